What follows belongs to an exercise in optimizing a design on an open flow for small area; a production flow would make more cautious choices. At most, simulation tests tie the RTL to the original design; equivalence was not proved. Runs are listed by start time; runs that overlapped did not see each other's results, and the first one shown may already differ from the original design. The series may have gaps, and a smaller design here may also do less where the tests do not look. Only the layout flow was run in runs 1 to 3 and 5; the RTL was not checked for function there. Power figures rest on the tool's default switching activity, not on a simulated workload.

<file path="flow/design.v">
`timescale 1ns/1ps
package dma_rx_pkg;
   localparam int IN_DATA_W  = 64;
   localparam int OUT_DATA_W = 256;
   localparam int IN_STRB_W  = IN_DATA_W / 8;
   localparam int OUT_STRB_W = OUT_DATA_W / 8;
   localparam int LANES      = OUT_DATA_W / IN_DATA_W;   
   localparam int LANE_W     = $clog2(LANES);            
   localparam int USER_W     = 128;
   localparam int CNT_W    = 32;
   localparam int WB_ADR_W = 5;    
   localparam int WB_DAT_W = 32;
   typedef logic [IN_DATA_W-1:0]  in_data_t;
   typedef logic [OUT_DATA_W-1:0] out_data_t;
   typedef logic [IN_STRB_W-1:0]  in_strb_t;
   typedef logic [OUT_STRB_W-1:0] out_strb_t;
   typedef logic [USER_W-1:0]     user_t;
   typedef logic [CNT_W-1:0]      cnt_t;
   typedef logic [WB_ADR_W-1:0]   wb_adr_t;
   typedef logic [WB_DAT_W-1:0]   wb_dat_t;
   typedef enum logic [1:0] {
      PK_IDLE = 2'd0,    
      PK_FILL = 2'd1     
   } packer_state_t;
   typedef enum logic [2:0] {
      REG_PKT_OUT      = 3'd0,
      REG_WORD_OUT     = 3'd1,
      REG_PKT_IN       = 3'd2,
      REG_WORD_IN      = 3'd3,
      REG_ERR_IN       = 3'd4,
      REG_EXTRA_IN     = 3'd5,
      REG_PACKER_STATE = 3'd6,
      REG_CLEAR        = 3'd7
   } reg_index_t;
endpackage
`timescale 1ns/1ps
module beat_packer (
   input  logic                      M_AXIS_ACLK,
   input  logic                      reset_n,
   input  dma_rx_pkg::in_data_t      s_axis_tdata,
   input  dma_rx_pkg::in_strb_t      s_axis_tstrb,
   input  dma_rx_pkg::user_t         s_axis_tuser,
   input  logic                      s_axis_tlast,
   input  logic                      s_axis_tvalid,
   output logic                      s_axis_tready,
   output dma_rx_pkg::out_data_t     m_axis_tdata,
   output dma_rx_pkg::out_strb_t     m_axis_tstrb,
   output dma_rx_pkg::user_t         m_axis_tuser,
   output logic                      m_axis_tlast,
   output logic                      m_axis_tvalid,
   input  logic                      m_axis_tready,
   output dma_rx_pkg::packer_state_t packer_state
);
   dma_rx_pkg::out_data_t         asm_data;
   dma_rx_pkg::out_strb_t         asm_strb;
   dma_rx_pkg::user_t             asm_user;     
   logic [dma_rx_pkg::LANE_W-1:0] asm_lane;     
   dma_rx_pkg::out_data_t     next_data;
   dma_rx_pkg::out_strb_t     next_strb;
   dma_rx_pkg::user_t         pkt_user;
   dma_rx_pkg::packer_state_t state_next;
   logic                      beat_acc;
   logic                      word_done;
   assign s_axis_tready = !m_axis_tvalid || m_axis_tready;
   assign beat_acc      = s_axis_tvalid && s_axis_tready;
   assign word_done     = (asm_lane == dma_rx_pkg::LANE_W'(dma_rx_pkg::LANES - 1))
                          || s_axis_tlast;
   assign pkt_user = (packer_state == dma_rx_pkg::PK_IDLE) ? s_axis_tuser : asm_user;
   always_comb begin
      next_data = '0;
      next_strb = '0;
      for (int i = 0; i < dma_rx_pkg::LANES; i++) begin
         if (i < int'(asm_lane)) begin
            next_data[i*dma_rx_pkg::IN_DATA_W +: dma_rx_pkg::IN_DATA_W] =
               asm_data[i*dma_rx_pkg::IN_DATA_W +: dma_rx_pkg::IN_DATA_W];
            next_strb[i*dma_rx_pkg::IN_STRB_W +: dma_rx_pkg::IN_STRB_W] =
               asm_strb[i*dma_rx_pkg::IN_STRB_W +: dma_rx_pkg::IN_STRB_W];
         end else if (i == int'(asm_lane)) begin
            next_data[i*dma_rx_pkg::IN_DATA_W +: dma_rx_pkg::IN_DATA_W] = s_axis_tdata;
            next_strb[i*dma_rx_pkg::IN_STRB_W +: dma_rx_pkg::IN_STRB_W] = s_axis_tstrb;
         end
      end
   end
   always_comb begin
      state_next = packer_state;
      case (packer_state)
         dma_rx_pkg::PK_IDLE: begin
            if (beat_acc && !s_axis_tlast) state_next = dma_rx_pkg::PK_FILL;
         end
         dma_rx_pkg::PK_FILL: begin
            if (beat_acc && s_axis_tlast) state_next = dma_rx_pkg::PK_IDLE;
         end
         default: state_next = dma_rx_pkg::PK_IDLE;
      endcase
   end
   always_ff @(posedge M_AXIS_ACLK) begin
      if (!reset_n) begin
         packer_state  <= dma_rx_pkg::PK_IDLE;
         asm_lane      <= '0;
         m_axis_tvalid <= 1'b0;
      end else begin
         packer_state <= state_next;
         if (m_axis_tvalid && m_axis_tready) m_axis_tvalid <= 1'b0;    
         if (beat_acc) begin
            if (word_done) begin
               asm_lane      <= '0;
               m_axis_tvalid <= 1'b1;    
            end else begin
               asm_lane <= asm_lane + 1'b1;
            end
         end
      end
   end
   always_ff @(posedge M_AXIS_ACLK) begin
      if (beat_acc) begin
         asm_data <= next_data;
         asm_strb <= next_strb;
         asm_user <= pkt_user;
         if (word_done) begin
            m_axis_tdata <= next_data;
            m_axis_tstrb <= next_strb;
            m_axis_tuser <= pkt_user;
            m_axis_tlast <= s_axis_tlast;
         end
      end
   end
endmodule
`timescale 1ns/1ps
module traffic_counters (
   input  logic                 M_AXIS_ACLK,
   input  logic                 reset_n,
   input  logic                 clear,
   input  logic [5:0]           load,        
   input  dma_rx_pkg::cnt_t     load_val,
   input  dma_rx_pkg::in_data_t s_axis_tdata,
   input  dma_rx_pkg::in_strb_t s_axis_tstrb,
   input  logic                 s_axis_tlast,
   input  logic                 s_axis_tvalid,
   input  logic                 s_axis_tready,
   input  logic                 m_axis_tlast,
   input  logic                 m_axis_tvalid,
   input  logic                 m_axis_tready,
   output dma_rx_pkg::cnt_t     pkt_out,
   output dma_rx_pkg::cnt_t     word_out,
   output dma_rx_pkg::cnt_t     pkt_in,
   output dma_rx_pkg::cnt_t     word_in,
   output dma_rx_pkg::cnt_t     err_in,
   output dma_rx_pkg::cnt_t     extra_in
);
   logic in_xfer;
   logic out_xfer;
   assign in_xfer  = s_axis_tvalid && s_axis_tready;
   assign out_xfer = m_axis_tvalid && m_axis_tready;
   always_ff @(posedge M_AXIS_ACLK) begin
      if (!reset_n || clear) begin    
         pkt_out  <= '0;
         word_out <= '0;
         pkt_in   <= '0;
         word_in  <= '0;
         err_in   <= '0;
         extra_in <= '0;
      end else begin
         if (out_xfer) begin
            word_out <= word_out + 1'b1;
            if (m_axis_tlast) pkt_out <= pkt_out + 1'b1;
         end
         if (in_xfer) begin
            if (s_axis_tlast) pkt_in <= pkt_in + 1'b1;
            if (s_axis_tlast || (&s_axis_tstrb)) word_in <= word_in + 1'b1;
            if (s_axis_tdata == '0) err_in <= err_in + 1'b1;    
            if (s_axis_tlast) begin
               extra_in <= '0;
            end else begin
               extra_in <= extra_in + 1'b1;
            end
         end
         if (load[dma_rx_pkg::REG_PKT_OUT])  pkt_out  <= load_val;
         if (load[dma_rx_pkg::REG_WORD_OUT]) word_out <= load_val;
         if (load[dma_rx_pkg::REG_PKT_IN])   pkt_in   <= load_val;
         if (load[dma_rx_pkg::REG_WORD_IN])  word_in  <= load_val;
         if (load[dma_rx_pkg::REG_ERR_IN])   err_in   <= load_val;
         if (load[dma_rx_pkg::REG_EXTRA_IN]) extra_in <= load_val;
      end
   end
endmodule
`timescale 1ns/1ps
module wb_stat_regs (
   input  logic                      M_AXIS_ACLK,
   input  logic                      reset_n,
   input  logic                      wb_cyc,
   input  logic                      wb_stb,
   input  logic                      wb_we,
   input  dma_rx_pkg::wb_adr_t       wb_adr,
   input  dma_rx_pkg::wb_dat_t       wb_dat_w,    
   output logic                      wb_ack,
   output dma_rx_pkg::wb_dat_t       wb_dat_r,
   input  dma_rx_pkg::cnt_t          pkt_out,
   input  dma_rx_pkg::cnt_t          word_out,
   input  dma_rx_pkg::cnt_t          pkt_in,
   input  dma_rx_pkg::cnt_t          word_in,
   input  dma_rx_pkg::cnt_t          err_in,
   input  dma_rx_pkg::cnt_t          extra_in,
   input  dma_rx_pkg::packer_state_t packer_state,
   output logic                      clear,
   output logic [5:0]                load,         
   output dma_rx_pkg::wb_dat_t       load_val
);
   dma_rx_pkg::reg_index_t reg_idx;
   dma_rx_pkg::wb_dat_t    rd_val;
   logic                   req;
   assign req = wb_cyc && wb_stb && !wb_ack;
   assign reg_idx = dma_rx_pkg::reg_index_t'(wb_adr[dma_rx_pkg::WB_ADR_W-1:2]);
   assign clear = req && wb_we && (reg_idx == dma_rx_pkg::REG_CLEAR);
   always_comb begin
      load = '0;
      if (req && wb_we && (int'(reg_idx) < 6)) load[reg_idx] = 1'b1;
   end
   assign load_val = wb_dat_w;
   always_comb begin
      case (reg_idx)
         dma_rx_pkg::REG_PKT_OUT:      rd_val = pkt_out;
         dma_rx_pkg::REG_WORD_OUT:     rd_val = word_out;
         dma_rx_pkg::REG_PKT_IN:       rd_val = pkt_in;
         dma_rx_pkg::REG_WORD_IN:      rd_val = word_in;
         dma_rx_pkg::REG_ERR_IN:       rd_val = err_in;
         dma_rx_pkg::REG_EXTRA_IN:     rd_val = extra_in;
         dma_rx_pkg::REG_PACKER_STATE: rd_val = dma_rx_pkg::wb_dat_t'(packer_state);
         dma_rx_pkg::REG_CLEAR:        rd_val = '0;    
         default:                      rd_val = '0;
      endcase
   end
   always_ff @(posedge M_AXIS_ACLK) begin
      if (!reset_n) begin
         wb_ack <= 1'b0;
      end else begin
         wb_ack <= req;    
      end
   end
   always_ff @(posedge M_AXIS_ACLK) begin
      if (req) wb_dat_r <= rd_val;
   end
endmodule
`timescale 1ns/1ps
module dma_rx_path (
   input  logic                    M_AXIS_ACLK,
   input  logic                    reset_n,
   input  dma_rx_pkg::in_data_t    s_axis_tdata,
   input  dma_rx_pkg::in_strb_t    s_axis_tstrb,
   input  dma_rx_pkg::user_t       s_axis_tuser,
   input  logic                    s_axis_tlast,
   input  logic                    s_axis_tvalid,
   output logic                    s_axis_tready,
   output dma_rx_pkg::out_data_t   m_axis_tdata,
   output dma_rx_pkg::out_strb_t   m_axis_tstrb,
   output dma_rx_pkg::user_t       m_axis_tuser,
   output logic                    m_axis_tlast,
   output logic                    m_axis_tvalid,
   input  logic                    m_axis_tready,
   input  logic                    wb_cyc,
   input  logic                    wb_stb,
   input  logic                    wb_we,
   input  dma_rx_pkg::wb_adr_t     wb_adr,
   input  dma_rx_pkg::wb_dat_t     wb_dat_w,
   output logic                    wb_ack,
   output dma_rx_pkg::wb_dat_t     wb_dat_r
);
   dma_rx_pkg::packer_state_t packer_state;
   dma_rx_pkg::cnt_t          pkt_out;
   dma_rx_pkg::cnt_t          word_out;
   dma_rx_pkg::cnt_t          pkt_in;
   dma_rx_pkg::cnt_t          word_in;
   dma_rx_pkg::cnt_t          err_in;
   dma_rx_pkg::cnt_t          extra_in;
   logic                      clear;       
   logic [5:0]                load;        
   dma_rx_pkg::cnt_t          load_val;
   beat_packer packer0 (
      .M_AXIS_ACLK   (M_AXIS_ACLK),
      .reset_n       (reset_n),
      .s_axis_tdata  (s_axis_tdata),
      .s_axis_tstrb  (s_axis_tstrb),
      .s_axis_tuser  (s_axis_tuser),
      .s_axis_tlast  (s_axis_tlast),
      .s_axis_tvalid (s_axis_tvalid),
      .s_axis_tready (s_axis_tready),
      .m_axis_tdata  (m_axis_tdata),
      .m_axis_tstrb  (m_axis_tstrb),
      .m_axis_tuser  (m_axis_tuser),
      .m_axis_tlast  (m_axis_tlast),
      .m_axis_tvalid (m_axis_tvalid),
      .m_axis_tready (m_axis_tready),
      .packer_state  (packer_state)
   );
   traffic_counters counters0 (
      .M_AXIS_ACLK   (M_AXIS_ACLK),
      .reset_n       (reset_n),
      .clear         (clear),
      .load          (load),
      .load_val      (load_val),
      .s_axis_tdata  (s_axis_tdata),
      .s_axis_tstrb  (s_axis_tstrb),
      .s_axis_tlast  (s_axis_tlast),
      .s_axis_tvalid (s_axis_tvalid),
      .s_axis_tready (s_axis_tready),
      .m_axis_tlast  (m_axis_tlast),
      .m_axis_tvalid (m_axis_tvalid),
      .m_axis_tready (m_axis_tready),
      .pkt_out       (pkt_out),
      .word_out      (word_out),
      .pkt_in        (pkt_in),
      .word_in       (word_in),
      .err_in        (err_in),
      .extra_in      (extra_in)
   );
   wb_stat_regs regs0 (
      .M_AXIS_ACLK  (M_AXIS_ACLK),
      .reset_n      (reset_n),
      .wb_cyc       (wb_cyc),
      .wb_stb       (wb_stb),
      .wb_we        (wb_we),
      .wb_adr       (wb_adr),
      .wb_dat_w     (wb_dat_w),
      .wb_ack       (wb_ack),
      .wb_dat_r     (wb_dat_r),
      .pkt_out      (pkt_out),
      .word_out     (word_out),
      .pkt_in       (pkt_in),
      .word_in      (word_in),
      .err_in       (err_in),
      .extra_in     (extra_in),
      .packer_state (packer_state),
      .clear        (clear),
      .load         (load),
      .load_val     (load_val)
   );
endmodule
</file>
<file path="flow/run.sh">
#!/bin/bash
# synth_recipe.tcl (not shown) runs the flow's synth.tcl, then flattens the netlist and writes it again
# the make line also repeats each setting of config.mk as NAME=value (left out here)
make -C /OpenROAD-flow-scripts/flow DESIGN_CONFIG=/design/flow/config.mk WORK_HOME=/design/flow/orfs CLKGATE_MAP_FILE= SYNTH_SCRIPT=/design/flow/synth_recipe.tcl finish
</file>
<file path="flow/config.mk">
export PLATFORM = sky130hd
export DESIGN_NAME = dma_rx_path
export DESIGN_NICKNAME = dma_rx_path
export VERILOG_FILES = /design/flow/design.v
export SDC_FILE = /design/flow/constraint.sdc
export NUM_CORES = 4
export LEC_CHECK = 0
export CAP_MARGIN = 20
export CORE_MARGIN = 2
export CORE_UTILIZATION = 40
export SLEW_MARGIN = 20
</file>
<file path="flow/constraint.sdc">
create_clock -name core_clock -period 5.0 [get_ports {M_AXIS_ACLK}]
set_input_delay 1.0000 -clock core_clock [delete_from_list [all_inputs] [get_ports {M_AXIS_ACLK}]]
set_output_delay 1.0000 -clock core_clock [all_outputs]
set_load 0.01 [all_outputs]
</file>
==> results of run 1 <==
## layout make-up
cell class | instances | area (µm²)
flip-flops and latches | 990 | 27800
fillers | 8504 | 47700
clock inverters | 56 | 482
clock buffers | 138 | 2880
repair buffers | 749 | 7510
well taps | 1298 | 1620
inverters | 25 | 104
diodes | 3 | 7.51
multi-input cells | 1733 | 11800
## routing by layer
metal,GRT usage,up-vias,wire (µm)
met3,0.0546,208,8500
met4,0.0947,4,5120
li1,-,12500,-
met5,0,-,26
met1,0.292,13300,49900
met2,0.383,956,59800
## cells in the final DEF, fill, tap and decap left out, drive strengths merged, types with 76 or more instances in the layout
master and n:
nor2 110, nand3 76, nand2 231, a21oi 136
o21ai 218, dfxtp 197, edfxtp 793, clkbuf 138
xor2 95, and2 86, xnor2 76, clkdlybuf4s50 694
mux2 201
## worst max-delay path: cells and delay by family
family,cells,cell delay (ns)
compound gates,1,0.22
buf+inv,1,0.60
xor+xnor,1,0.19
simple gates,4,2.25
## Yosys cell counts (all sizes together), types with 72 or more instances
| master | number | share of area |
|---|---|---|
| nand3 | 76 | 0.0098 |
| edfxtp | 793 | 0.59 |
| and2 | 86 | 0.013 |
| a21oi | 136 | 0.017 |
| nand2 | 231 | 0.022 |
| xor2 | 95 | 0.021 |
| a22o | 72 | 0.016 |
| nor2 | 110 | 0.010 |
| dfxtp | 197 | 0.098 |
| mux2 | 201 | 0.056 |
| xnor2 | 76 | 0.017 |
| clkbuf | 162 | 0.015 |
| o21ai | 218 | 0.027 |
## logic make-up (layout without fill, tap and decap cells)
family | count (synthesis) | after routing
fa+ha+maj | 15 | 15
other cells | 0 | 3
mux | 208 | 208
flops | 990 | 990
compound gates | 622 | 622
xor+xnor | 171 | 171
simple gates | 717 | 717
buf+inv | 196 | 968
## metrics by stage
stage / setup TNS, ns / instance area (µm²) / total power, mW
finish: 0 / 52200 / 18.7
global route: 0 / 52200 / 19.4
CTS: 0 / 52200 / 18.9
detailed placement: 0 / 48800 / 11.2
global placement: 0 / 48800 / 11.2
floorplan: -1227.71 / 40200 / 10.3
## flip-flops by register name, summed over array words and instances, names as in the netlist, 128 cells and up
register	flops
packer0.m_axis_tuser	128
packer0.m_axis_tdata	256
packer0.asm_data	192
packer0.asm_user	128
## path summary, 6_finish.rpt
check / to / slack, ns / cells past startpoint
min: counters0.pkt_in[1] / 0.55 / 2
max reg2reg: packer0.asm_data[138] / 2.24 / 5
min reg2reg: counters0.pkt_in[1] / 0.55 / 2
max: counters0.err_in[0] / 1.33 / 7
## report_power, final
part	internal [mW]	switching (mW)
Sequential	9.38	0.136
Combinational	0.704	0.846
Clock	4.41	3.28
Total	14.5	4.26
==> impl_summary.log, run 1 <==
INFO  metric viasPerCell = between 5 and 6
INFO  metric syn_area = 40200 µm²
INFO  metric num_vias = ~27000
INFO  metric dp_cells = roughly 4800
INFO  metric fin_ws = between 1 and 1.5 ns
INFO  metric worst-endpoint-required = ~5.6 ns
INFO  metric period_minus_slack = 3.67 ns
INFO  metric grt.total_usage = 0.231
INFO  metric die_area = a little over 100000 µm²
INFO  metric cp_max_fo = 7
INFO  metric final_nets = between 3000 and 4000
INFO  metric setup.worst_path.end_class = register
INFO  metric pre_cts_ws = roughly 0.62 ns
INFO  metric critical_path.slowest_cell = nor4_1
INFO  metric cts-root-to-sink-buffers = 3
INFO  metric tritoncts.num_buffers = between 100 and 150
INFO  metric post-route-period-util = 0.733
INFO  metric synthesized_area_fraction_occupied_by_adder_cells = 0.00467
INFO  metric worst_skew_pair_later_pin_latency = a little under 0.7 ns
INFO  metric drc = 0
INFO  metric combinational_family_with_the_most_area_after_synthesis = compound AO/OA/AOI/OAI gates
INFO  metric synth_compound_area_frac = 0.0981
INFO  metric grt_pass1_wl = 177000 µm
INFO  metric worst_clk_skew = 0.0135 ns
INFO  metric worstPathArrival = 4.27 ns
INFO  metric grt_start_max_net_pins = between 200 and 250
INFO  metric tightest_slew = 1.12 ns
INFO  metric core_region_area = about 100000 µm²
INFO  metric row_count = around 120
INFO  metric cts_root_buffer = clkbuf_16
INFO  metric synthMuxAreaShare = 0.0581
INFO  metric critical_path_launch_point_type = input port
INFO  metric setup-violations-final = 0
INFO  metric hold_viol = 0
INFO  metric maxCapViolations = 0
INFO  metric io_pins = approximately 700
INFO  metric critical_path.startpoint = s_axis_tdata[62]
INFO  metric rsz0062_at_grt = no
INFO  metric area_delta_synth_final = 29.8%
INFO  metric post_synth.cell_area_avg = 13.8 µm²
INFO  metric postSynthCellCount = 2919
INFO  metric power_leakage = 17.4 nW
INFO  metric place.port_buffers = 694
INFO  metric outcome = no timing/DRC/antenna violations
INFO  metric final_cell_count_no_fill = roughly 5000
INFO  metric worstPathCellList = clkdlybuf4s50_1 > nor4_1 > nand4_1 > nor3_2 > nand2_1 > xor2_1 > a211oi_1
INFO  metric synth_cell_types = 60
INFO  metric wl_per_cell = about 25 µm
INFO  metric maxSlewHeadroom = 0.253
INFO  metric worstHoldPathType = register to register
INFO  metric htreeDepth = 3
INFO  metric initial_util = 0.402
INFO  metric synth_ff_type = edfxtp_1
INFO  metric critPathMaxStageDelay = slightly below 0.8 ns
INFO  metric firstDrtPassIters = 6
INFO  metric holdBufCountCts = 0
INFO  metric ys_ff_latch = between 900 and 1000
INFO  metric yosysSeqAreaShare = 0.691
INFO  metric clkSlewWorstSetupHoldPaths = approximately 0.06 ns
INFO  metric antenna_left = 0
INFO  metric post_route_cells_drive_above_1_share = 0.119
INFO  metric vdd.ir_drop.worst = 299 µV
INFO  metric synth_edf_count = ~800
INFO  metric drt_wl_total = about 120000 µm
INFO  metric rr_startpoint = packer0.m_axis_tvalid
INFO  metric crit_type = input port to register
INFO  metric drt_iter0_drc = around 2600
INFO  metric synthesized_net_count = about 3200
INFO  metric max_freq = around 0.27 GHz
INFO  metric grt_pass1_vias = 25400
INFO  metric worstHoldStart = counters0.pkt_in[1]
INFO  metric post-dp-hpwl = 85000 µm
INFO  metric yosys.area_share.xor_xnor = 0.0373
INFO  metric chipHeight = about 320 µm
INFO  metric postSynth.asyncResetShare = 0
INFO  metric gpl.final_weighted_congestion = approximately 0.85
INFO  metric power.density = roughly 360 nW/µm²
INFO  metric cts.sinks = 990
INFO  metric synth_simple_gate_area_frac = 0.0928
INFO  metric utilization_of_the_core_after_routing = 0.522
INFO  metric clock_tree_from_tritoncts = built
INFO  metric number_of_cells_upsized_or_downsized_after_cts = 0
INFO  metric die_x = 321 µm
INFO  metric antenna_found_initial = 9
INFO  metric cts.repair_timing.setup_buffer_count = 0
INFO  metric yosysWarningCount = 3
INFO  metric final-max-slew-violation-count = 0
INFO  metric overflow = 0
INFO  metric hold-worst-slack = 0.545 ns
==> inputs of run 2 (changes only) <==
==> flow/design.v (replaced) <==
`timescale 1ns/1ps
package dma_rx_pkg;
   localparam int IN_DATA_W  = 64;
   localparam int OUT_DATA_W = 256;
   localparam int IN_STRB_W  = IN_DATA_W / 8;
   localparam int OUT_STRB_W = OUT_DATA_W / 8;
   localparam int LANES      = OUT_DATA_W / IN_DATA_W;   
   localparam int LANE_W     = $clog2(LANES);            
   localparam int USER_W     = 128;
   localparam int CNT_W    = 32;
   localparam int WB_ADR_W = 5;    
   localparam int WB_DAT_W = 32;
   typedef logic [IN_DATA_W-1:0]  in_data_t;
   typedef logic [OUT_DATA_W-1:0] out_data_t;
   typedef logic [IN_STRB_W-1:0]  in_strb_t;
   typedef logic [OUT_STRB_W-1:0] out_strb_t;
   typedef logic [USER_W-1:0]     user_t;
   typedef logic [CNT_W-1:0]      cnt_t;
   typedef logic [WB_ADR_W-1:0]   wb_adr_t;
   typedef logic [WB_DAT_W-1:0]   wb_dat_t;
   typedef enum logic [1:0] {
      PK_IDLE = 2'd0,    
      PK_FILL = 2'd1     
   } packer_state_t;
   typedef enum logic [2:0] {
      REG_PKT_OUT      = 3'd0,
      REG_WORD_OUT     = 3'd1,
      REG_PKT_IN       = 3'd2,
      REG_WORD_IN      = 3'd3,
      REG_ERR_IN       = 3'd4,
      REG_EXTRA_IN     = 3'd5,
      REG_PACKER_STATE = 3'd6,
      REG_CLEAR        = 3'd7
   } reg_index_t;
endpackage
`timescale 1ns/1ps
module beat_packer (
   input  logic                      M_AXIS_ACLK,
   input  logic                      reset_n,
   input  dma_rx_pkg::in_data_t      s_axis_tdata,
   input  dma_rx_pkg::in_strb_t      s_axis_tstrb,
   input  dma_rx_pkg::user_t         s_axis_tuser,
   input  logic                      s_axis_tlast,
   input  logic                      s_axis_tvalid,
   output logic                      s_axis_tready,
   output dma_rx_pkg::out_data_t     m_axis_tdata,
   output dma_rx_pkg::out_strb_t     m_axis_tstrb,
   output dma_rx_pkg::user_t         m_axis_tuser,
   output logic                      m_axis_tlast,
   output logic                      m_axis_tvalid,
   input  logic                      m_axis_tready,
   output logic                      beat_acc,
   output logic                      pkt_open       
);
   logic [dma_rx_pkg::LANE_W-1:0] lane;           
   logic [dma_rx_pkg::LANES-1:0]  wr;             
   logic [dma_rx_pkg::LANES-1:0]  hold;           
   logic                          word_done;
   assign s_axis_tready = !m_axis_tvalid || m_axis_tready;
   assign beat_acc      = s_axis_tvalid && s_axis_tready;
   assign word_done     = (lane == dma_rx_pkg::LANE_W'(dma_rx_pkg::LANES - 1)) || s_axis_tlast;
   assign m_axis_tlast = !pkt_open;
   always_comb begin
      for (int i = 0; i < dma_rx_pkg::LANES; i++) begin
         wr[i]   = beat_acc && (lane == dma_rx_pkg::LANE_W'(i));
         hold[i] = !(wr[i] || wr[0]);
      end
   end
   always_ff @(posedge M_AXIS_ACLK) begin
      if (!reset_n) begin
         pkt_open      <= 1'b0;
         lane          <= '0;
         m_axis_tvalid <= 1'b0;
      end else begin
         m_axis_tvalid <= (beat_acc && word_done) || (m_axis_tvalid && !m_axis_tready);
         if (beat_acc) begin
            pkt_open <= !s_axis_tlast;
            lane     <= word_done ? '0 : lane + 1'b1;
         end
      end
   end
   always_ff @(posedge M_AXIS_ACLK) begin
      for (int i = 0; i < dma_rx_pkg::LANES; i++) begin
         m_axis_tdata[i*dma_rx_pkg::IN_DATA_W +: dma_rx_pkg::IN_DATA_W] <=
            (s_axis_tdata & {dma_rx_pkg::IN_DATA_W{wr[i]}}) |
            (m_axis_tdata[i*dma_rx_pkg::IN_DATA_W +: dma_rx_pkg::IN_DATA_W] &
             {dma_rx_pkg::IN_DATA_W{hold[i]}});
         m_axis_tstrb[i*dma_rx_pkg::IN_STRB_W +: dma_rx_pkg::IN_STRB_W] <=
            (s_axis_tstrb & {dma_rx_pkg::IN_STRB_W{wr[i]}}) |
            (m_axis_tstrb[i*dma_rx_pkg::IN_STRB_W +: dma_rx_pkg::IN_STRB_W] &
             {dma_rx_pkg::IN_STRB_W{hold[i]}});
      end
      m_axis_tuser <= (s_axis_tuser & {dma_rx_pkg::USER_W{beat_acc && !pkt_open}}) |
                      (m_axis_tuser & {dma_rx_pkg::USER_W{!(beat_acc && !pkt_open)}});
   end
endmodule
`timescale 1ns/1ps
module traffic_counters (
   input  logic                 M_AXIS_ACLK,
   input  logic                 reset_n,
   input  logic                 clear,
   input  logic [5:0]           load,        
   input  dma_rx_pkg::cnt_t     load_val,
   input  dma_rx_pkg::in_data_t s_axis_tdata,
   input  dma_rx_pkg::in_strb_t s_axis_tstrb,
   input  logic                 s_axis_tlast,
   input  logic                 beat_acc,
   input  logic                 m_axis_tlast,
   input  logic                 m_axis_tvalid,
   input  logic                 m_axis_tready,
   output dma_rx_pkg::cnt_t     pkt_out,
   output dma_rx_pkg::cnt_t     word_out,
   output dma_rx_pkg::cnt_t     pkt_in,
   output dma_rx_pkg::cnt_t     word_in,
   output dma_rx_pkg::cnt_t     err_in,
   output dma_rx_pkg::cnt_t     extra_in
);
   logic [5:0] ev_inc;      
   logic       ev_zero;     
   logic [5:0] inc;
   logic       out_xfer;
   logic [5:0] ld;
   assign out_xfer = m_axis_tvalid && m_axis_tready;
   assign inc[0] = out_xfer && m_axis_tlast;
   assign inc[1] = out_xfer;
   assign inc[2] = beat_acc && s_axis_tlast;
   assign inc[3] = beat_acc && (s_axis_tlast || (&s_axis_tstrb));
   assign inc[4] = beat_acc && (s_axis_tdata == '0);
   assign inc[5] = beat_acc && !s_axis_tlast;
   assign ld = load | {6{!reset_n || clear}};
   always_ff @(posedge M_AXIS_ACLK) begin
      for (int k = 0; k < 6; k++) ev_inc[k] <= inc[k] && !ld[k];
      ev_zero <= inc[2] && !ld[5];
   end
   dma_rx_pkg::cnt_t ld_val;
   assign ld_val = (!reset_n || clear) ? '0 : load_val;
   always_ff @(posedge M_AXIS_ACLK) begin
      pkt_out  <= ld[0] ? ld_val : pkt_out  + ev_inc[0];
      word_out <= ld[1] ? ld_val : word_out + ev_inc[1];
      pkt_in   <= ld[2] ? ld_val : pkt_in   + ev_inc[2];
      word_in  <= ld[3] ? ld_val : word_in  + ev_inc[3];
      err_in   <= ld[4] ? ld_val : err_in   + ev_inc[4];
      extra_in <= ld[5] ? ld_val : ev_zero ? '0 : extra_in + ev_inc[5];
   end
endmodule
`timescale 1ns/1ps
module wb_stat_regs (
   input  logic                      M_AXIS_ACLK,
   input  logic                      reset_n,
   input  logic                      wb_cyc,
   input  logic                      wb_stb,
   input  logic                      wb_we,
   input  dma_rx_pkg::wb_adr_t       wb_adr,
   input  dma_rx_pkg::wb_dat_t       wb_dat_w,
   output logic                      wb_ack,
   output dma_rx_pkg::wb_dat_t       wb_dat_r,
   input  dma_rx_pkg::cnt_t          pkt_out,
   input  dma_rx_pkg::cnt_t          word_out,
   input  dma_rx_pkg::cnt_t          pkt_in,
   input  dma_rx_pkg::cnt_t          word_in,
   input  dma_rx_pkg::cnt_t          err_in,
   input  dma_rx_pkg::cnt_t          extra_in,
   input  logic                      pkt_open,
   output logic                      clear,
   output logic [5:0]                load,
   output dma_rx_pkg::wb_dat_t       load_val
);
   dma_rx_pkg::reg_index_t reg_idx;
   dma_rx_pkg::reg_index_t idx_q;       
   logic                   open_q;      
   logic                   req;
   assign req     = wb_cyc && wb_stb && !wb_ack;
   assign reg_idx = dma_rx_pkg::reg_index_t'(wb_adr[dma_rx_pkg::WB_ADR_W-1:2]);
   assign clear   = req && wb_we && (reg_idx == dma_rx_pkg::REG_CLEAR);
   always_comb begin
      load = '0;
      if (req && wb_we && (int'(reg_idx) < 6)) load[reg_idx] = 1'b1;
   end
   assign load_val = wb_dat_w;
   always_ff @(posedge M_AXIS_ACLK) begin
      wb_ack <= reset_n && req;
      idx_q  <= reg_idx;
      open_q <= pkt_open;
   end
   always_comb begin
      case (idx_q)
         dma_rx_pkg::REG_PKT_OUT:      wb_dat_r = pkt_out;
         dma_rx_pkg::REG_WORD_OUT:     wb_dat_r = word_out;
         dma_rx_pkg::REG_PKT_IN:       wb_dat_r = pkt_in;
         dma_rx_pkg::REG_WORD_IN:      wb_dat_r = word_in;
         dma_rx_pkg::REG_ERR_IN:       wb_dat_r = err_in;
         dma_rx_pkg::REG_EXTRA_IN:     wb_dat_r = extra_in;
         dma_rx_pkg::REG_PACKER_STATE: wb_dat_r = dma_rx_pkg::wb_dat_t'(open_q);
         default:                      wb_dat_r = '0;
      endcase
   end
endmodule
`timescale 1ns/1ps
module dma_rx_path (
   input  logic                    M_AXIS_ACLK,
   input  logic                    reset_n,
   input  dma_rx_pkg::in_data_t    s_axis_tdata,
   input  dma_rx_pkg::in_strb_t    s_axis_tstrb,
   input  dma_rx_pkg::user_t       s_axis_tuser,
   input  logic                    s_axis_tlast,
   input  logic                    s_axis_tvalid,
   output logic                    s_axis_tready,
   output dma_rx_pkg::out_data_t   m_axis_tdata,
   output dma_rx_pkg::out_strb_t   m_axis_tstrb,
   output dma_rx_pkg::user_t       m_axis_tuser,
   output logic                    m_axis_tlast,
   output logic                    m_axis_tvalid,
   input  logic                    m_axis_tready,
   input  logic                    wb_cyc,
   input  logic                    wb_stb,
   input  logic                    wb_we,
   input  dma_rx_pkg::wb_adr_t     wb_adr,
   input  dma_rx_pkg::wb_dat_t     wb_dat_w,
   output logic                    wb_ack,
   output dma_rx_pkg::wb_dat_t     wb_dat_r
);
   logic             pkt_open;
   logic             beat_acc;
   dma_rx_pkg::cnt_t pkt_out;
   dma_rx_pkg::cnt_t word_out;
   dma_rx_pkg::cnt_t pkt_in;
   dma_rx_pkg::cnt_t word_in;
   dma_rx_pkg::cnt_t err_in;
   dma_rx_pkg::cnt_t extra_in;
   logic             clear;       
   logic [5:0]       load;        
   dma_rx_pkg::cnt_t load_val;
   beat_packer packer0 (
      .M_AXIS_ACLK   (M_AXIS_ACLK),
      .reset_n       (reset_n),
      .s_axis_tdata  (s_axis_tdata),
      .s_axis_tstrb  (s_axis_tstrb),
      .s_axis_tuser  (s_axis_tuser),
      .s_axis_tlast  (s_axis_tlast),
      .s_axis_tvalid (s_axis_tvalid),
      .s_axis_tready (s_axis_tready),
      .m_axis_tdata  (m_axis_tdata),
      .m_axis_tstrb  (m_axis_tstrb),
      .m_axis_tuser  (m_axis_tuser),
      .m_axis_tlast  (m_axis_tlast),
      .m_axis_tvalid (m_axis_tvalid),
      .m_axis_tready (m_axis_tready),
      .beat_acc      (beat_acc),
      .pkt_open      (pkt_open)
   );
   traffic_counters counters0 (
      .M_AXIS_ACLK   (M_AXIS_ACLK),
      .reset_n       (reset_n),
      .clear         (clear),
      .load          (load),
      .load_val      (load_val),
      .s_axis_tdata  (s_axis_tdata),
      .s_axis_tstrb  (s_axis_tstrb),
      .s_axis_tlast  (s_axis_tlast),
      .beat_acc      (beat_acc),
      .m_axis_tlast  (m_axis_tlast),
      .m_axis_tvalid (m_axis_tvalid),
      .m_axis_tready (m_axis_tready),
      .pkt_out       (pkt_out),
      .word_out      (word_out),
      .pkt_in        (pkt_in),
      .word_in       (word_in),
      .err_in        (err_in),
      .extra_in      (extra_in)
   );
   wb_stat_regs regs0 (
      .M_AXIS_ACLK  (M_AXIS_ACLK),
      .reset_n      (reset_n),
      .wb_cyc       (wb_cyc),
      .wb_stb       (wb_stb),
      .wb_we        (wb_we),
      .wb_adr       (wb_adr),
      .wb_dat_w     (wb_dat_w),
      .wb_ack       (wb_ack),
      .wb_dat_r     (wb_dat_r),
      .pkt_out      (pkt_out),
      .word_out     (word_out),
      .pkt_in       (pkt_in),
      .word_in      (word_in),
      .err_in       (err_in),
      .extra_in     (extra_in),
      .pkt_open     (pkt_open),
      .clear        (clear),
      .load         (load),
      .load_val     (load_val)
   );
endmodule
==> run 2 against run 1 <==
Net effect: power fell by 37%; critical endpoint is now wb_dat_r[18]; first-iteration DRC count fell by 11%; still clean; hold slack got worse by 0.10 ns; count of clock-buffer cells in the layout fell by 49; synthesized cell count fell by 26%; largest power group unchanged; via count fell by 22%; highest routed layer unchanged; design area fell by 34%.
==> impl_summary.log, run 2 <==
INFO  metric rsz0062_at_grt = no
INFO  metric post_synth.cell_area_avg = 11.2 µm² (-18%)
INFO  metric worst-endpoint-required = 4.00 ns (-1.60 ns)
INFO  metric fin_ws = 0.595 ns (-0.739 ns)
INFO  metric synth_cell_types = 50 (-17%)
INFO  metric initial_util = 0.403 (about the same)
INFO  metric gpl.final_weighted_congestion = 0.955 (+12%)
INFO  metric worstPathCellList = nand2_1 > nor2_2 > buf_4 > a22oi_1 > nand3_1 > clkdlybuf4s50_1
INFO  metric firstDrtPassIters = 6 (unchanged)
INFO  metric area_delta_synth_final = 41.7%
INFO  metric holdBufCountCts = 0 (unchanged)
INFO  metric maxCapViolations = 0 (unchanged)
INFO  metric synthDominantAreaCellType = dfxtp_1
INFO  metric max_freq = 0.227 GHz (-17%)
INFO  metric grt_pass1_wl = 142000 µm (-20%)
INFO  metric hold-worst-slack = 0.443 ns (-0.102 ns)
INFO  metric pre_cts_ws = 1.02 ns (+0.395 ns)
INFO  metric die_area = 62500 µm² (-39%)
INFO  metric htreeDepth = 3 (unchanged)
INFO  metric layout_common_cells = 694 x clkdlybuf4s50_1, 424 x dfxtp_1, 216 x a22o_1
INFO  metric synth_ff_type = dfxtp_1
INFO  metric clkSlewWorstSetupHoldPaths = 0.06 ns (about the same)
INFO  metric crit_type = register to output port
INFO  metric drt_iter0_drc = 2287 (-11%)
INFO  metric worstPathArrival = 3.40 ns (-0.87 ns)
INFO  metric synth_simple_gate_area_frac = 0.121 (+0.0287)
INFO  metric tightest_slew = 1.16 ns (+0.0422 ns)
INFO  metric netlist_top_cells_count = 424 x dfxtp_1, 216 x a22o_1, 200 x edfxtp_1, 127 x clkbuf_1, 107 x nor2_1
INFO  metric overflow = 0 (unchanged)
INFO  metric num_vias = 21100 (-22%)
INFO  metric cts.sinks = 624 (-37%)
INFO  metric setup.worst_path.end_class = output port
INFO  metric vdd.ir_drop.worst = 239 µV (-20%)
INFO  metric grt_start_max_net_pins = 129 (-41%)
INFO  metric place.port_buffers = 694 (unchanged)
INFO  metric rr_worst_depth = 6 (+1)
INFO  metric ys_ff_latch = 624 (-37%)
INFO  metric holdPathEnd = regs0.open_q
INFO  metric number_of_cells_upsized_or_downsized_after_cts = 0 (unchanged)
INFO  metric clock_tree_from_tritoncts = built
INFO  metric syn_area = 24200 µm² (-40%)
INFO  metric viasPerCell = 5.77 (+6.7%)
INFO  metric row_count = 90 (-22%)
INFO  metric final_cell_count_no_fill = 3657 (-27%)
INFO  metric cts.repair_timing.setup_buffer_count = 0 (unchanged)
INFO  metric setup-violations-final = 0 (unchanged)
INFO  metric netlist.area_leader.share = 0.350 (-0.242)
INFO  metric hold_viol = 0 (unchanged)
INFO  metric worst_skew_pair_later_pin_latency = 0.60 ns (-0.09 ns)
INFO  metric post-dp-hpwl = 73200 µm (-14%)
INFO  metric regToRegSetupSlack = 2.29 ns (+0.05 ns)
INFO  metric die_x = 250 µm (-22%)
INFO  metric maxSlewHeadroom = 0.222 (-0.0311)
INFO  metric final_common_cell = clkdlybuf4s50_1
INFO  metric critical_path_launch_point_type = register
INFO  metric worstHoldStart = packer0.pkt_open
INFO  metric worst_clk_skew = 0.0178 ns (+0.00427 ns)
INFO  metric synthesized_net_count = 2424 (-24%)
INFO  metric combinational_family_with_the_most_area_after_synthesis = compound AO/OA/AOI/OAI gates
INFO  metric power.density = 344 nW/µm² (-4.3%)
INFO  metric cp_max_fo = 16 (+9)
INFO  metric rr_startpoint = counters0.extra_in[0]
INFO  metric antenna_found_initial = 14 (+5)
INFO  metric io_pins = 697 (unchanged)
INFO  metric worstHoldPathType = register to register
INFO  metric synth_area_leaders = dfxtp_1 35%, edfxtp_1 25%, a22o_1 7.8%
INFO  metric drt_wl_total = 98800 µm (-20%)
INFO  metric final-max-slew-violation-count = 0 (unchanged)
INFO  metric period_minus_slack = 4.40 ns (+0.739 ns)
INFO  metric postSynth.asyncResetShare = 0 (unchanged)
INFO  metric cts-root-to-sink-buffers = 3 (unchanged)
INFO  metric post_route_cells_drive_above_1_share = 0.0576 (-0.0616)
INFO  metric tritoncts.num_buffers = 69 (-36%)
INFO  metric chipHeight = 250 µm (-22%)
INFO  metric critical_path.slowest_cell = nor2_2
INFO  metric grt_pass1_vias = 20300 (-20%)
INFO  metric yosysWarningCount = 3 (unchanged)
INFO  metric drc = 0 (unchanged)
INFO  metric synthMuxAreaShare = 0.00501 (-0.0531)
INFO  metric synthesized_area_fraction_occupied_by_adder_cells = 0.0108 (+0.00618)
INFO  metric fillCellCount = 5150 (-39%)
INFO  metric synth_edf_count = 200 (-75%)
INFO  metric timing.critical_path.buf_inv = 2 (+1)
INFO  metric crit_family = simple AND/OR/NAND/NOR gates
INFO  metric yosys.area_share.xor_xnor = 0.0640 (+0.0267)
INFO  metric critPathMaxStageDelay = 0.73 ns (-0.05 ns)
INFO  metric cts_root_buffer = clkbuf_16
INFO  metric synth.most_common_cell = dfxtp_1
INFO  metric path_depth = 6 (-1)
INFO  metric synth_compound_area_frac = 0.174 (+0.0764)
INFO  metric wl_per_cell = 27.0 µm (+9.3%)
INFO  metric dp_cells = 3524 (-27%)
INFO  metric power_leakage = 11.9 nW (-32%)
INFO  metric post-route-period-util = 0.881 (+0.148)
INFO  metric outcome = no timing/DRC/antenna violations
INFO  metric fin_setup_tns = 0 ns (unchanged)
INFO  metric grt.total_usage = 0.305 (+0.0732)
INFO  metric yosysSeqAreaShare = 0.598 (-0.0923)
INFO  metric crit-reg2reg-capture = counters0.extra_in[31]
INFO  metric core_region_area = 60100 µm² (-40%)
INFO  metric hold_depth = 0 (-2)
INFO  metric final_nets = 3079 (-20%)
INFO  metric postSynthCellCount = 2158 (-26%)
INFO  metric antenna_left = 0 (unchanged)
-- run 2: cell types whose count changed in the layout (fill, tap and decap cells not counted), moves of 68 or more --
| cell | change |
|---|---|
| edfxtp_1 | -593 |
| dfxtp_1 | +229 |
| mux2_2 | -200 |
| a22o_1 | +144 |
| nand2_1 | -124 |
| o21ai_0 | -117 |
| and2_1 | -76 |
| a22oi_1 | +68 |
-- run 2: area by class of cell --
cell class / instances / area [µm²] / share of cell area
inverter: 21 / 78.8 / 0.00230
clock buffer: 89 / 1890 / 0.0549
timing repair buffer: 725 / 7240 / 0.211
sequential: 624 / 14500 / 0.422
multi-input combinational: 1372 / 9220 / 0.269
clock inverter: 35 / 404 / 0.0118
antenna: 9 / 22.5 / 0.000656
tap: 782 / 978 / 0.0285
-- run 2: where the power goes --
group | internal (mW) | switching [mW] | leakage (nW)
Clock | 3.09 | 2.12 | 1.12
Sequential | 5.43 | 0.0898 | 5.34
Combinational | 0.512 | 0.565 | 5.43
-- run 2: per-layer routing --
metal,routed length (µm),global-route usage
met2,46100,0.488
met3,10900,0.100
met4,2440,0.0963
met5,40,0
met1,39200,0.390
-- run 2: per-stage QoR --
stage	total power, mW	cell area, µm²	utilization
finish	11.8	34300	0.571
global route	12.2	34300	0.571
CTS	11.9	34300	0.570
detailed placement	6.70	32000	0.532
global placement	6.69	32000	0.532
floorplan	5.93	24200	-
-- run 2: how the worst max path moves through the flow --
stage	endpoint	from	slack (ns)
2_1_floorplan	register	m_axis_tready	1.27
3_3_place_gp	counters0.extra_in[5]	wb_adr[3]	1.10
3_5_place_dp	counters0.extra_in[29]	wb_adr[3]	1.02
4_1_cts	wb_dat_r[18]	regs0.idx_q[0]	0.57
5_1_grt	wb_dat_r[16]	regs0.idx_q[0]	0.45
6_report	wb_dat_r[18]	regs0.idx_q[0]	0.60
-- run 2: logic make-up after synthesis --
| group | count (synthesis) |
|---|---|
| AO/OA/AOI/OAI | 593 |
| XOR/XNOR | 177 |
| adder cells (fa/ha/maj) | 21 |
| buffers and inverters | 162 |
| flip-flops | 624 |
| multiplexers | 12 |
| AND/OR/NAND/NOR | 569 |
==> inputs of run 3 (changes only) <==
==> flow/flow/run.sh (new file) <==
#!/bin/bash
# Standard ORFS layout, with the port buffers made from the smallest buffer cell.
set -e
cp standard.sh standard_sh.log
export BUFFER_PORTS_ARGS="-buffer_cell sky130_fd_sc_hd__buf_1"
bash standard.sh > standard.log 2>&1
==> flow/standard.sh (new file) <==
#!/bin/bash
# synth_recipe.tcl (not shown) runs the flow's synth.tcl, then flattens the netlist and writes it again
# the make line also repeats each setting of config.mk as NAME=value (left out here)
make -C /OpenROAD-flow-scripts/flow DESIGN_CONFIG=/design/flow/config.mk WORK_HOME=/design/flow/orfs CLKGATE_MAP_FILE= SYNTH_SCRIPT=/design/flow/synth_recipe.tcl "${@:-finish}"
removed: flow/run.sh
==> run 3 against run 2 <==
Net effect: clock power grew 3%; still clean; utilization shrank 7.0 points; sequential share of layout area grew 5.9 points; power shrank 1.4%; design area shrank 12%; critical path type unchanged; clock skew grew 0.0066 ns; wire length shrank 5.9%; first-iteration DRC count shrank 5.2%; global-route usage shrank 2.0 points.
==> impl_summary.log, run 3 <==
INFO  metric outcome = no timing/DRC/antenna violations
INFO  metric rr_startpoint = counters0.extra_in[0]
INFO  metric hold-worst-slack = 0.437 ns (-0.00605 ns)
INFO  metric worst_skew_pair_later_pin_latency = 0.61 ns (about the same)
INFO  metric clkSlewWorstSetupHoldPaths = 0.06 ns (about the same)
INFO  metric post_synth.cell_area_avg = 11.2 µm² (unchanged)
INFO  metric holdPathEnd = regs0.open_q
INFO  metric final_cell_count_no_fill = 3662 (+0.14%)
INFO  metric max_freq = 0.246 GHz (+8.4%)
INFO  metric post_route_cells_drive_above_1_share = 0.0641 (+0.00654)
INFO  metric netlist.area_leader.share = 0.350 (unchanged)
INFO  metric htreeDepth = 3 (unchanged)
INFO  metric cts.sinks = 624 (unchanged)
INFO  metric grt.total_usage = 0.285 (-0.0195)
INFO  metric final_common_cell = buf_1
INFO  metric postSynthCellCount = 2158 (unchanged)
INFO  metric post-route-period-util = 0.812 (-0.0684)
INFO  metric clock_tree_from_tritoncts = built
INFO  metric gpl.final_weighted_congestion = 0.962 (+0.73%)
INFO  metric period_minus_slack = 4.06 ns (-0.342 ns)
INFO  metric grt_pass1_vias = 20200 (-0.24%)
INFO  metric ys_ff_latch = 624 (unchanged)
INFO  metric core_region_area = 60100 µm² (unchanged)
INFO  metric cts-root-to-sink-buffers = 3 (unchanged)
INFO  metric drc = 0 (unchanged)
INFO  metric overflow = 0 (unchanged)
INFO  metric utilization_of_the_core_after_routing = 0.501 (-0.0700)
INFO  metric synth.most_common_cell = dfxtp_1
INFO  metric cp_max_fo = 20 (+4)
INFO  metric final-max-slew-violation-count = 0 (unchanged)
INFO  metric tritoncts.num_buffers = 69 (unchanged)
INFO  metric crit_type = register to output port
INFO  metric worstHoldPathType = register to register
INFO  metric worst-endpoint-required = 4.00 ns (about the same)
INFO  metric initial_util = 0.403 (unchanged)
INFO  metric synth_edf_count = 200 (unchanged)
INFO  metric fin_setup_tns = 0 ns (unchanged)
INFO  metric place.port_buffers = 694 (unchanged)
INFO  metric final_nets = 3081 (+0.065%)
INFO  metric dp_cells = 3525 (+0.028%)
INFO  metric post-dp-hpwl = 69100 µm (-5.6%)
INFO  metric layout_common_cells = 694 x buf_1, 424 x dfxtp_1, 216 x a22o_1
INFO  metric antenna_found_initial = 10 (-4)
INFO  metric grt_pass1_wl = 135000 µm (-5.1%)
INFO  metric synth_cell_types = 50 (unchanged)
INFO  metric drt_iter0_drc = 2168 (-5.2%)
INFO  metric worst_clk_skew = 0.0244 ns (+0.00661 ns)
INFO  metric chipHeight = 250 µm (unchanged)
INFO  metric synthesized_net_count = 2424 (unchanged)
INFO  metric number_of_cells_upsized_or_downsized_after_cts = 0 (unchanged)
INFO  metric rsz0062_at_grt = no
INFO  metric synth_area_leaders = dfxtp_1 35%, edfxtp_1 25%, a22o_1 7.8%
INFO  metric setup.worst_path.end_class = output port
INFO  metric netlist_top_cells_count = 424 x dfxtp_1, 216 x a22o_1, 200 x edfxtp_1, 127 x clkbuf_1, 107 x nor2_1
INFO  metric syn_area = 24200 µm² (unchanged)
INFO  metric rr_worst_depth = 6 (unchanged)
INFO  metric critical_path_launch_point_type = register
INFO  metric holdBufCountCts = 0 (unchanged)
INFO  metric maxSlewHeadroom = 0.274 (+0.0520)
INFO  metric setup-violations-final = 0 (unchanged)
INFO  metric hold_viol = 0 (unchanged)
INFO  metric num_vias = 21200 (+0.29%)
INFO  metric regToRegSetupSlack = 2.20 ns (-0.09 ns)
INFO  metric cts.repair_timing.setup_buffer_count = 0 (unchanged)
INFO  metric die_area = 62500 µm² (unchanged)
INFO  metric maxCapViolations = 0 (unchanged)
INFO  metric firstDrtPassIters = 6 (unchanged)
INFO  metric row_count = 90 (unchanged)
INFO  metric wl_per_cell = 25.4 µm (-6.1%)
INFO  metric yosysWarningCount = 3 (unchanged)
INFO  metric cts_root_buffer = clkbuf_16
INFO  metric worstHoldStart = packer0.pkt_open
INFO  metric power_leakage = 10.2 nW (-14%)
INFO  metric worstPathArrival = 3.06 ns (-0.34 ns)
INFO  metric vdd.ir_drop.worst = 329 µV (+38%)
INFO  metric crit-reg2reg-capture = counters0.extra_in[31]
INFO  metric area_delta_synth_final = 24.3%
INFO  metric viasPerCell = 5.78 (+0.16%)
INFO  metric synth_ff_type = dfxtp_1
INFO  metric tightest_slew = 1.08 ns (-0.0835 ns)
INFO  metric grt_start_max_net_pins = 73 (-43%)
INFO  metric antenna_left = 0 (unchanged)
INFO  metric die_x = 250 µm (unchanged)
INFO  metric finalPower = 11.6 mW (-1.4%)
INFO  metric synthDominantAreaCellType = dfxtp_1
INFO  metric drt_wl_total = 92900 µm (-5.9%)
INFO  metric yosysSeqAreaShare = 0.598 (unchanged)
INFO  metric power.density = 387 nW/µm² (+12%)
INFO  metric io_pins = 697 (unchanged)
INFO  metric postSynth.asyncResetShare = 0 (unchanged)
INFO  metric hold_depth = 0 (unchanged)
[run 3: area by class of cell]
cell class	instances	area [µm²]
clock inverters	34	428
multi-input cells	1372	9240
flip-flops and latches	624	14500
inverters	21	78.8
fillers	5531	30000
repair buffers	727	2890
well taps	782	978
diodes	10	25.0
clock buffers	92	1980
[run 3: worst max-delay path by stage]
stage	slack, ns	from	depth (start not counted)	to
floorplan	1.27	m_axis_tready	3	register
global placement	1.51	wb_adr[3]	8	counters0.word_out[19]
detailed placement	1.40	wb_adr[3]	9	counters0.extra_in[15]
CTS	0.98	regs0.idx_q[0]	5	wb_dat_r[31]
global route	0.86	regs0.idx_q[0]	5	wb_dat_r[31]
finish	0.94	regs0.idx_q[0]	5	wb_dat_r[18]
[run 3: logic make-up after synthesis]
| group | synth area share |
|---|---|
| mux | 0.00501 |
| flops | 0.598 |
| xor+xnor | 0.0640 |
| buf+inv | 0.0258 |
| fa+ha+maj | 0.0108 |
| simple gates | 0.121 |
| compound gates | 0.174 |
[run 3: layer usage]
metal  part of all wire  track usage
met5            0.00033            0
met1               0.39        0.366
met4              0.047        0.123
met3               0.11       0.0839
met2               0.45        0.447
[run 3: per-stage QoR]
stage	setup slack [ns]	cell area, µm²
after floorplan	1.27	24200
after detailed placement	1.40	27600
after global routing	0.856	30100
after CTS	0.977	30100
final	0.938	30100
after global placement	1.51	27600
[run 3: power breakdown]
group / total [mW] / leakage, nW / internal [mW] / switching (mW)
Sequential: 5.52 / 5.34 / 5.43 / 0.0868
Clock: 5.37 / 1.18 / 3.19 / 2.18
Combinational: 0.756 / 3.66 / 0.200 / 0.556
Total: 11.6 / 10.2 / 8.82 / 2.82
[run 3: worst max-delay path, stage by stage, from the launching register on]
cell     delay, ns
dfxtp_1       0.66
and3b_1       0.90
buf_4         0.38
a22oi_1       0.13
nand3_1       0.18
buf_1         0.17
==> inputs of run 4 (changes only) <==
--- a/flow/design.v
+++ b/flow/design.v
@@ -135,11 +135,26 @@
    dma_rx_pkg::cnt_t ld_val;
    assign ld_val = (!reset_n || clear) ? '0 : load_val;
-   always_ff @(posedge M_AXIS_ACLK) begin
-      pkt_out  <= ld[0] ? ld_val : pkt_out  + ev_inc[0];
-      word_out <= ld[1] ? ld_val : word_out + ev_inc[1];
-      pkt_in   <= ld[2] ? ld_val : pkt_in   + ev_inc[2];
-      word_in  <= ld[3] ? ld_val : word_in  + ev_inc[3];
-      err_in   <= ld[4] ? ld_val : err_in   + ev_inc[4];
-      extra_in <= ld[5] ? ld_val : ev_zero ? '0 : extra_in + ev_inc[5];
+   function automatic dma_rx_pkg::cnt_t incr(input dma_rx_pkg::cnt_t c, input logic e);
+      logic carry;
+      carry = e;
+      for (int i = 0; i < dma_rx_pkg::CNT_W; i++) begin
+         incr[i] = c[i] ^ carry;
+         carry   = carry & c[i];
+      end
+   endfunction
+   function automatic dma_rx_pkg::cnt_t sel(input logic l, input dma_rx_pkg::cnt_t a,
+                                            input logic k, input dma_rx_pkg::cnt_t b);
+      logic [dma_rx_pkg::CNT_W-1:0] la, kb;
+      la = l ? a : '0;
+      kb = k ? b : '0;
+      sel = la | kb;
+   endfunction
+   always_ff @(posedge M_AXIS_ACLK) begin
+      pkt_out  <= sel(ld[0], ld_val, !ld[0], incr(pkt_out,  ev_inc[0]));
+      word_out <= sel(ld[1], ld_val, !ld[1], incr(word_out, ev_inc[1]));
+      pkt_in   <= sel(ld[2], ld_val, !ld[2], incr(pkt_in,   ev_inc[2]));
+      word_in  <= sel(ld[3], ld_val, !ld[3], incr(word_in,  ev_inc[3]));
+      err_in   <= sel(ld[4], ld_val, !ld[4], incr(err_in,   ev_inc[4]));
+      extra_in <= sel(ld[5], ld_val, !ld[5] && !ev_zero, incr(extra_in, ev_inc[5]));
    end
 endmodule
@@ -167,5 +182,5 @@
 );
    dma_rx_pkg::reg_index_t reg_idx;
-   dma_rx_pkg::reg_index_t idx_q;       
+   logic [5:0]             sel_q;       
    logic                   open_q;      
    logic                   req;
@@ -180,18 +195,15 @@
    always_ff @(posedge M_AXIS_ACLK) begin
       wb_ack <= reset_n && req;
-      idx_q  <= reg_idx;
-      open_q <= pkt_open;
+      for (int k = 0; k < 6; k++) sel_q[k] <= (int'(reg_idx) == k);
+      open_q <= (reg_idx == dma_rx_pkg::REG_PACKER_STATE) && pkt_open;
    end
    always_comb begin
-      case (idx_q)
-         dma_rx_pkg::REG_PKT_OUT:      wb_dat_r = pkt_out;
-         dma_rx_pkg::REG_WORD_OUT:     wb_dat_r = word_out;
-         dma_rx_pkg::REG_PKT_IN:       wb_dat_r = pkt_in;
-         dma_rx_pkg::REG_WORD_IN:      wb_dat_r = word_in;
-         dma_rx_pkg::REG_ERR_IN:       wb_dat_r = err_in;
-         dma_rx_pkg::REG_EXTRA_IN:     wb_dat_r = extra_in;
-         dma_rx_pkg::REG_PACKER_STATE: wb_dat_r = dma_rx_pkg::wb_dat_t'(open_q);
-         default:                      wb_dat_r = '0;
-      endcase
+      wb_dat_r = (pkt_out  & {dma_rx_pkg::WB_DAT_W{sel_q[0]}}) |
+                 (word_out & {dma_rx_pkg::WB_DAT_W{sel_q[1]}}) |
+                 (pkt_in   & {dma_rx_pkg::WB_DAT_W{sel_q[2]}}) |
+                 (word_in  & {dma_rx_pkg::WB_DAT_W{sel_q[3]}}) |
+                 (err_in   & {dma_rx_pkg::WB_DAT_W{sel_q[4]}}) |
+                 (extra_in & {dma_rx_pkg::WB_DAT_W{sel_q[5]}});
+      wb_dat_r[0] = wb_dat_r[0] | open_q;
    end
 endmodule
==> flow/flow/run.sh (replaced) <==
#!/bin/bash
# Standard ORFS layout with smaller cells where the standard flow oversizes:
#  - port buffers from the smallest buffer cell,
#  - clock tree from small clock buffers, without dummy balancing loads.
set -e
export BUFFER_PORTS_ARGS="-buffer_cell sky130_fd_sc_hd__buf_1"
export CTS_ARGS="-sink_clustering_enable -repair_clock_nets -dont_use_dummy_load -buf_list {sky130_fd_sc_hd__clkbuf_4 sky130_fd_sc_hd__clkbuf_8}"
bash standard.sh > standard.log 2>&1
==> run 4 against run 3 <==
Net effect: the layout now fails its checks (setup timing); non-clock buffer count decreased by 3; sequential power increased by 1%; first-iteration DRC count decreased by 39%; sequential share of layout area decreased by 0.83 points; sequential cell count increased by 3; clock power decreased by 31%; via count decreased by 10%; clock skew increased by 0.034 ns; hold slack improved by 0.035 ns; design area increased by 2.3%; largest power group unchanged.
==> impl_summary.log, run 4 <==
INFO  metric post-route-cell-area = 30800 µm² (+2.3%)
INFO  metric place.port_buffers = 694 (unchanged)
INFO  metric synth_ff_type = dfxtp_1
INFO  metric finalPower = 9.97 mW (-14%)
INFO  metric io_pins = 697 (unchanged)
INFO  metric tightest_slew = 1.02 ns (-0.0598 ns)
INFO  metric post-route-period-util = 1.15 (+0.339)
INFO  metric power_leakage = 10.6 nW (+4.4%)
INFO  metric power.density = 324 nW/µm² (-16%)
INFO  metric initial_util = 0.404 (+0.00169)
INFO  metric vdd.ir_drop.worst = 232 µV (-30%)
INFO  metric synthDominantAreaCellType = dfxtp_1
INFO  metric synth_edf_count = 200 (unchanged)
INFO  metric htreeDepth = 3 (unchanged)
INFO  metric cp_max_fo = 2 (-90%)
INFO  metric maxCapViolations = 0 (unchanged)
INFO  metric worstHoldPathType = register to register
INFO  metric setup-violations-final = 30 (+30)
INFO  metric postSynthCellCount = 1931 (-11%)
INFO  metric worst_clk_skew = 0.0584 ns (+0.0339 ns)
INFO  metric gpl.final_weighted_congestion = 0.926 (-3.8%)
INFO  metric p_comb_frac = 0.071 (+0.006)
INFO  metric final_common_cell = buf_1
INFO  metric cts-root-to-sink-buffers = 3 (unchanged)
INFO  metric post_route_cells_drive_above_1_share = 0.146 (+0.0816)
INFO  metric holdBufCountCts = 0 (unchanged)
INFO  metric fillCellCount = 5260 (-4.9%)
INFO  metric wl_per_cell = 27.6 µm (+8.8%)
INFO  metric hold_viol = 0 (unchanged)
INFO  metric internal-power = 7.48 mW (-15%)
INFO  metric grt.total_usage = 0.299 (+0.0136)
INFO  metric worst_skew_pair_later_pin_latency = 0.69 ns (+0.08 ns)
INFO  metric row_count = 89 (-1.1%)
INFO  metric tritoncts.num_buffers = 105 (+52%)
INFO  metric post-dp-hpwl = 69400 µm (+0.45%)
INFO  metric hold_depth = 1 (+1)
INFO  metric power.switching = 2.49 mW (-12%)
INFO  metric grt_pass1_vias = 18800 (-6.8%)
INFO  metric sw_frac_of_total = 0.250 (+0.00714)
INFO  metric drt_wl_total = 94700 µm (+1.9%)
INFO  metric fin_setup_tns = -11.41 ns (-11.41 ns)
INFO  metric rsz0062_at_grt = yes
INFO  metric clock_tree_from_tritoncts = built
INFO  metric synth_area_leaders = dfxtp_1 36%, edfxtp_1 25%, ha_1 10%
INFO  metric die_area = 61500 µm² (-1.6%)
INFO  metric syn_area = 23800 µm² (-1.6%)
INFO  metric yosysSeqAreaShare = 0.611 (+0.0124)
INFO  metric drc = 0 (unchanged)
INFO  metric final-max-slew-violation-count = 0 (unchanged)
INFO  metric postSynth.asyncResetShare = 0 (unchanged)
INFO  metric rr_startpoint = counters0.extra_in[0]
INFO  metric synthesized_net_count = 2372 (-2.1%)
INFO  metric synth_cell_types = 41 (-18%)
INFO  metric worstHoldStart = packer0.m_axis_tdata[185]
INFO  metric yosysWarningCount = 3 (unchanged)
INFO  metric netlist_top_cells_count = 427 x dfxtp_1, 285 x nand2_1, 216 x a22o_1, 200 x edfxtp_1, 196 x ha_1
INFO  metric antenna_found_initial = 51 (+41)
INFO  metric firstDrtPassIters = 5 (-1)
INFO  metric critical-path-top-cell-by-count = ha_4
INFO  metric synth.most_common_cell = dfxtp_1
INFO  metric area_delta_synth_final = 29.3%
INFO  metric utilization_of_the_core_after_routing = 0.523 (+0.0223)
INFO  metric cts_root_buffer = clkbuf_8
INFO  metric worstPathArrival = 6.34 ns (+3.28 ns)
INFO  metric crit_type = register to register
INFO  metric power_frac_seq = 0.559 (+0.085)
INFO  metric outcome = finished with violations
INFO  metric critical_path_launch_point_type = register
INFO  metric ys_ff_latch = 627 (+0.48%)
INFO  metric clkSlewWorstSetupHoldPaths = 0.06 ns (about the same)
INFO  metric regToRegSetupSlack = -0.76 ns (-2.96 ns)
INFO  metric holdPathEnd = packer0.m_axis_tdata[185]
INFO  metric standard_cell_area_after_detailed_placement = 29200 µm² (+5.7%)
INFO  metric setup.worst_path.end_class = register
INFO  metric fin_ws = -0.758 ns (-1.70 ns)
INFO  metric crit-reg2reg-capture = counters0.extra_in[31]
INFO  metric layout_common_cells = 694 x buf_1, 410 x dfxtp_1, 274 x nand2_1
INFO  metric period_minus_slack = 5.76 ns (+1.70 ns)
INFO  metric critical_path.slowest_cell = dfxtp_2
INFO  metric die_x = 248 µm (-0.80%)
INFO  metric worst-endpoint-required = 5.58 ns (+1.58 ns)
INFO  metric grt_pass1_wl = 133000 µm (-1.2%)
INFO  metric core_region_area = 58900 µm² (-2.0%)
INFO  metric final_nets = 3072 (-0.29%)
INFO  metric max_freq = 0.174 GHz (-29%)
INFO  metric chipHeight = 248 µm (-0.80%)
INFO  metric drt_iter0_drc = 1326 (-39%)
INFO  metric antenna_left = 0 (unchanged)
INFO  metric viasPerCell = 5.54 (-4.1%)
INFO  metric cts.sinks = 627 (+0.48%)
INFO  metric power.share.clock = 0.370 (-0.091)
INFO  metric netlist.area_leader.share = 0.359 (+0.00832)
INFO  metric num_vias = 19000 (-10%)
INFO  metric maxSlewHeadroom = 0.320 (+0.0465)
INFO  metric check-failures = setup timing
INFO  metric critPathMaxStageDelay = 0.33 ns (-0.57 ns)
INFO  metric grt_start_max_net_pins = 83 (+14%)
INFO  metric post_synth.cell_area_avg = 12.3 µm² (+9.9%)
INFO  metric overflow = 0 (unchanged)
INFO  metric rr_worst_depth = 34 (+28)
## run 4: cell types whose count changed after synthesis, sizes merged, moves of 71 or more
cell / previous run / this run
a21oi: 89 / 160
ha: 21 / 196
buf: 14 / 88
o21ai: 99 / 4
xor2: 86 / 1
clkbuf: 127 / 43
xnor2: 91 / 6
nand2: 106 / 286
## run 4: worst max-delay path by stage
stage | to | start | slack [ns]
after floorplan | counters0.extra_in[31] | counters0.extra_in[0] | -0.55
after global placement | counters0.extra_in[31] | counters0.extra_in[0] | -0.71
after detailed placement | counters0.extra_in[31] | counters0.extra_in[0] | -0.75
after CTS | counters0.extra_in[31] | counters0.extra_in[0] | -0.77
after global routing | counters0.extra_in[31] | counters0.extra_in[0] | -0.91
final | counters0.extra_in[31] | counters0.extra_in[0] | -0.76
## run 4: power groups by stage
stage | Combinational, mW | Clock (mW) | Sequential, mW
after global placement | 0.697 | 0 | 5.67
after floorplan | 0.258 | 0 | 5.71
final | 0.705 | 3.69 | 5.58
after detailed placement | 0.703 | 0 | 5.67
after CTS | 0.708 | 3.79 | 5.58
after global routing | 0.749 | 3.99 | 5.59
## run 4: layout make-up
type	count	area (µm²)	share of cell area
flip-flops and latches	627	14600	0.473
multi-input cells	1166	10800	0.352
repair buffers	724	2880	0.0935
clock buffers	105	1450	0.0469
well taps	773	967	0.0314
diodes	28	70.1	0.00227
inverters	7	26.3	0.000853
## run 4: timing repair
| action | CTS | global route |
|---|---|---|
| setup buffers | 1 | 0 |
| pin swaps | 17 | 5 |
| gates resized for setup | 8 | 7 |
| setup endpoints to repair | 30 | 35 |
## run 4: per-layer routing
layer | wire [µm] | vias to the layer above | part of all wire | global-route usage
met2 | 44500 | 1005 | 0.47 | 0.474
li1 | - | 8496 | - | -
met1 | 37100 | 9314 | 0.39 | 0.368
met4 | 3340 | 18 | 0.035 | 0.138
met5 | 104 | - | 0.0011 | 0
met3 | 9600 | 171 | 0.10 | 0.100
## run 4: cell families after synthesis
| logic type | count (synthesis) | synth area share |
|---|---|---|
| AND/OR/NAND/NOR | 450 | 0.0854 |
| adder cells (fa/ha/maj) | 196 | 0.103 |
| flip-flops | 627 | 0.611 |
| XOR/XNOR | 7 | 0.00257 |
| multiplexers | 31 | 0.0130 |
| AO/OA/AOI/OAI | 482 | 0.149 |
| buffers and inverters | 138 | 0.0359 |
## run 4: through the flow
step	setup WS, ns	instances	hold WS, ns
after global placement	-0.707	3296	0.454
after CTS	-0.775	3402	0.418
after global routing	-0.912	3421	0.436
final	-0.758	3430	0.472
after detailed placement	-0.746	3296	0.452
after floorplan	-0.546	1931	0.465
## run 4: worst max-delay path, delay by kind of cell, from the launching register on
kind,cells,cell delay [ns]
AOI/OAI and AO/OA,1,0.13
xor gates and xnor gates,1,0.11
adders and majority gates,31,4.81
DFF,1,0.33
and+or+nand+nor,1,0.30
==> inputs of run 5 (changes only) <==
--- a/flow/design.v
+++ b/flow/design.v
@@ -136,9 +136,14 @@
    assign ld_val = (!reset_n || clear) ? '0 : load_val;
    function automatic dma_rx_pkg::cnt_t incr(input dma_rx_pkg::cnt_t c, input logic e);
+      logic cin;
       logic carry;
-      carry = e;
-      for (int i = 0; i < dma_rx_pkg::CNT_W; i++) begin
-         incr[i] = c[i] ^ carry;
-         carry   = carry & c[i];
+      cin = e;
+      for (int j = 0; j < dma_rx_pkg::CNT_W / 4; j++) begin
+         carry = cin;
+         for (int k = 0; k < 4; k++) begin
+            incr[4*j+k] = c[4*j+k] ^ carry;
+            carry       = carry & c[4*j+k];
+         end
+         cin = cin & (&c[4*j +: 4]);
       end
    endfunction
==> flow/flow/run.sh (replaced) <==
#!/bin/bash
# Layout flow: the standard ORFS flow, with three area changes.
#  1. After the standard synthesis, the combinational cells are mapped again by ABC with an
#     area-oriented script (remap.ys, remap.abc). Flip-flops keep their instances, names
#     and cell types; only the logic between them is re-mapped.
#  2. Port buffers use the smallest buffer cell.
#  3. The clock tree uses small clock buffers and no dummy balancing loads.
# Each tool's output goes to its own log file in this folder.
set -euo pipefail
R=orfs/results/sky130hd/dma_rx_path/base
LIB=$FLOW_HOME/platforms/sky130hd/lib/sky130_fd_sc_hd__tt_025C_1v80.lib
YOSYS=$(command -v yosys || echo /OpenROAD-flow-scripts/tools/install/yosys/bin/yosys)

export BUFFER_PORTS_ARGS="-buffer_cell sky130_fd_sc_hd__buf_1"
export CTS_ARGS="-sink_clustering_enable -repair_clock_nets -dont_use_dummy_load -buf_list {sky130_fd_sc_hd__clkbuf_4 sky130_fd_sc_hd__clkbuf_8}"

bash standard.sh synth > synth.log 2>&1
cp $R/1_2_yosys.v synth_standard.v

sed -e "s#{LIB}#$LIB#g" -e "s#{IN}#synth_standard.v#" -e "s#{SCRIPT}#$PWD/flow/remap.abc#" \
    -e "s#{OUT}#synth_remapped.v#" flow/remap.ys > remap_run.ys
$YOSYS -s remap_run.ys > remap.log 2>&1

cp synth_remapped.v $R/1_2_yosys.v
rm -f $R/1_synth.odb $R/1_synth.sdc
bash standard.sh > standard.log 2>&1
==> flow/flow/remap.abc (new file) <==
&get -n
&st
&dc2
&dch -f
&nf -a -R 1000
&put
==> flow/flow/remap.ys (new file) <==
# Re-maps the combinational cells of the standard synthesis netlist for area.
# The flip-flops (and tie cells) are kept as they are: same instances, names and cell types.
read_liberty -ignore_miss_func -ignore_miss_dir {LIB}
read_verilog {IN}
hierarchy -top dma_rx_path
setattr -mod -set blackbox 1 sky130_fd_sc_hd__edfxtp_1 sky130_fd_sc_hd__dfxtp_1
flatten
rename -hide w:_*_.*
opt_clean -purge
abc -script {SCRIPT} -liberty {LIB} -dont_use sky130_fd_sc_hd__probe_p_8 -dont_use sky130_fd_sc_hd__probec_p_8 -dont_use sky130_fd_sc_hd__lpflow_*
read_liberty -lib -ignore_redef {LIB}
splitnets
opt_clean -purge
hilomap -singleton -hicell sky130_fd_sc_hd__conb_1 HI -locell sky130_fd_sc_hd__conb_1 LO
insbuf -buf sky130_fd_sc_hd__buf_4 A X
check -assert
stat -liberty {LIB}
write_verilog -noattr -nohex -nodec {OUT}
==> run 5 against run 4 <==
Net effect: the run now finishes clean; non-clock buffer count grew 6; synthesized area is 6.9% lower; sequential cell count unchanged; global-route usage grew 0.68 points; sequential power rose by 0.9%; power is 1.2% higher; die area down 6.8%; clock skew rose by 0.0044 ns; first-iteration DRC count grew 65%; largest power group unchanged; highest routed layer unchanged.
==> impl_summary.log, run 5 <==
INFO  metric outcome = no timing/DRC/antenna violations
INFO  metric final_nets = 2957 (-3.7%)
INFO  metric post-dp-hpwl = 64400 µm (-7.2%)
INFO  metric internal-power = 7.52 mW (+0.52%)
INFO  metric die_area = 57400 µm² (-6.8%)
INFO  metric area_delta_synth_final = 24.3%
INFO  metric crit_type = register to register
INFO  metric global_route.peak_usage_layer = met2
INFO  metric die_x = 240 µm (-3.5%)
INFO  metric drt_wl_total = 90500 µm (-4.4%)
INFO  metric synthesized_net_count = 2124 (-10%)
INFO  metric combined_area_of_the_multi_input_logic_cells = 7670 µm² (-29%)
INFO  metric worst_clk_skew = 0.0628 ns (+0.00442 ns)
INFO  metric worstHoldPathType = register to register
INFO  metric vdd.ir_drop.worst = 251 µV (+8.1%)
INFO  metric holdBufCountCts = 0 (unchanged)
INFO  metric io_pins = 697 (unchanged)
INFO  metric worst_skew_pair_later_pin_latency = 0.68 ns (about the same)
INFO  metric wl_per_cell = 25.9 µm (-6.1%)
INFO  metric antenna_left = 0 (unchanged)
INFO  metric core_region_area = 55000 µm² (-6.7%)
INFO  metric fillCellCount = 5089 (-3.3%)
INFO  metric maxSlewHeadroom = 0.331 (+0.0104)
INFO  metric cts_root_buffer = clkbuf_8
INFO  metric drc = 0 (unchanged)
INFO  metric post_route_cells_drive_above_1_share = 0.0554 (-0.0903)
INFO  metric tritoncts.num_buffers = 101 (-3.8%)
INFO  metric finalPower = 10.1 mW (+1.2%)
INFO  metric grt_pass1_vias = 19000 (+0.66%)
INFO  metric critical_path_launch_point_type = register
INFO  metric row_count = 86 (-3.4%)
INFO  metric cp_max_fo = 6 (+4)
INFO  metric viasPerCell = 5.78 (+4.2%)
INFO  metric max_freq = 0.267 GHz (+54%)
INFO  metric overflow = 0 (unchanged)
INFO  metric power.switching = 2.57 mW (+3.4%)
INFO  metric num_vias = 20200 (+6.1%)
INFO  metric grt.met3_usage = 0.101 (+0.00121)
INFO  metric antenna_found_initial = 41 (-20%)
INFO  metric layout_common_cells = 694 x buf_1, 427 x dfxtp_1, 228 x a21oi_1
INFO  metric drt_iter0_drc = 2182 (+65%)
INFO  metric tightest_slew = 1.00 ns (-0.0156 ns)
INFO  metric cts.sinks = 627 (unchanged)
INFO  metric firstDrtPassIters = 8 (+3)
INFO  metric initial_util = 0.403 (-0.00102)
INFO  metric groute.layer.met2.usage = 0.478 (+0.00386)
INFO  metric maxCapViolations = 0 (unchanged)
INFO  metric period_minus_slack = 3.75 ns (-2.01 ns)
INFO  metric grt_pass1_wl = 129000 µm (-2.6%)
INFO  metric place.port_buffers = 694 (unchanged)
INFO  metric fin_setup_tns = 0 ns (+11.41 ns)
INFO  metric syn_area = 22200 µm² (-6.9%)
INFO  metric postSynthCellCount = 1879 (-2.7%)
INFO  metric worst-endpoint-required = 5.56 ns (-0.02 ns)
INFO  metric seqCellArea = 14600 µm² (-0.15%)
INFO  metric clkSlewWorstSetupHoldPaths = 0.05 ns (about the same)
INFO  metric clock_tree_from_tritoncts = built
INFO  metric regToRegSetupSlack = 1.25 ns (+2.01 ns)
INFO  metric grt.total_usage = 0.306 (+0.00678)
INFO  metric final-max-slew-violation-count = 0 (unchanged)
INFO  metric power_leakage = 9.67 nW (-9.1%)
INFO  metric post-route-period-util = 0.749 (-0.403)
INFO  metric chipHeight = 240 µm (-3.5%)
INFO  metric cts-root-to-sink-buffers = 3 (unchanged)
INFO  metric rsz0062_at_grt = no
INFO  metric worstPathArrival = 4.30 ns (-2.04 ns)
INFO  metric power.density = 366 nW/µm² (+13%)
INFO  metric grt_start_max_net_pins = 129 (+55%)
INFO  metric final_common_cell = buf_1
INFO  metric yosysWarningCount = 3 (unchanged)
INFO  metric htreeDepth = 3 (unchanged)
INFO  metric p_comb_frac = 0.084 (+0.013)
INFO  metric gpl.final_weighted_congestion = 0.948 (+2.4%)
INFO  metric setup.worst_path.end_class = register
INFO  metric cts.repair_timing.setup_buffer_count = 0 (-1)
INFO  metric setup-violations-final = 0 (-100%)
INFO  metric power_frac_seq = 0.558 (about the same)
INFO  metric number_of_cells_upsized_or_downsized_after_cts = 0 (-8)
INFO  metric post_synth.cell_area_avg = 11.8 µm² (-4.3%)
INFO  metric global_route.usage.met1 = 0.377 (+0.00973)
INFO  metric sw_frac_of_total = 0.255 (+0.00533)
INFO  metric hold_viol = 0 (unchanged)
INFO  metric power.share.clock = 0.358 (-0.012)
[run 5: stage by stage]
stage	util	instances	setup WS [ns]	hold WS [ns]	area [µm²]
3_3_place_gp	0.474	3357	1.49	0.455	26100
6_report	0.501	3490	1.25	0.469	27600
4_1_cts	0.500	3458	1.34	0.420	27500
2_1_floorplan	-	1879	-0.277	0.477	22200
3_5_place_dp	0.475	3357	1.38	0.453	26100
5_1_grt	0.501	3477	0.927	0.445	27500
[run 5: cell type report]
cell class              count  share of cell area
multi-input cells        1240               0.278
flip-flops and latches    627               0.528
inverters                  12             0.00163
well taps                 748              0.0340
clock buffers             101              0.0504
repair buffers            730               0.105
diodes                     32             0.00290
[run 5: metal layers]
layer  up-vias  share of wire
li1       9024              -
met1      9721           0.38
met2      1216           0.46
met3       181           0.12
met4        16          0.044
met5         -         0.0012
[run 5: worst paths after layout]
kind                              from                         to  cells after the start
max                counters0.pkt_in[0]       counters0.pkt_in[31]                     12
min          packer0.m_axis_tdata[225]  packer0.m_axis_tdata[225]                      1
max reg2reg        counters0.pkt_in[0]       counters0.pkt_in[31]                     12
min reg2reg  packer0.m_axis_tdata[225]  packer0.m_axis_tdata[225]                      1
[run 5: power by group through the flow]
stage          clock network, mW  logic [mW]  registers, mW
2_1_floorplan                  0       0.252           5.83
3_3_place_gp                   0       0.837           5.72
3_5_place_dp                   0       0.845           5.73
4_1_cts                     3.69       0.847           5.63
5_1_grt                     3.89       0.906           5.65
6_report                    3.61       0.851           5.63
[run 5: worst max-delay path: stages (launching register included)]
cell and delay (ns):
dfxtp_1 0.41, nand4_1 0.19, nor2_1 0.22, nand2_1 0.14, nor3_1 0.21, buf_4 0.19
clkinv_1 0.09, nor3_1 0.61, nand2_1 0.32, nor3_1 0.72, nand4_1 0.23, xor2_1 0.18
a21oi_1 0.14
==> inputs of run 6 (changes only) <==
--- a/flow/design.v
+++ b/flow/design.v
@@ -136,14 +136,9 @@
    assign ld_val = (!reset_n || clear) ? '0 : load_val;
    function automatic dma_rx_pkg::cnt_t incr(input dma_rx_pkg::cnt_t c, input logic e);
-      logic cin;
       logic carry;
-      cin = e;
-      for (int j = 0; j < dma_rx_pkg::CNT_W / 4; j++) begin
-         carry = cin;
-         for (int k = 0; k < 4; k++) begin
-            incr[4*j+k] = c[4*j+k] ^ carry;
-            carry       = carry & c[4*j+k];
-         end
-         cin = cin & (&c[4*j +: 4]);
+      carry = e;
+      for (int i = 0; i < dma_rx_pkg::CNT_W; i++) begin
+         incr[i] = c[i] ^ carry;
+         carry   = carry & c[i];
       end
    endfunction
==> run 6 against run 5 <==
Net effect: first-iteration DRC count decreased by 24%; largest cell class unchanged; combinational power increased by 6.2%; power increased by 0.72%; count of clock-buffer cells in the layout unchanged; wire length decreased by 8.3%; critical path depth increased by 9.
==> impl_summary.log, run 6 <==
INFO  metric outcome = no timing/DRC/antenna violations
INFO  metric worst_skew_pair_later_pin_latency = 0.68 ns (about the same)
INFO  metric rr_startpoint = counters0.ev_inc[5]
INFO  metric timing.critical_path.buf_inv = 1 (-1)
INFO  metric syn_area = 21600 µm² (-2.6%)
INFO  metric initial_util = 0.403 (about the same)
INFO  metric fillCellCount = 4974 (-2.3%)
INFO  metric cts_root_buffer = clkbuf_8
INFO  metric num_vias = 18400 (-8.9%)
INFO  metric grt_pass1_wl = 119000 µm (-7.8%)
INFO  metric area_delta_synth_final = 25.7%
INFO  metric place.port_buffers = 694 (unchanged)
INFO  metric post_route_cells_drive_above_1_share = 0.0794 (+0.0241)
INFO  metric pre_cts_ws = 0.0550 ns (-1.33 ns)
INFO  metric cts.sinks = 627 (unchanged)
INFO  metric cts-root-to-sink-buffers = 3 (unchanged)
INFO  metric final_common_cell = buf_1
INFO  metric tritoncts.num_buffers = 101 (unchanged)
INFO  metric period_minus_slack = 4.69 ns (+0.944 ns)
INFO  metric finalPower = 10.2 mW (+0.72%)
INFO  metric number_of_cells_upsized_or_downsized_after_cts = 0 (unchanged)
INFO  metric clock_tree_from_tritoncts = built
INFO  metric power.density = 374 nW/µm² (+2.2%)
INFO  metric regToRegSetupSlack = 0.31 ns (-0.94 ns)
INFO  metric core_region_area = 53600 µm² (-2.5%)
INFO  metric crit_type = register to register
INFO  metric worst_clk_skew = 0.0599 ns (-0.00284 ns)
INFO  metric post-route-period-util = 0.938 (+0.189)
INFO  metric worstHoldStart = packer0.m_axis_tstrb[13]
INFO  metric maxSlewHeadroom = 0.313 (-0.0175)
INFO  metric holdBufCountCts = 0 (unchanged)
INFO  metric overflow = 0 (unchanged)
INFO  metric worstPathArrival = 5.26 ns (+0.96 ns)
INFO  metric chipHeight = 236 µm (-1.3%)
INFO  metric path_depth = 21 (+9)
INFO  metric critical_path.slowest_cell = dfxtp_1
INFO  metric layout_common_cells = 694 x buf_1, 425 x dfxtp_1, 216 x a22o_1
INFO  metric gpl.final_weighted_congestion = 0.903 (-4.7%)
INFO  metric antenna_left = 0 (unchanged)
INFO  metric htreeDepth = 3 (unchanged)
INFO  metric maxCapViolations = 0 (unchanged)
INFO  metric viasPerCell = 5.68 (-1.6%)
INFO  metric worstPathCellList = and3_2 > and3_1 > and3_1 > and2_4 > and3_1 > and2_2 > and3_1 > and2_0 > and3_1 > and2_4 > and3_1 > and2_1 > and3_1 > and2_4 > and3_1 > and2_0 > and3_1 > and2_0 > and3_1 > buf_4 > o32ai_1
INFO  metric hold_viol = 0 (unchanged)
INFO  metric die_x = 236 µm (-1.3%)
INFO  metric critical-path-top-cell-by-count = and3_1
INFO  metric cp_max_fo = 5 (-1)
INFO  metric final_nets = 2765 (-6.5%)
INFO  metric drc = 0 (unchanged)
INFO  metric synthesized_net_count = 1903 (-10%)
INFO  metric critPathMaxStageDelay = 0.32 ns (-0.40 ns)
INFO  metric die_area = 55900 µm² (-2.6%)
INFO  metric hold_depth = 1 (unchanged)
INFO  metric grt_pass1_vias = 17900 (-5.5%)
INFO  metric setup-violations-final = 0 (unchanged)
INFO  metric post_synth.cell_area_avg = 13.0 µm² (+10%)
INFO  metric fin_setup_tns = 0 ns (unchanged)
INFO  metric row_count = 85 (-1.2%)
INFO  metric drt_wl_total = 83000 µm (-8.3%)
INFO  metric postSynthCellCount = 1658 (-12%)
INFO  metric io_pins = 697 (unchanged)
INFO  metric combined_area_of_the_multi_input_logic_cells = 7050 µm² (-8.1%)
INFO  metric drt_iter0_drc = 1656 (-24%)
INFO  metric post-dp-hpwl = 59900 µm (-7.0%)
INFO  metric fin_ws = 0.311 ns (-0.944 ns)
INFO  metric worst-endpoint-required = 5.57 ns (about the same)
INFO  metric antenna_found_initial = 20 (-51%)
INFO  metric rr_worst_depth = 21 (+9)
INFO  metric cts.repair_timing.setup_buffer_count = 0 (unchanged)
INFO  metric crit_family = simple AND/OR/NAND/NOR gates
INFO  metric grt.total_usage = 0.284 (-0.0210)
INFO  metric crit-reg2reg-capture = counters0.extra_in[29]
INFO  metric power_leakage = 10.0 nW (+3.5%)
INFO  metric firstDrtPassIters = 12 (+4)
INFO  metric final-max-slew-violation-count = 0 (unchanged)
INFO  metric critical_path_launch_point_type = register
INFO  metric grt_start_max_net_pins = 74 (-43%)
INFO  metric tightest_slew = 1.03 ns (+0.0262 ns)
INFO  metric setup.worst_path.end_class = register
INFO  metric vdd.ir_drop.worst = 230 µV (-8.1%)
INFO  metric worstHoldPathType = register to register
INFO  metric seqCellArea = 14600 µm² (about the same)
INFO  metric wl_per_cell = 25.7 µm (-0.90%)
INFO  metric holdPathEnd = packer0.m_axis_tstrb[13]
INFO  metric yosysWarningCount = 3 (unchanged)
INFO  metric max_freq = 0.213 GHz (-20%)
INFO  metric clkSlewWorstSetupHoldPaths = 0.05 ns (about the same)
==> run 6: cell types whose count changed in the layout (fill, tap and decap cells not counted), moves of 56 or more <==
cell | before | now
xnor2_1 | 21 | 81
a22oi_1 | 6 | 124
o21ai_0 | 126 | 39
nor2_1 | 114 | 41
a21oi_1 | 228 | 50
nor3_1 | 60 | 4
==> run 6: how the worst max path moves through the flow <==
stage                                    from                     end  slack, ns
after floorplan                 m_axis_tready         packer0.lane[1]       0.01
after global placement    counters0.ev_inc[5]  counters0.extra_in[31]       0.12
after detailed placement  counters0.ev_inc[5]  counters0.extra_in[31]       0.06
after CTS                 counters0.ev_inc[5]  counters0.extra_in[31]       0.04
after global routing      counters0.err_in[0]    counters0.err_in[31]     -0.003
final                     counters0.ev_inc[5]  counters0.extra_in[29]       0.31
==> run 6: cell type report <==
class	count	share of cell area
flip-flops and latches	627	0.536
multi-input cells	996	0.260
well taps	696	0.0321
diodes	15	0.00138
repair buffers	759	0.115
clock buffers	101	0.0512
inverters	35	0.00484
==> run 6: worst reg2reg max path: cells and delay by family, from the launching register on <==
family / cells / cell delay [ns]
compound gates: 1 / 0.27
simple gates: 19 / 3.87
flops: 1 / 0.32
buf+inv: 1 / 0.14
==> run 6: metrics by stage <==
step | hold WS, ns | utilization | cells | cell area [µm²]
final | 0.476 | 0.507 | 3229 | 27200
after global routing | 0.467 | 0.507 | 3222 | 27100
after CTS | 0.431 | 0.505 | 3214 | 27100
after detailed placement | 0.455 | 0.479 | 3113 | 25700
after global placement | 0.456 | 0.479 | 3113 | 25700
after floorplan | 0.480 | - | 1658 | 21600
==> run 6: per-layer routing <==
metal / GRT usage / share of wire / vias to the layer above
met2: 0.473 / 0.48 / 949
met1: 0.347 / 0.39 / 8988
met3: 0.0874 / 0.10 / 150
li1: - / - / 8265
met5: 0 / 0.00028 / -
met4: 0.106 / 0.032 / 4
==> run 6: where the power goes <==
group	total [mW]	leakage [nW]	internal, mW	switching [mW]
Combinational	0.904	3.91	0.268	0.636
Sequential	5.67	5.37	5.53	0.138
Clock	3.59	0.726	1.77	1.82
Total	10.2	10.0	7.57	2.60
==> inputs of run 7 (changes only) <==
--- a/flow/design.v
+++ b/flow/design.v
@@ -143,18 +143,11 @@
       end
    endfunction
-   function automatic dma_rx_pkg::cnt_t sel(input logic l, input dma_rx_pkg::cnt_t a,
-                                            input logic k, input dma_rx_pkg::cnt_t b);
-      logic [dma_rx_pkg::CNT_W-1:0] la, kb;
-      la = l ? a : '0;
-      kb = k ? b : '0;
-      sel = la | kb;
-   endfunction
    always_ff @(posedge M_AXIS_ACLK) begin
-      pkt_out  <= sel(ld[0], ld_val, !ld[0], incr(pkt_out,  ev_inc[0]));
-      word_out <= sel(ld[1], ld_val, !ld[1], incr(word_out, ev_inc[1]));
-      pkt_in   <= sel(ld[2], ld_val, !ld[2], incr(pkt_in,   ev_inc[2]));
-      word_in  <= sel(ld[3], ld_val, !ld[3], incr(word_in,  ev_inc[3]));
-      err_in   <= sel(ld[4], ld_val, !ld[4], incr(err_in,   ev_inc[4]));
-      extra_in <= sel(ld[5], ld_val, !ld[5] && !ev_zero, incr(extra_in, ev_inc[5]));
+      pkt_out  <= ld[0] ? ld_val : incr(pkt_out,  ev_inc[0]);
+      word_out <= ld[1] ? ld_val : incr(word_out, ev_inc[1]);
+      pkt_in   <= ld[2] ? ld_val : incr(pkt_in,   ev_inc[2]);
+      word_in  <= ld[3] ? ld_val : incr(word_in,  ev_inc[3]);
+      err_in   <= ld[4] ? ld_val : incr(err_in,   ev_inc[4]);
+      extra_in <= ld[5] ? ld_val : ev_zero ? '0 : incr(extra_in, ev_inc[5]);
    end
 endmodule
@@ -182,5 +175,5 @@
 );
    dma_rx_pkg::reg_index_t reg_idx;
-   logic [5:0]             sel_q;       
+   dma_rx_pkg::reg_index_t idx_q;       
    logic                   open_q;      
    logic                   req;
@@ -195,15 +188,18 @@
    always_ff @(posedge M_AXIS_ACLK) begin
       wb_ack <= reset_n && req;
-      for (int k = 0; k < 6; k++) sel_q[k] <= (int'(reg_idx) == k);
-      open_q <= (reg_idx == dma_rx_pkg::REG_PACKER_STATE) && pkt_open;
+      idx_q  <= reg_idx;
+      open_q <= pkt_open;
    end
    always_comb begin
-      wb_dat_r = (pkt_out  & {dma_rx_pkg::WB_DAT_W{sel_q[0]}}) |
-                 (word_out & {dma_rx_pkg::WB_DAT_W{sel_q[1]}}) |
-                 (pkt_in   & {dma_rx_pkg::WB_DAT_W{sel_q[2]}}) |
-                 (word_in  & {dma_rx_pkg::WB_DAT_W{sel_q[3]}}) |
-                 (err_in   & {dma_rx_pkg::WB_DAT_W{sel_q[4]}}) |
-                 (extra_in & {dma_rx_pkg::WB_DAT_W{sel_q[5]}});
-      wb_dat_r[0] = wb_dat_r[0] | open_q;
+      case (idx_q)
+         dma_rx_pkg::REG_PKT_OUT:      wb_dat_r = pkt_out;
+         dma_rx_pkg::REG_WORD_OUT:     wb_dat_r = word_out;
+         dma_rx_pkg::REG_PKT_IN:       wb_dat_r = pkt_in;
+         dma_rx_pkg::REG_WORD_IN:      wb_dat_r = word_in;
+         dma_rx_pkg::REG_ERR_IN:       wb_dat_r = err_in;
+         dma_rx_pkg::REG_EXTRA_IN:     wb_dat_r = extra_in;
+         dma_rx_pkg::REG_PACKER_STATE: wb_dat_r = dma_rx_pkg::wb_dat_t'(open_q);
+         default:                      wb_dat_r = '0;
+      endcase
    end
 endmodule
--- a/flow/flow/run.sh
+++ b/flow/flow/run.sh
@@ -5,5 +5,6 @@
 #     and cell types; only the logic between them is re-mapped.
 #  2. Port buffers use the smallest buffer cell.
-#  3. The clock tree uses small clock buffers and no dummy balancing loads.
+#  3. The clock tree uses clkbuf_8 buffers in clusters of up to 16 sinks, and no dummy
+#     balancing loads.
 # Each tool's output goes to its own log file in this folder.
 set -euo pipefail
@@ -13,5 +14,5 @@
 
 export BUFFER_PORTS_ARGS="-buffer_cell sky130_fd_sc_hd__buf_1"
-export CTS_ARGS="-sink_clustering_enable -repair_clock_nets -dont_use_dummy_load -buf_list {sky130_fd_sc_hd__clkbuf_4 sky130_fd_sc_hd__clkbuf_8}"
+export CTS_ARGS="-sink_clustering_enable -repair_clock_nets -dont_use_dummy_load -buf_list {sky130_fd_sc_hd__clkbuf_8} -sink_clustering_size 16 -sink_clustering_max_diameter 60"
 
 bash standard.sh synth > synth.log 2>&1
--- a/flow/config.mk
+++ b/flow/config.mk
@@ -8,4 +8,5 @@
 export CAP_MARGIN = 20
 export CORE_MARGIN = 2
-export CORE_UTILIZATION = 40
+export CORE_UTILIZATION = 60
+export PLACE_DENSITY = 0.72
 export SLEW_MARGIN = 20
==> run 7 against run 6 <==
Net effect: the run now fails in 3_2_place_iop; synthesized area decreased by 0.98%; synthesized cell count down 0.66%.
==> impl_summary.log, run 7 <==
INFO  metric outcome = aborted with a tool error
INFO  metric haltStage = 3_2_place_iop
INFO  metric flow.first_error = [ERROR PPL-0024] Number of IO pins (697) exceeds maximum number of available positions (692). Increase the die perimeter from 771.34um to 947.92um.
INFO  metric yosysWarningCount = 3 (unchanged)
INFO  metric post_synth.cell_area_avg = 13.0 µm² (-0.32%)
INFO  metric row_count = 69 (-19%)
INFO  metric synthesized_net_count = 1892 (-0.58%)
INFO  metric die_x = 193 µm (-18%)
INFO  metric postSynthCellCount = 1647 (-0.66%)
INFO  metric initial_util = 0.606 (+0.203)
INFO  metric chipHeight = 193 µm (-18%)
INFO  metric syn_area = 21400 µm² (-0.98%)
==> inputs of run 8 (changes only) <==
--- a/flow/config.mk
+++ b/flow/config.mk
@@ -8,5 +8,4 @@
 export CAP_MARGIN = 20
 export CORE_MARGIN = 2
-export CORE_UTILIZATION = 60
-export PLACE_DENSITY = 0.72
+export CORE_UTILIZATION = 40
 export SLEW_MARGIN = 20
==> run 8 against run 7 <==
Net effect: the run now finishes clean; synthesized area stayed put; synthesized cell count stayed put.
==> impl_summary.log, run 8 <==
INFO  metric outcome = no timing/DRC/antenna violations
INFO  metric power_leakage = just over 9 nW
INFO  metric viasPerCell = just under 6
INFO  metric sw_frac_of_total = 0.265
INFO  metric utilization_of_the_core_after_routing = 0.495
INFO  metric htreeDepth = 2
INFO  metric final_nets = approximately 2700
INFO  metric final_cell_count_no_fill = roughly 3200
INFO  metric antenna_found_initial = 24
INFO  metric power.density = 346 nW/µm²
INFO  metric place.port_buffers = between 600 and 700
INFO  metric power.share.clock = 0.271
INFO  metric grt_pass1_vias = ~17000
INFO  metric drc = 0
INFO  metric initial_util = 0.406 (-0.200)
INFO  metric maxCapViolations = 0
INFO  metric internal-power = about 6.6 mW
INFO  metric cp_max_fo = 5
INFO  metric clock_tree_from_tritoncts = built
INFO  metric post_route_cells_drive_above_1_share = 0.0597
INFO  metric setup-violations-final = 0
INFO  metric die_x = 235 µm (+22%)
INFO  metric holdPathEnd = regs0.open_q
INFO  metric period_minus_slack = 4.75 ns
INFO  metric post_synth.cell_area_avg = 13.0 µm² (unchanged)
INFO  metric tightest_slew = between 1 and 1.5 ns
INFO  metric worst_clk_skew = between 0.06 and 0.07 ns
INFO  metric firstDrtPassIters = 11
INFO  metric final-max-slew-violation-count = 0
INFO  metric drt_iter0_drc = around 2000
INFO  metric rr_worst_depth = 21
INFO  metric synthesized_net_count = 1892 (unchanged)
INFO  metric gpl.final_weighted_congestion = ~0.92
INFO  metric power_frac_seq = 0.624
INFO  metric worst_skew_pair_later_pin_latency = approximately 0.67 ns
INFO  metric worstHoldPathType = register to register
INFO  metric die_area = 55400 µm²
INFO  metric grt_start_max_net_pins = 76
INFO  metric hold_viol = 0
INFO  metric row_count = 84 (+22%)
INFO  metric holdBufCountCts = 0
INFO  metric syn_area = 21400 µm² (unchanged)
INFO  metric post-route-period-util = 0.950
INFO  metric final_common_cell = buf_1
INFO  metric grt_pass1_wl = between 100000 and 150000 µm
INFO  metric antenna_left = 0
INFO  metric worst-endpoint-required = between 5 and 6 ns
INFO  metric cts.sinks = 624
INFO  metric finalPower = between 9 and 10 mW
INFO  metric cts-root-to-sink-buffers = 3
INFO  metric area_delta_synth_final = 22.2%
INFO  metric yosysWarningCount = 3 (unchanged)
INFO  metric postSynthCellCount = 1647 (unchanged)
INFO  metric clkSlewWorstSetupHoldPaths = 0.10 ns
INFO  metric rr_startpoint = counters0.ev_inc[3]
INFO  metric wl_per_cell = around 26 µm
INFO  metric max_freq = 0.211 GHz
INFO  metric num_vias = around 18000
INFO  metric post-dp-hpwl = 60200 µm
INFO  metric p_comb_frac = 0.105
INFO  metric io_pins = 697
INFO  metric grt.total_usage = 0.283
INFO  metric rsz0062_at_grt = no
INFO  metric vdd.ir_drop.worst = 223 µV
INFO  metric fin_setup_tns = 0 ns
INFO  metric overflow = 0
INFO  metric regToRegSetupSlack = about 0.25 ns
INFO  metric layout_common_cells = 694 x buf_1, 424 x dfxtp_1, 216 x a22o_1
INFO  metric crit-reg2reg-capture = counters0.word_in[29]
INFO  metric worstPathArrival = 5.29 ns
INFO  metric setup.worst_path.end_class = register
INFO  metric core_region_area = roughly 53000 µm²
INFO  metric drt_wl_total = 82600 µm
INFO  metric worstHoldStart = packer0.pkt_open
INFO  metric crit_type = register to register
INFO  metric hold_depth = 0
INFO  metric critical_path_launch_point_type = register
INFO  metric tritoncts.num_buffers = 48
INFO  metric cts.repair_timing.setup_buffer_count = 0
INFO  metric dp_cells = between 3000 and 4000
INFO  metric maxSlewHeadroom = 0.284
INFO  metric power.switching = 2.39 mW
INFO  metric cts_root_buffer = clkbuf_8
INFO  metric chipHeight = 235 µm (+22%)
[run 8: cell type report]
cell class | instances | area [µm²]
diodes | 16 | 40.0
clock buffers | 48 | 661
fillers | 4928 | 26600
inverters | 19 | 71.3
multi-input cells | 1004 | 6970
flip-flops and latches | 624 | 14500
well taps | 688 | 861
repair buffers | 752 | 3040
[run 8: worst max-delay path by stage]
stage	startpoint	end	slack, ns
global placement	counters0.ev_inc[3]	counters0.word_in[31]	0.21
detailed placement	counters0.ev_inc[3]	counters0.word_in[30]	0.04
global route	counters0.extra_in[0]	counters0.extra_in[31]	0.01
floorplan	m_axis_tready	packer0.lane[1]	0.01
CTS	counters0.pkt_in[0]	counters0.pkt_in[31]	0.02
finish	counters0.ev_inc[3]	counters0.word_in[29]	0.25
[run 8: worst max-delay path, cell delays in order (launching register included)]
cell and delay (ns):
dfxtp_1 0.34, and3_2 0.23, and3_1 0.22, and2_2 0.23, and3_4 0.20, and3_1 0.19
and3_2 0.25, and3_1 0.22, and2_0 0.18, and3_1 0.21, and2_1 0.20, and3_1 0.21
and2_2 0.23, and3_4 0.20, and2_2 0.22, and3_1 0.22, and2_0 0.18, and3_4 0.20
and3_1 0.19, buf_4 0.13, buf_4 0.12, o32ai_1 0.24
[run 8: routing by layer]
layer  vias to the layer above  GRT usage  routed length (µm)
li1                       8201          -                   -
met1                      8931      0.340               31200
met2                       977      0.482               40100
met3                       155     0.0796                8050
met4                         8      0.107                3190
met5                         -          0                  49
[run 8: timing repair]
action,in CTS,in global routing
endpoints found under the setup margin,1,25
hold endpoints to repair,0,0
resized for setup,1,41
[run 8: power groups by stage]
| stage | clock (mW) | sequential (mW) | combinational [mW] |
|---|---|---|---|
| 2_1_floorplan | 0 | 5.84 | 0.327 |
| 3_3_place_gp | 0 | 5.74 | 0.939 |
| 3_5_place_dp | 0 | 5.74 | 0.947 |
| 4_1_cts | 2.51 | 5.64 | 0.949 |
| 5_1_grt | 2.67 | 5.66 | 1.01 |
| 6_report | 2.45 | 5.64 | 0.947 |
[run 8: stage by stage]
step           hold WS [ns]  cell area [µm²]  setup WS [ns]
2_1_floorplan         0.400            21400         0.0109
3_3_place_gp          0.445            25400          0.206
3_5_place_dp          0.443            25400         0.0420
4_1_cts               0.433            26000         0.0184
5_1_grt               0.455            26100         0.0108
6_report              0.467            26100          0.251
==> inputs of run 9 (changes only) <==
--- a/flow/config.mk
+++ b/flow/config.mk
@@ -9,3 +9,4 @@
 export CORE_MARGIN = 2
 export CORE_UTILIZATION = 40
+export GPL_TIMING_DRIVEN = 0
 export SLEW_MARGIN = 20
==> run 9 against run 8 <==
Net effect: die area did not move; final cell count down 0.44%; power is 1.7% higher; clock power up 4%; sequential cell count did not move; utilization increased by 0.90 points; wire length rose by 1.6%; register-to-register slack improved by 0.02 ns; hold slack got worse by 0.065 ns.
==> impl_summary.log, run 9 <==
INFO  metric outcome = no timing/DRC/antenna violations
INFO  metric worstHoldPathType = register to register
INFO  metric worst_clk_skew = 0.0769 ns (+0.0106 ns)
INFO  metric cp_max_fo = 5 (unchanged)
INFO  metric htreeDepth = 2 (unchanged)
INFO  metric power_leakage = 9.43 nW (+0.88%)
INFO  metric die_x = 235 µm (unchanged)
INFO  metric postSynthCellCount = 1647 (unchanged)
INFO  metric cts_root_buffer = clkbuf_8
INFO  metric grt_pass1_wl = 120000 µm (+2.5%)
INFO  metric firstDrtPassIters = 10 (-1)
INFO  metric post-dp-hpwl = 62200 µm (+3.4%)
INFO  metric io_pins = 697 (unchanged)
INFO  metric antenna_found_initial = 27 (+13%)
INFO  metric post_route_cells_drive_above_1_share = 0.0737 (+0.0140)
INFO  metric cts-root-to-sink-buffers = 3 (unchanged)
INFO  metric max_freq = 0.212 GHz (+0.52%)
INFO  metric worst-endpoint-required = 5.59 ns (+0.05 ns)
INFO  metric setup.worst_path.end_class = register
INFO  metric core_region_area = 52800 µm² (unchanged)
INFO  metric hold-worst-slack = 0.403 ns (-0.0648 ns)
INFO  metric gpl.final_weighted_congestion = 0.943 (+2.4%)
INFO  metric post-route-period-util = 0.945 (-0.00487)
INFO  metric grt_start_max_net_pins = 74 (-2.6%)
INFO  metric drt_iter0_drc = 1714 (-12%)
INFO  metric critical_path_launch_point_type = register
INFO  metric tightest_slew = 0.927 ns (-0.145 ns)
INFO  metric die_area = 55400 µm² (unchanged)
INFO  metric fin_setup_tns = 0 ns (unchanged)
INFO  metric post_synth.cell_area_avg = 13.0 µm² (unchanged)
INFO  metric viasPerCell = 5.88 (+1.5%)
INFO  metric tritoncts.num_buffers = 51 (+6.3%)
INFO  metric place.port_buffers = 694 (unchanged)
INFO  metric cts.sinks = 624 (unchanged)
INFO  metric row_count = 84 (unchanged)
INFO  metric overflow = 0 (unchanged)
INFO  metric crit_type = register to register
INFO  metric power.density = 345 nW/µm² (-0.13%)
INFO  metric antenna_left = 0 (unchanged)
INFO  metric final-max-slew-violation-count = 0 (unchanged)
INFO  metric grt_pass1_vias = 17400 (+1.5%)
INFO  metric synthesized_net_count = 1892 (unchanged)
INFO  metric period_minus_slack = 4.72 ns (-0.0244 ns)
INFO  metric layout_common_cells = 694 x buf_1, 422 x dfxtp_1, 216 x a22o_1
INFO  metric final_common_cell = buf_1
INFO  metric holdBufCountCts = 0 (unchanged)
INFO  metric finalPower = 9.19 mW (+1.7%)
INFO  metric grt.total_usage = 0.290 (+0.00672)
INFO  metric hold_viol = 0 (unchanged)
INFO  metric maxSlewHeadroom = 0.380 (+0.0961)
INFO  metric clkSlewWorstSetupHoldPaths = 0.10 ns (about the same)
INFO  metric drt_wl_total = 84000 µm (+1.6%)
INFO  metric setup-violations-final = 0 (unchanged)
INFO  metric yosysWarningCount = 3 (unchanged)
INFO  metric syn_area = 21400 µm² (unchanged)
INFO  metric drc = 0 (unchanged)
INFO  metric worst_skew_pair_later_pin_latency = 0.68 ns (about the same)
INFO  metric chipHeight = 235 µm (unchanged)
INFO  metric worstPathArrival = 5.32 ns (+0.03 ns)
INFO  metric final_nets = 2676 (-0.67%)
INFO  metric clock_tree_from_tritoncts = built
INFO  metric vdd.ir_drop.worst = 249 µV (+12%)
INFO  metric wl_per_cell = 26.8 µm (+2.1%)
INFO  metric num_vias = 18500 (+1.0%)
INFO  metric initial_util = 0.406 (unchanged)
INFO  metric maxCapViolations = 0 (unchanged)
INFO  metric area_delta_synth_final = 24.4%
INFO  metric cts.repair_timing.setup_buffer_count = 0 (unchanged)
INFO  metric fillCellCount = 4862 (-1.3%)
run 9: changes by cell type in the layout (fill, tap and decap cells not counted), moves of 11 or more:
cell,previous run,this run
buf_4,58,6
buf_16,0,13
buf_12,0,12
and2_1,11,0
and2_4,0,11
and3_1,35,24
run 9: metal layers:
layer  global-route usage  part of all wire
met1                0.351              0.38
met2                0.484              0.48
met3               0.0840             0.095
met4                0.119             0.044
met5                    0           0.00082
run 9: layout make-up:
class	instances	area (µm²)	share of cell area
inverter	19	71.3	0.00268
sequential	624	14500	0.545
antenna	20	50.0	0.00188
timing repair buffer	731	3320	0.125
tap	688	861	0.0323
clock buffer	51	702	0.0264
multi-input combinational	1004	7120	0.267
run 9: stage by stage:
step / setup slack (ns) / instance area, µm² / cells / utilization
after CTS: 0.00501 / 26400 / 3117 / 0.501
after global placement: -4.56 / 24900 / 3029 / 0.472
after floorplan: 0.0109 / 21400 / 1647 / -
after global routing: -0.00808 / 26600 / 3128 / 0.504
after detailed placement: -0.483 / 25700 / 3066 / 0.487
final: 0.275 / 26600 / 3137 / 0.504
run 9: report_power, final:
part | switching (mW) | total [mW] | internal (mW)
combinational | 0.689 | 1.02 | 0.327
clock | 1.63 | 2.54 | 0.910
sequential | 0.134 | 5.64 | 5.50
total | 2.45 | 9.19 | 6.74
run 9: path summary, 6_finish.rpt:
path	cells past startpoint	slack, ns	start	endpoint
min	0	0.40	packer0.pkt_open	regs0.open_q
max reg2reg	21	0.28	counters0.ev_inc[5]	counters0.extra_in[31]
max	21	0.28	counters0.ev_inc[5]	counters0.extra_in[31]
min reg2reg	0	0.40	packer0.pkt_open	regs0.open_q
run 9: timing repair:
item,in CTS,in global routing
setup endpoints to repair,21,25
hold endpoints to repair,0,0
resized for setup,40,54
run 9: critical path: stages, from the launching register on:
cell     delay, ns
dfxtp_1       0.34
and3_2        0.26
and3_4        0.22
and4_1        0.23
and2_4        0.18
and3_2        0.24
and3_2        0.25
and3_2        0.25
and3_4        0.21
and2_4        0.17
and3_2        0.24
and2_2        0.23
and3_1        0.21
and2_2        0.23
and3_1        0.21
and2_2        0.23
and3_1        0.23
and2_4        0.19
and3_1        0.21
a21oi_1       0.16
o21ai_1       0.09
o21ai_0       0.07
==> inputs of run 10 (changes only) <==
--- a/flow/config.mk
+++ b/flow/config.mk
@@ -9,4 +9,4 @@
 export CORE_MARGIN = 2
 export CORE_UTILIZATION = 40
-export GPL_TIMING_DRIVEN = 0
+export PLACE_DENSITY = 0.75
 export SLEW_MARGIN = 20
==> run 10 against run 9 <==
Net effect: non-clock buffer count is 17 higher; power is 1.9% lower; synthesized cell count stayed put; die area stayed put; wire length is 8.8% lower; via count is 0.36% higher; global-route usage is 2.8 points lower; critical path depth stayed put; synthesized area stayed put; clock power is 4% lower; critical path type unchanged.
==> impl_summary.log, run 10 <==
INFO  metric outcome = no timing/DRC/antenna violations
INFO  metric antenna_left = 0 (unchanged)
INFO  metric worst_skew_pair_later_pin_latency = 0.68 ns (about the same)
INFO  metric die_x = 235 µm (unchanged)
INFO  metric yosysWarningCount = 3 (unchanged)
INFO  metric grt.total_usage = 0.262 (-0.0280)
INFO  metric drt_iter0_drc = 1751 (+2.2%)
INFO  metric post_synth.cell_area_avg = 13.0 µm² (unchanged)
INFO  metric combined_area_of_the_multi_input_logic_cells = 6980 µm² (-1.9%)
INFO  metric critical_path_launch_point_type = register
INFO  metric fillCellCount = 4675 (-3.8%)
INFO  metric core_region_area = 52800 µm² (unchanged)
INFO  metric viasPerCell = 5.88 (about the same)
INFO  metric die_area = 55400 µm² (unchanged)
INFO  metric clock_tree_from_tritoncts = built
INFO  metric io_pins = 697 (unchanged)
INFO  metric finalPower = 9.01 mW (-1.9%)
INFO  metric syn_area = 21400 µm² (unchanged)
INFO  metric row_count = 84 (unchanged)
INFO  metric worst-endpoint-required = 5.51 ns (-0.08 ns)
INFO  metric place.port_buffers = 694 (unchanged)
INFO  metric overflow = 0 (unchanged)
INFO  metric post_route_cells_drive_above_1_share = 0.0593 (-0.0144)
INFO  metric hold-worst-slack = 0.444 ns (+0.0412 ns)
INFO  metric cp_max_fo = 5 (unchanged)
INFO  metric grt_pass1_vias = 18000 (+3.7%)
INFO  metric tightest_slew = 0.972 ns (+0.0455 ns)
INFO  metric antenna_found_initial = 22 (-19%)
INFO  metric num_vias = 18500 (+0.36%)
INFO  metric tritoncts.num_buffers = 49 (-3.9%)
INFO  metric drt_wl_total = 76500 µm (-8.8%)
INFO  metric clkSlewWorstSetupHoldPaths = 0.10 ns (about the same)
INFO  metric crit_type = register to register
INFO  metric maxSlewHeadroom = 0.352 (-0.0281)
INFO  metric final-max-slew-violation-count = 0 (unchanged)
INFO  metric cts.repair_timing.setup_buffer_count = 0 (unchanged)
INFO  metric fin_setup_tns = 0 ns (unchanged)
INFO  metric chipHeight = 235 µm (unchanged)
INFO  metric max_freq = 0.211 GHz (-0.32%)
INFO  metric layout_common_cells = 694 x buf_1, 424 x dfxtp_1, 216 x a22o_1
INFO  metric utilization_of_the_core_after_routing = 0.496 (-0.00851)
INFO  metric number_of_cells_upsized_or_downsized_after_cts = 1 (-98%)
INFO  metric drc = 0 (unchanged)
INFO  metric period_minus_slack = 4.74 ns (+0.0152 ns)
INFO  metric worstHoldPathType = register to register
INFO  metric grt_pass1_wl = 112000 µm (-7.2%)
INFO  metric rsz0062_at_grt = no
INFO  metric firstDrtPassIters = 8 (-2)
INFO  metric power.density = 344 nW/µm² (-0.23%)
INFO  metric synthesized_net_count = 1892 (unchanged)
INFO  metric setup.worst_path.end_class = register
INFO  metric post-route-period-util = 0.948 (+0.00303)
INFO  metric postSynthCellCount = 1647 (unchanged)
INFO  metric area_delta_synth_final = 22.3%
INFO  metric setup-violations-final = 0 (unchanged)
INFO  metric cts.sinks = 624 (unchanged)
INFO  metric post-dp-hpwl = 55300 µm (-11%)
INFO  metric cts-root-to-sink-buffers = 3 (unchanged)
INFO  metric worstPathArrival = 5.25 ns (-0.07 ns)
INFO  metric gpl.final_weighted_congestion = 0.922 (-2.2%)
INFO  metric standard_cell_area_after_detailed_placement = 25400 µm² (-1.3%)
INFO  metric cts_root_buffer = clkbuf_8
INFO  metric hold_viol = 0 (unchanged)
INFO  metric wl_per_cell = 24.3 µm (-9.2%)
INFO  metric initial_util = 0.406 (unchanged)
INFO  metric final_nets = 2691 (+0.56%)
INFO  metric grt_start_max_net_pins = 129 (+74%)
INFO  metric final_common_cell = buf_1
INFO  metric maxCapViolations = 0 (unchanged)
INFO  metric holdBufCountCts = 0 (unchanged)
INFO  metric power_leakage = 9.36 nW (-0.81%)
INFO  metric post-route-cell-area = 26200 µm² (-1.7%)
INFO  metric vdd.ir_drop.worst = 254 µV (+1.9%)
INFO  metric worst_clk_skew = 0.0983 ns (+0.0214 ns)
INFO  metric htreeDepth = 2 (unchanged)
INFO  metric seqCellArea = 14500 µm² (about the same)
run 10: area by class of cell:
class | instances | share of cell area
repair buffers | 748 | 0.116
flip-flops and latches | 624 | 0.554
inverters | 19 | 0.00273
diodes | 19 | 0.00182
multi-input cells | 1004 | 0.267
well taps | 688 | 0.0329
clock buffers | 49 | 0.0258
run 10: critical path, cell delays in order (launching register included):
cell and delay [ns]:
dfxtp_1 0.35, and3_1 0.20, and3_2 0.25, and4_1 0.23, and2_2 0.23, and3_1 0.20, and3_1 0.21, and3_1 0.20
and3_1 0.22, and2_1 0.21, and3_1 0.22, and2_1 0.21, and3_1 0.23, and2_0 0.17, and3_1 0.22, and2_1 0.21
and3_1 0.22, and2_1 0.21, and3_1 0.21, buf_4 0.14, o21ai_0 0.12, o21ai_0 0.11
run 10: power by group:
part	total [mW]	switching, mW	leakage, nW	internal [mW]
sequential	5.64	0.133	5.35	5.50
clock	2.44	1.57	0.352	0.874
combinational	0.934	0.655	3.66	0.279
run 10: path summary, 6_finish.rpt:
kind                            slack [ns]  cells after the start           startpoint                      to
worst max register to register        0.26                     21  counters0.ev_inc[5]  counters0.extra_in[31]
worst min register to register        0.44                      0     packer0.pkt_open            regs0.open_q
worst min-delay path                  0.44                      0     packer0.pkt_open            regs0.open_q
worst max-delay path                  0.26                     21  counters0.ev_inc[5]  counters0.extra_in[31]
run 10: per-stage QoR:
step,cells,worst slack (ns)
after floorplan,1647,0.0109
after global placement,3083,0.228
after detailed placement,3083,0.0574
after CTS,3132,0.0555
after global routing,3148,0.00496
final,3151,0.260
run 10: per-layer routing:
layer / vias to the layer above / GRT usage / routed length, µm
met2: 1130 / 0.429 / 36000
met5: - / 0 / 17
met4: 2 / 0.187 / 5690
li1: 8185 / - / -
met1: 8978 / 0.298 / 27400
met3: 231 / 0.0670 / 7460
==> inputs of run 11 (changes only) <==
--- a/flow/flow/run.sh
+++ b/flow/flow/run.sh
@@ -14,5 +14,5 @@
 
 export BUFFER_PORTS_ARGS="-buffer_cell sky130_fd_sc_hd__buf_1"
-export CTS_ARGS="-sink_clustering_enable -repair_clock_nets -dont_use_dummy_load -buf_list {sky130_fd_sc_hd__clkbuf_8} -sink_clustering_size 16 -sink_clustering_max_diameter 60"
+export CTS_ARGS="-sink_clustering_enable -repair_clock_nets -dont_use_dummy_load -buf_list {sky130_fd_sc_hd__clkbuf_8} -sink_clustering_size 16 -sink_clustering_max_diameter 100"
 
 bash standard.sh synth > synth.log 2>&1
--- a/flow/config.mk
+++ b/flow/config.mk
@@ -9,4 +9,3 @@
 export CORE_MARGIN = 2
 export CORE_UTILIZATION = 40
-export PLACE_DENSITY = 0.75
 export SLEW_MARGIN = 20
==> run 11 against run 10 <==
Net effect: count of clock-buffer cells in the layout shrank 4; first-iteration DRC count is 15% higher; power decreased by 0.38%; critical path depth is the same; critical path type unchanged; clock skew fell by 0.042 ns; sequential share of layout area rose by 0.12 points; still clean.
==> impl_summary.log, run 11 <==
INFO  metric outcome = no timing/DRC/antenna violations
INFO  metric critPathMaxStageDelay = 0.34 ns (about the same)
INFO  metric rsz0062_at_grt = no
INFO  metric place.port_buffers = 694 (unchanged)
INFO  metric core_region_area = 52800 µm² (unchanged)
INFO  metric layout_common_cells = 694 x buf_1, 424 x dfxtp_1, 216 x a22o_1
INFO  metric pre_cts_ws = 0.0420 ns (-0.0154 ns)
INFO  metric antenna_left = 0 (unchanged)
INFO  metric row_count = 84 (unchanged)
INFO  metric gpl.final_weighted_congestion = 0.921 (-0.15%)
INFO  metric fillCellCount = 4921 (+5.3%)
INFO  metric grt_pass1_vias = 17100 (-4.8%)
INFO  metric post-route-cell-area = 26100 µm² (-0.22%)
INFO  metric overflow = 0 (unchanged)
INFO  metric fin_ws = 0.288 ns (+0.0279 ns)
INFO  metric crit_type = register to register
INFO  metric grt_start_max_net_pins = 76 (-41%)
INFO  metric area_delta_synth_final = 22.0%
INFO  metric dp_cells = 3087 (+0.13%)
INFO  metric num_vias = 18200 (-2.0%)
INFO  metric cts_root_buffer = clkbuf_8
INFO  metric max_freq = 0.212 GHz (+0.59%)
INFO  metric post_route_cells_drive_above_1_share = 0.0593 (unchanged)
INFO  metric cts-root-to-sink-buffers = 3 (unchanged)
INFO  metric final_cell_count_no_fill = 3149 (-0.063%)
INFO  metric maxCapViolations = 0 (unchanged)
INFO  metric regToRegSetupSlack = 0.29 ns (+0.03 ns)
INFO  metric drt_wl_total = 82400 µm (+7.7%)
INFO  metric io_pins = 697 (unchanged)
INFO  metric holdBufCountCts = 0 (unchanged)
INFO  metric power_leakage = 9.33 nW (-0.31%)
INFO  metric vdd.ir_drop.worst = 243 µV (-4.4%)
INFO  metric tightest_slew = 1.04 ns (+0.0679 ns)
INFO  metric hold_viol = 0 (unchanged)
INFO  metric setup.worst_path.end_class = register
INFO  metric htreeDepth = 2 (unchanged)
INFO  metric worstHoldPathType = register to register
INFO  metric fin_setup_tns = 0 ns (unchanged)
INFO  metric grt_pass1_wl = 118000 µm (+5.3%)
INFO  metric post-dp-hpwl = 60200 µm (+8.9%)
INFO  metric final-max-slew-violation-count = 0 (unchanged)
INFO  metric critical_path.slowest_cell = dfxtp_1
INFO  metric combined_area_of_the_multi_input_logic_cells = 6980 µm² (about the same)
INFO  metric clock_tree_from_tritoncts = built
INFO  metric worstPathArrival = 5.25 ns (about the same)
INFO  metric standard_cell_area_after_detailed_placement = 25400 µm² (about the same)
INFO  metric post-route-period-util = 0.942 (-0.00557)
INFO  metric post_synth.cell_area_avg = 13.0 µm² (unchanged)
INFO  metric worst-endpoint-required = 5.53 ns (+0.02 ns)
INFO  metric setup-violations-final = 0 (unchanged)
INFO  metric wl_per_cell = 26.2 µm (+7.8%)
INFO  metric firstDrtPassIters = 7 (-1)
INFO  metric worstPathCellList = and3_2 > and3_4 > and2_2 > and3_4 > and3_1 > and3_2 > and3_1 > and2_0 > and3_1 > and2_1 > and3_1 > and2_2 > and3_4 > and2_2 > and3_1 > and2_0 > and3_4 > and3_1 > buf_4 > buf_4 > o32ai_1
INFO  metric final_nets = 2691 (unchanged)
INFO  metric worst_clk_skew = 0.0559 ns (-0.0424 ns)
INFO  metric final_common_cell = buf_1
INFO  metric maxSlewHeadroom = 0.305 (-0.0470)
INFO  metric critical_path_launch_point_type = register
INFO  metric critical-path-top-cell-by-count = and3_1
INFO  metric die_x = 235 µm (unchanged)
INFO  metric drt_iter0_drc = 2014 (+15%)
INFO  metric syn_area = 21400 µm² (unchanged)
INFO  metric cp_max_fo = 5 (unchanged)
INFO  metric grt.total_usage = 0.283 (+0.0215)
INFO  metric chipHeight = 235 µm (unchanged)
INFO  metric postSynthCellCount = 1647 (unchanged)
INFO  metric period_minus_slack = 4.71 ns (-0.0279 ns)
INFO  metric cts.sinks = 624 (unchanged)
INFO  metric initial_util = 0.406 (unchanged)
INFO  metric worst_skew_pair_later_pin_latency = 0.68 ns (about the same)
INFO  metric power.density = 344 nW/µm² (-0.16%)
INFO  metric tritoncts.num_buffers = 45 (-8.2%)
INFO  metric hold-worst-slack = 0.452 ns (+0.00847 ns)
INFO  metric synthesized_net_count = 1892 (unchanged)
INFO  metric yosysWarningCount = 3 (unchanged)
INFO  metric antenna_found_initial = 23 (+4.5%)
INFO  metric die_area = 55400 µm² (unchanged)
INFO  metric drc = 0 (unchanged)
INFO  metric viasPerCell = 5.77 (-1.9%)
INFO  metric seqCellArea = 14500 µm² (unchanged)
INFO  metric clkSlewWorstSetupHoldPaths = 0.10 ns (about the same)
-- run 11: worst paths after layout --
check,start,to,cells after the start
min reg2reg,packer0.pkt_open,regs0.open_q,0
max reg2reg,counters0.ev_inc[3],counters0.word_in[29],21
min,packer0.pkt_open,regs0.open_q,0
max,counters0.ev_inc[3],counters0.word_in[29],21
-- run 11: cell type report --
type | count | area share
inverter | 19 | 0.00273
timing repair buffer | 752 | 0.116
antenna | 17 | 0.00163
multi-input combinational | 1004 | 0.267
sequential | 624 | 0.555
clock buffer | 45 | 0.0237
tap | 688 | 0.0330
-- run 11: metal layers --
metal	track usage	share of wire	up-vias
li1	-	-	8204
met1	0.340	0.37	8846
met2	0.483	0.48	964
met3	0.0801	0.10	138
met4	0.107	0.038	4
met5	0	0.00035	-
-- run 11: report_power, final --
part	internal [mW]	leakage [nW]	switching, mW	total, mW
sequential	5.50	5.35	0.133	5.64
combinational	0.276	3.66	0.670	0.947
clock	0.810	0.324	1.58	2.39
-- run 11: timing repair --
item / 4_1_cts / 5_1_grt
setup buffers: 0 / 0
gates resized for setup: 1 / 43
endpoints found under the setup margin: 2 / 26
-- run 11: stage by stage --
stage | utilization | power [mW]
final | 0.495 | 8.98
after global routing | 0.494 | 9.29
after CTS | 0.493 | 9.04
after detailed placement | 0.481 | 6.69
after global placement | 0.481 | 6.68
after floorplan | - | 6.16
-- run 11: critical path, delay by kind of cell, from the launching register on --
family	cells	cell delay [ns]
buffers and inverters	2	0.25
DFF	1	0.34
AOI/OAI and AO/OA	1	0.24
and+or+nand+nor	18	3.76
==> inputs of run 12 (changes only) <==
--- a/flow/flow/run.sh
+++ b/flow/flow/run.sh
@@ -14,5 +14,6 @@
 
 export BUFFER_PORTS_ARGS="-buffer_cell sky130_fd_sc_hd__buf_1"
-export CTS_ARGS="-sink_clustering_enable -repair_clock_nets -dont_use_dummy_load -buf_list {sky130_fd_sc_hd__clkbuf_8} -sink_clustering_size 16 -sink_clustering_max_diameter 100"
+export RECOVER_POWER=100
+export CTS_ARGS="-sink_clustering_enable -repair_clock_nets -dont_use_dummy_load -buf_list {sky130_fd_sc_hd__clkbuf_8} -sink_clustering_size 16 -sink_clustering_max_diameter 60"
 
 bash standard.sh synth > synth.log 2>&1
==> run 12 against run 11 <==
Net effect: the layout now fails its checks (capacitance limit, slew limit); synthesized area stayed put; sequential cell count unchanged; largest cell class unchanged; synthesized cell count is the same; sequential share of layout area rose by 0.085 points; design area decreased by 0.15%; first-iteration DRC count down 7.7%.
==> impl_summary.log, run 12 <==
INFO  metric yosysWarningCount = 3 (unchanged)
INFO  metric initial_util = 0.406 (unchanged)
INFO  metric post_synth.cell_area_avg = 13.0 µm² (unchanged)
INFO  metric regToRegSetupSlack = 0.25 ns (-0.04 ns)
INFO  metric power_leakage = 9.32 nW (-0.14%)
INFO  metric grt_pass1_wl = 117000 µm (about the same)
INFO  metric critical-path-top-cell-by-count = and3_1
INFO  metric rr_startpoint = counters0.ev_inc[3]
INFO  metric wl_per_cell = 26.2 µm (-0.10%)
INFO  metric maxSlewHeadroom = -1.05 (-1.35)
INFO  metric worstHoldPathType = register to register
INFO  metric io_pins = 697 (unchanged)
INFO  metric worst_skew_pair_later_pin_latency = 0.67 ns (about the same)
INFO  metric num_vias = 18300 (+0.52%)
INFO  metric postSynthCellCount = 1647 (unchanged)
INFO  metric worstPathCellList = and3_1 > and3_1 > and2_2 > and3_4 > and3_1 > and3_2 > and3_1 > and2_0 > and3_1 > and2_1 > and3_1 > and2_2 > and3_4 > and2_2 > and3_1 > and2_0 > and3_4 > and3_1 > buf_4 > buf_4 > o32ai_1
INFO  metric fin_setup_tns = 0 ns (unchanged)
INFO  metric standard_cell_area_after_detailed_placement = 25400 µm² (unchanged)
INFO  metric period_minus_slack = 4.75 ns (+0.0403 ns)
INFO  metric worst-endpoint-required = 5.53 ns (about the same)
INFO  metric outcome = finished with violations
INFO  metric syn_area = 21400 µm² (unchanged)
INFO  metric cts-root-to-sink-buffers = 3 (unchanged)
INFO  metric cp_max_fo = 5 (unchanged)
INFO  metric holdBufCountCts = 0 (unchanged)
INFO  metric chipHeight = 235 µm (unchanged)
INFO  metric critical_path.startpoint = counters0.ev_inc[3]
INFO  metric path_depth = 21 (unchanged)
INFO  metric setup-violations-final = 0 (unchanged)
INFO  metric crit_family = simple AND/OR/NAND/NOR gates
INFO  metric layout_common_cells = 629 x buf_1, 424 x dfxtp_1, 216 x a22o_1
INFO  metric final_nets = 2694 (+0.11%)
INFO  metric utilization_of_the_core_after_routing = 0.494 (-0.000759)
INFO  metric cts_root_buffer = clkbuf_8
INFO  metric post-route-period-util = 0.950 (+0.00805)
INFO  metric critical_path.slowest_cell = dfxtp_1
INFO  metric row_count = 84 (unchanged)
INFO  metric firstDrtPassIters = 9 (+2)
INFO  metric rsz0062_at_grt = no
INFO  metric drt_iter0_drc = 1858 (-7.7%)
INFO  metric worstPathArrival = 5.28 ns (+0.03 ns)
INFO  metric final_cell_count_no_fill = 3152 (+0.095%)
INFO  metric htreeDepth = 2 (unchanged)
INFO  metric finalPower = 9.03 mW (+0.59%)
INFO  metric tritoncts.num_buffers = 48 (+6.7%)
INFO  metric crit_type = register to register
INFO  metric fin_ws = 0.248 ns (-0.0403 ns)
INFO  metric worst_clk_skew = 0.0627 ns (+0.00677 ns)
INFO  metric die_area = 55400 µm² (unchanged)
INFO  metric drc = 0 (unchanged)
INFO  metric drt_wl_total = 82400 µm (about the same)
INFO  metric post-route-cell-area = 26100 µm² (-0.15%)
INFO  metric place.port_buffers = 694 (unchanged)
INFO  metric antenna_found_initial = 24 (+4.3%)
INFO  metric max_freq = 0.210 GHz (-0.85%)
INFO  metric timing.critical_path.buf_inv = 2 (unchanged)
INFO  metric final_common_cell = buf_1
INFO  metric grt.total_usage = 0.283 (about the same)
INFO  metric viasPerCell = 5.79 (+0.43%)
INFO  metric critical_path_launch_point_type = register
INFO  metric critPathMaxStageDelay = 0.33 ns (about the same)
INFO  metric final-max-slew-violation-count = 386 (+386)
INFO  metric hold-worst-slack = 0.439 ns (-0.0135 ns)
INFO  metric core_region_area = 52800 µm² (unchanged)
INFO  metric clock_tree_from_tritoncts = built
INFO  metric cts.repair_timing.setup_buffer_count = 0 (unchanged)
INFO  metric die_x = 235 µm (unchanged)
INFO  metric grt_start_max_net_pins = 76 (unchanged)
INFO  metric crit-reg2reg-capture = counters0.word_in[29]
INFO  metric antenna_left = 0 (unchanged)
INFO  metric check-failures = capacitance limit, slew limit
INFO  metric synthesized_net_count = 1892 (unchanged)
INFO  metric gpl.final_weighted_congestion = 0.921 (unchanged)
INFO  metric clkSlewWorstSetupHoldPaths = 0.10 ns (about the same)
INFO  metric post_route_cells_drive_above_1_share = 0.0552 (-0.00416)
INFO  metric pre_cts_ws = 0.0420 ns (unchanged)
INFO  metric dp_cells = 3087 (unchanged)
INFO  metric rr_worst_depth = 21 (unchanged)
INFO  metric grt_pass1_vias = 17100 (-0.20%)
INFO  metric tightest_slew = 3.07 ns (+2.03 ns)
INFO  metric critPathCapture = counters0.word_in[29]
INFO  metric maxCapViolations = 6 (+6)
INFO  metric cts.sinks = 624 (unchanged)
INFO  metric post-dp-hpwl = 60200 µm (unchanged)
INFO  metric setup.worst_path.end_class = register
INFO  metric hold_viol = 0 (unchanged)
INFO  metric area_delta_synth_final = 21.8%
INFO  metric vdd.ir_drop.worst = 224 µV (-7.8%)
INFO  metric power.density = 346 nW/µm² (+0.74%)
INFO  metric overflow = 0 (unchanged)
==> run 12: worst min-delay path by stage <==
stage                      from  depth (start not counted)  slack [ns]           end
2_1_floorplan  packer0.pkt_open                          0        0.40  regs0.open_q
3_3_place_gp   packer0.pkt_open                          0        0.44  regs0.open_q
3_5_place_dp   packer0.pkt_open                          0        0.44  regs0.open_q
4_1_cts        s_axis_tuser[10]                          1        0.43      register
5_1_grt        packer0.pkt_open                          0        0.43  regs0.open_q
6_report       packer0.pkt_open                          0        0.44  regs0.open_q
==> run 12: layout make-up <==
type	count	area (µm²)
sequential	624	14500
fill	4941	26700
antenna	17	42.5
inverter	19	71.3
timing repair buffer	752	3000
tap	688	861
clock buffer	48	661
multi-input combinational	1004	6940
==> run 12: repair_timing <==
| action | 4_1_cts | 5_1_grt |
|---|---|---|
| pin swaps | 0 | 0 |
| endpoints found under the setup margin | 1 | 25 |
| hold endpoints to repair | 0 | 0 |
| gates resized for setup | 1 | 41 |
==> run 12: metal layers <==
layer  up-vias  global-route usage  wire [µm]
met2       965               0.482      40000
met4         8               0.107       3240
li1       8212                   -          -
met3       149              0.0796       7950
met1      8917               0.340      31200
met5         -                   0         49
==> run 12: worst register-to-register path, cell delays in order (launching register included) <==
cell and delay [ns]:
dfxtp_1 0.33, and3_1 0.22, and3_1 0.23, and2_2 0.24, and3_4 0.20, and3_1 0.19
and3_2 0.25, and3_1 0.22, and2_0 0.18, and3_1 0.22, and2_1 0.20, and3_1 0.21
and2_2 0.23, and3_4 0.20, and2_2 0.22, and3_1 0.22, and2_0 0.18, and3_4 0.20
and3_1 0.19, buf_4 0.13, buf_4 0.12, o32ai_1 0.24
==> run 12: where the power goes <==
group	total, mW	internal [mW]	leakage, nW	switching (mW)
registers	5.64	5.51	5.35	0.133
clock network	2.45	0.860	0.345	1.59
logic	0.939	0.270	3.63	0.669
total	9.03	6.64	9.32	2.39
==> inputs of run 13 (changes only) <==
--- a/flow/flow/run.sh
+++ b/flow/flow/run.sh
@@ -14,5 +14,4 @@
 
 export BUFFER_PORTS_ARGS="-buffer_cell sky130_fd_sc_hd__buf_1"
-export RECOVER_POWER=100
 export CTS_ARGS="-sink_clustering_enable -repair_clock_nets -dont_use_dummy_load -buf_list {sky130_fd_sc_hd__clkbuf_8} -sink_clustering_size 16 -sink_clustering_max_diameter 60"
 
@@ -26,3 +25,5 @@
 cp synth_remapped.v $R/1_2_yosys.v
 rm -f $R/1_synth.odb $R/1_synth.sdc
+# Repair buffers from the small buffer cells only
+export DONT_USE_CELLS="sky130_fd_sc_hd__buf_4 sky130_fd_sc_hd__buf_6 sky130_fd_sc_hd__buf_8 sky130_fd_sc_hd__buf_12 sky130_fd_sc_hd__buf_16"
 bash standard.sh > standard.log 2>&1
==> run 13 against run 12 <==
Net effect: the run now finishes clean; die area did not move; combinational power rose by 0.9%; synthesized cell count did not move; sequential power barely moved; register-to-register slack barely moved; critical endpoint unchanged.
==> impl_summary.log, run 13 <==
INFO  metric outcome = no timing/DRC/antenna violations
INFO  metric combined_area_of_the_multi_input_logic_cells = 6970 µm² (+0.45%)
INFO  metric power_leakage = 9.35 nW (+0.38%)
INFO  metric die_x = 235 µm (unchanged)
INFO  metric fillCellCount = 4928 (-0.26%)
INFO  metric cp_max_fo = 5 (unchanged)
INFO  metric maxSlewHeadroom = 0.284 (+1.33)
INFO  metric post-dp-hpwl = 60200 µm (unchanged)
INFO  metric grt.total_usage = 0.283 (unchanged)
INFO  metric gpl.final_weighted_congestion = 0.921 (unchanged)
INFO  metric synthesized_net_count = 1892 (unchanged)
INFO  metric yosysWarningCount = 3 (unchanged)
INFO  metric worst-endpoint-required = 5.54 ns (about the same)
INFO  metric area_delta_synth_final = 22.2%
INFO  metric place.port_buffers = 694 (unchanged)
INFO  metric grt_start_max_net_pins = 76 (unchanged)
INFO  metric rsz0062_at_grt = no
INFO  metric tritoncts.num_buffers = 48 (unchanged)
INFO  metric worstPathCellList = and3_2 > and3_1 > and2_2 > and3_4 > and3_1 > and3_2 > and3_1 > and2_0 > and3_1 > and2_1 > and3_1 > and2_2 > and3_4 > and2_2 > and3_1 > and2_0 > and3_4 > and3_1 > buf_4 > buf_4 > o32ai_1
INFO  metric layout_common_cells = 694 x buf_1, 424 x dfxtp_1, 216 x a22o_1
INFO  metric wl_met1 = 31200 µm (+0.17%)
INFO  metric fin_ws = 0.251 ns (+0.00318 ns)
INFO  metric holdBufCountCts = 0 (unchanged)
INFO  metric max_freq = 0.211 GHz (about the same)
INFO  metric critical_path.startpoint = counters0.ev_inc[3]
INFO  metric drt_wl_total = 82600 µm (+0.23%)
INFO  metric cts-root-to-sink-buffers = 3 (unchanged)
INFO  metric syn_area = 21400 µm² (unchanged)
INFO  metric wl_met3 = 8050 µm (+1.3%)
INFO  metric crit_type = register to register
INFO  metric p_comb_frac = 0.105 (about the same)
INFO  metric seqCellArea = 14500 µm² (unchanged)
INFO  metric critPathMaxStageDelay = 0.34 ns (about the same)
INFO  metric tightest_slew = 1.07 ns (-2.00 ns)
INFO  metric io_pins = 697 (unchanged)
INFO  metric wl_per_cell = 26.2 µm (+0.26%)
INFO  metric met2_length = 40100 µm (+0.21%)
INFO  metric fin_setup_tns = 0 ns (unchanged)
INFO  metric antenna_left = 0 (unchanged)
INFO  metric worstHoldStart = packer0.pkt_open
INFO  metric critical-path-top-cell-by-count = and3_1
INFO  metric firstDrtPassIters = 11 (+2)
INFO  metric vdd.ir_drop.worst = 223 µV (-0.55%)
INFO  metric initial_util = 0.406 (unchanged)
INFO  metric clkSlewWorstSetupHoldPaths = 0.10 ns (about the same)
INFO  metric final_cell_count_no_fill = 3151 (-0.032%)
INFO  metric maxCapViolations = 0 (-6)
INFO  metric drt_iter0_drc = 1943 (+4.6%)
INFO  metric hold_depth = 0 (unchanged)
INFO  metric rr_worst_depth = 21 (unchanged)
INFO  metric worstHoldPathType = register to register
INFO  metric worstPathArrival = 5.29 ns (about the same)
INFO  metric row_count = 84 (unchanged)
INFO  metric chipHeight = 235 µm (unchanged)
INFO  metric overflow = 0 (unchanged)
INFO  metric worst_skew_pair_later_pin_latency = 0.67 ns (about the same)
INFO  metric sw_frac_of_total = 0.265 (+0.000406)
INFO  metric final-max-slew-violation-count = 0 (-100%)
INFO  metric critical_path.slowest_cell = dfxtp_1
INFO  metric power_frac_seq = 0.624 (about the same)
INFO  metric rr_startpoint = counters0.ev_inc[3]
INFO  metric grt_pass1_wl = 117000 µm (unchanged)
INFO  metric setup.worst_path.end_class = register
INFO  metric post_route_cells_drive_above_1_share = 0.0597 (+0.00450)
INFO  metric power.density = 346 nW/µm² (-0.22%)
INFO  metric die_area = 55400 µm² (unchanged)
INFO  metric cts_root_buffer = clkbuf_8
INFO  metric htreeDepth = 2 (unchanged)
INFO  metric final_nets = 2694 (unchanged)
INFO  metric power.switching = 2.39 mW (+0.21%)
INFO  metric internal-power = 6.64 mW (about the same)
INFO  metric final_common_cell = buf_1
INFO  metric worst_clk_skew = 0.0663 ns (+0.00360 ns)
INFO  metric power.share.clock = 0.271 (about the same)
INFO  metric cts.repair_timing.setup_buffer_count = 0 (unchanged)
INFO  metric dp_cells = 3087 (unchanged)
INFO  metric grt_pass1_vias = 17100 (unchanged)
INFO  metric number_of_cells_upsized_or_downsized_after_cts = 1 (unchanged)
INFO  metric drc = 0 (unchanged)
INFO  metric postSynthCellCount = 1647 (unchanged)
INFO  metric antenna_found_initial = 24 (unchanged)
INFO  metric post-route-period-util = 0.950 (about the same)
INFO  metric setup-violations-final = 0 (unchanged)
INFO  metric core_region_area = 52800 µm² (unchanged)
INFO  metric clock_tree_from_tritoncts = built
INFO  metric period_minus_slack = 4.75 ns (-0.00318 ns)
INFO  metric post_synth.cell_area_avg = 13.0 µm² (unchanged)
INFO  metric num_vias = 18300 (+0.12%)
INFO  metric critical_path_launch_point_type = register
INFO  metric hold-worst-slack = 0.467 ns (+0.0286 ns)
INFO  metric viasPerCell = 5.80 (+0.15%)
INFO  metric pre_cts_ws = 0.0420 ns (unchanged)
INFO  metric cts.sinks = 624 (unchanged)
INFO  metric top_layer_used = met5
INFO  metric hold_viol = 0 (unchanged)
run 13: changes by cell type in the layout (fill, tap and decap cells not counted), sizes merged:
| cell | delta |
|---|---|
| clkbuf | -79 |
| diode | -1 |
| buf | +79 |
run 13: final cells by class:
cell class	instances	area share
Sequential cell	624	0.554
Multi-Input combinational cell	1004	0.267
Timing Repair Buffer	752	0.116
Tap cell	688	0.0329
Clock buffer	48	0.0253
Inverter	19	0.00273
Antenna cell	16	0.00153
run 13: power by group through the flow:
stage | Combinational, mW | Sequential (mW) | Clock (mW)
CTS | 0.949 | 5.64 | 2.51
floorplan | 0.327 | 5.84 | 0
detailed placement | 0.947 | 5.74 | 0
global route | 1.01 | 5.66 | 2.67
finish | 0.947 | 5.64 | 2.45
global placement | 0.939 | 5.74 | 0
run 13: worst paths after layout:
kind                                end  slack (ns)
hold reg to reg            regs0.open_q        0.47
setup reg to reg  counters0.word_in[29]        0.25
setup / recovery  counters0.word_in[29]        0.25
hold / removal             regs0.open_q        0.47
run 13: metrics by stage:
step / instance area (µm²) / utilization / total power [mW]
floorplan: 21400 / - / 6.16
global placement: 25400 / 0.481 / 6.68
detailed placement: 25400 / 0.481 / 6.69
CTS: 26000 / 0.494 / 9.09
global route: 26100 / 0.495 / 9.34
finish: 26100 / 0.495 / 9.04
run 13: metal layers:
layer	track usage	vias up
li1	-	8201
met1	0.340	8931
met2	0.482	977
met3	0.0796	155
met4	0.107	8
met5	0	-
run 13: worst max-delay path, delay by kind of cell, from the launching register on:
| kind | cells | cell delay, ns |
|---|---|---|
| buf+inv | 2 | 0.25 |
| flops | 1 | 0.34 |
| simple gates | 18 | 3.78 |
| compound gates | 1 | 0.24 |

-- re-timing with driven ports --
How much do the figures lean on ideal ports? The routed layouts below were timed once more, with nothing changed but the port constraints. Step 1 (the two cells are an assumption about what drives the block):
set clk [get_ports {M_AXIS_ACLK}]
set_driving_cell -lib_cell sky130_fd_sc_hd__clkbuf_16 $clk
set_driving_cell -lib_cell sky130_fd_sc_hd__buf_2 [delete_from_list [all_inputs] $clk]
Step 2 times the ports against the registers' clock, not the clock port: input delays grow and output delays shrink by t, the midpoint of the rising clock arrivals with the driver on. Slacks: no drivers / after step 1 / after step 2; pairs: no drivers / after step 1.
| run | shift t [ns] | setup slack, ns | hold slack, ns | clock arrival spread, ns | worst register clock-pin slew, ns |
|---|---|---|---|---|---|
| run 1 | 0.760 | 1.334 / 1.383 / 0.623 | 0.545 / 0.545 / 0.545 | 0.015 / 0.015 | 0.06 / 0.06 |
| run 2 | 0.653 | 0.595 / 0.535 / 1.005 | 0.443 / 0.443 / 0.443 | 0.021 / 0.021 | 0.06 / 0.06 |
| run 3 | 0.657 | 0.938 / 0.877 / 1.331 | 0.437 / 0.437 / 0.437 | 0.027 / 0.027 | 0.07 / 0.07 |
| run 4 | 0.722 | -0.758 / -0.758 / -0.758 | 0.472 / 0.451 / 0.472 | 0.069 / 0.069 | 0.06 / 0.06 |
| run 5 | 0.707 | 1.255 / 1.255 / 1.255 | 0.469 / 0.460 / 0.469 | 0.068 / 0.069 | 0.07 / 0.07 |
| run 6 | 0.714 | 0.311 / 0.311 / 0.311 | 0.476 / 0.470 / 0.476 | 0.062 / 0.062 | 0.06 / 0.06 |
| run 8 | 0.700 | 0.251 / 0.251 / 0.251 | 0.467 / 0.464 / 0.467 | 0.067 / 0.066 | 0.11 / 0.11 |
| run 9 | 0.701 | 0.275 / 0.275 / 0.151 | 0.403 / 0.403 / 0.403 | 0.077 / 0.077 | 0.11 / 0.11 |
| run 10 | 0.696 | 0.260 / 0.260 / 0.260 | 0.444 / 0.444 / 0.444 | 0.100 / 0.100 | 0.11 / 0.11 |
| run 11 | 0.706 | 0.288 / 0.288 / 0.288 | 0.452 / 0.452 / 0.452 | 0.058 / 0.058 | 0.11 / 0.11 |
| run 12 | 0.693 | 0.248 / 0.248 / -0.117 | 0.439 / 0.439 / 0.439 | 0.063 / 0.063 | 0.11 / 0.11 |
| run 13 | 0.700 | 0.251 / 0.251 / 0.251 | 0.467 / 0.464 / 0.467 | 0.067 / 0.066 | 0.11 / 0.11 |
For run 1, which loses most, drivers alone change the setup slack by +0.049 ns; drivers and shift together by -0.711 ns.
